From an optimization exercise on the open Yosys and OpenROAD flow, aimed at small area; shortcuts taken in it are not production practice.
In this exercise RTL edits were held to simulation tests only and were not proved equivalent to the original.
Order is by start time. A run may have started before the one above it ended, and the first run may already hold edits.
The series may have gaps, and a smaller design here may also do less where the tests do not look.
Power is estimated from default activity; no workload was simulated.

==> flow/design.v <==
module decode_pipe #(
  parameter int XLEN      = 32,
  parameter bit HAZARD_EN = 1'b1,
  parameter bit BYPASS_EN = 1'b1
) (
  input  logic            i_clk,
  input  logic            i_rst,
  input  logic            i_valid_IF,
  input  logic [31:0]     i_instr,
  input  logic [XLEN-1:0] i_addr_IncrePC,
  input  logic            i_stall_EX,
  input  logic            i_flush,
  input  logic            i_wb_en,
  input  logic [4:0]      i_wb_addr,
  input  logic [XLEN-1:0] i_wb_data,
  output logic            o_stall_IF,
  output logic            o_valid_EX,
  output logic [XLEN-1:0] o_data_Rs,
  output logic [XLEN-1:0] o_data_Rt,
  output logic [XLEN-1:0] o_data_SignExt,
  output logic [XLEN-1:0] o_addr_IncrePC,
  output logic [4:0]      o_rs,
  output logic [4:0]      o_rt,
  output logic [4:0]      o_rd,
  output logic            o_con_WrBack,
  output logic            o_con_MemRd,
  output logic            o_con_MemWr,
  output logic            o_con_Branch,
  output logic            o_con_Jump,
  output logic            o_con_AluSrc,
  output logic [3:0]      o_con_AluOp,
  output logic            o_illegal
);
  localparam logic [5:0] OP_RTYPE = 6'h00;
  localparam logic [5:0] OP_J     = 6'h02;
  localparam logic [5:0] OP_BEQ   = 6'h04;
  localparam logic [5:0] OP_ADDI  = 6'h08;
  localparam logic [5:0] OP_ANDI  = 6'h0C;
  localparam logic [5:0] OP_ORI   = 6'h0D;
  localparam logic [5:0] OP_LW    = 6'h23;
  localparam logic [5:0] OP_SW    = 6'h2B;
  typedef struct packed {
    logic       wr_back;
    logic       mem_rd;
    logic       mem_wr;
    logic       branch;
    logic       jump;
    logic       alu_src;
    logic [3:0] alu_op;
    logic       illegal;
  } ctrl_t;
  logic [5:0]      opcode;
  logic [5:0]      funct;
  logic [4:0]      rs;
  logic [4:0]      rt;
  logic [15:0]     imm;
  logic            is_rtype;
  logic            uses_rt;
  logic            zero_ext;
  ctrl_t           ctrl_dec;
  ctrl_t           ctrl_q;
  logic [XLEN-1:0] imm_ext;
  logic [4:0]      rd_sel;
  logic [XLEN-1:0] rs_val;
  logic [XLEN-1:0] rt_val;
  logic            hazard;
  logic [XLEN-1:0] regs [32];
  logic            unused_shamt;
  assign opcode       = i_instr[31:26];
  assign rs           = i_instr[25:21];
  assign rt           = i_instr[20:16];
  assign imm          = i_instr[15:0];
  assign funct        = i_instr[5:0];
  assign unused_shamt = ^i_instr[10:6];
  assign is_rtype     = (opcode == OP_RTYPE);
  always_comb begin
    ctrl_dec = '0;
    uses_rt  = is_rtype;
    zero_ext = 1'b0;
    case (opcode)
      OP_RTYPE: begin
        ctrl_dec.wr_back = 1'b1;
        case (funct)
          6'h20: ctrl_dec.alu_op = 4'd0;
          6'h22: ctrl_dec.alu_op = 4'd1;
          6'h24: ctrl_dec.alu_op = 4'd2;
          6'h25: ctrl_dec.alu_op = 4'd3;
          6'h2A: ctrl_dec.alu_op = 4'd4;
          default: begin
            ctrl_dec.wr_back = 1'b0;
            ctrl_dec.illegal = 1'b1;
          end
        endcase
      end
      OP_LW: begin
        ctrl_dec.wr_back = 1'b1;
        ctrl_dec.mem_rd  = 1'b1;
        ctrl_dec.alu_src = 1'b1;
      end
      OP_SW: begin
        ctrl_dec.mem_wr  = 1'b1;
        ctrl_dec.alu_src = 1'b1;
        uses_rt          = 1'b1;
      end
      OP_BEQ: begin
        ctrl_dec.branch = 1'b1;
        ctrl_dec.alu_op = 4'd1;
        uses_rt         = 1'b1;
      end
      OP_ADDI: begin
        ctrl_dec.wr_back = 1'b1;
        ctrl_dec.alu_src = 1'b1;
      end
      OP_ANDI: begin
        ctrl_dec.wr_back = 1'b1;
        ctrl_dec.alu_src = 1'b1;
        ctrl_dec.alu_op  = 4'd2;
        zero_ext         = 1'b1;
      end
      OP_ORI: begin
        ctrl_dec.wr_back = 1'b1;
        ctrl_dec.alu_src = 1'b1;
        ctrl_dec.alu_op  = 4'd3;
        zero_ext         = 1'b1;
      end
      OP_J: ctrl_dec.jump = 1'b1;
      default: ctrl_dec.illegal = 1'b1;
    endcase
  end
  assign imm_ext = zero_ext ? {{(XLEN-16){1'b0}}, imm} : {{(XLEN-16){imm[15]}}, imm};
  assign rd_sel  = is_rtype ? i_instr[15:11] : rt;
  always_comb begin
    rs_val = regs[rs];
    rt_val = regs[rt];
    if (BYPASS_EN && i_wb_en && (i_wb_addr != 5'd0)) begin
      if (i_wb_addr == rs) rs_val = i_wb_data;
      if (i_wb_addr == rt) rt_val = i_wb_data;
    end
  end
  assign hazard = HAZARD_EN && o_valid_EX && ctrl_q.mem_rd && (o_rt != 5'd0) && i_valid_IF
                  && ((o_rt == rs) || (uses_rt && (o_rt == rt)));
  assign o_stall_IF = hazard || i_stall_EX;
  always_ff @(posedge i_clk or posedge i_rst) begin
    if (i_rst) begin
      for (int i = 0; i < 32; i++) regs[i] <= '0;
    end else if (i_wb_en && (i_wb_addr != 5'd0)) begin
      regs[i_wb_addr] <= i_wb_data;
    end
  end
  always_ff @(posedge i_clk or posedge i_rst) begin
    if (i_rst) begin
      o_valid_EX     <= 1'b0;
      ctrl_q         <= '0;
      o_data_Rs      <= '0;
      o_data_Rt      <= '0;
      o_data_SignExt <= '0;
      o_addr_IncrePC <= '0;
      o_rs           <= '0;
      o_rt           <= '0;
      o_rd           <= '0;
    end else if (i_flush || (!i_stall_EX && hazard)) begin
      o_valid_EX <= 1'b0;
      ctrl_q     <= '0;
    end else if (!i_stall_EX) begin
      o_valid_EX     <= i_valid_IF;
      ctrl_q         <= i_valid_IF ? ctrl_dec : '0;
      o_data_Rs      <= rs_val;
      o_data_Rt      <= rt_val;
      o_data_SignExt <= imm_ext;
      o_addr_IncrePC <= i_addr_IncrePC;
      o_rs           <= rs;
      o_rt           <= rt;
      o_rd           <= rd_sel;
    end
  end
  assign o_con_WrBack = ctrl_q.wr_back;
  assign o_con_MemRd  = ctrl_q.mem_rd;
  assign o_con_MemWr  = ctrl_q.mem_wr;
  assign o_con_Branch = ctrl_q.branch;
  assign o_con_Jump   = ctrl_q.jump;
  assign o_con_AluSrc = ctrl_q.alu_src;
  assign o_con_AluOp  = ctrl_q.alu_op;
  assign o_illegal    = ctrl_q.illegal;
endmodule
==> flow/run.sh <==
#!/bin/bash
# synth_recipe.tcl (not shown) runs the flow's synth.tcl, then flattens the netlist and writes it again
# the make line also repeats each setting of config.mk as NAME=value (left out here)
make -C /OpenROAD-flow-scripts/flow DESIGN_CONFIG=/design/flow/config.mk WORK_HOME=/design/flow/orfs CLKGATE_MAP_FILE= SYNTH_SCRIPT=/design/flow/synth_recipe.tcl finish
==> flow/config.mk <==
export PLATFORM = sky130hd
export DESIGN_NAME = decode_pipe
export DESIGN_NICKNAME = decode_pipe
export VERILOG_FILES = /design/flow/design.v
export SDC_FILE = /design/flow/constraint.sdc
export NUM_CORES = 4
export LEC_CHECK = 0
export CAP_MARGIN = 20
export CELL_PAD_IN_SITES_DETAIL_PLACEMENT = 1
export CELL_PAD_IN_SITES_GLOBAL_PLACEMENT = 2
export CORE_MARGIN = 2
export CORE_UTILIZATION = 30
export SLEW_MARGIN = 20
==> flow/constraint.sdc <==
create_clock -name core_clock -period 8.0 [get_ports {i_clk}]
set_input_delay 1.6000 -clock core_clock [delete_from_list [all_inputs] [get_ports {i_clk}]]
set_output_delay 1.6000 -clock core_clock [all_outputs]
set_load 0.01 [all_outputs]
==> run_results.csv, run 1 <==
group,metric,value,unit
layout,syn_to_final_growth,18.8,%
setup_path,path_delay_family,"buffers and inverters",
grt,grt_pass1_wl,480,mm
placement,portBuffers,261,
setup_path,critical_path_cell_count,6,
setup_path,end_kind,"output port",
power,seqPwrFrac,0.457,
floorplanning,pin_count,263,
layout,nFillCells,20600,
floorplanning,die_x,443,um
synthesis,async_reset_ff_frac,1.00,
timing,rsz0062_at_grt,"false",
synthesis,synthCells,4990,
min_path,hold_path.class,"reg2reg",
grt,overflow,0,
grt,grt_max_degree,151,
floorplanning,initial_core_util,0.301,
power,internal_power,0.0124,W
placement,post-dp-hpwl,222,mm
setup_path,path_class,"in2out",
power,switching_share,0.310,
placement,place.gp.congestion,0.960,
status,status,"no timing/DRC/antenna violations",
floorplanning,core_area,192000,um2
power,pwr-share-comb,0.158,
cts,cts.reportedPaths.clkPinSlew,0.06,ns
grt,first_global_vias,51100,
cts,postCtsResizedCells,0,
layout,ff_latch_area,29100,um2
timing,slew_viol_final,0,
min_path,min_delay_path_depth,0,
cts,cts_root_buf,"clkbuf_16",
setup_path,cp_max_fo,25,
floorplanning,row_count,161,
setup_path,cp.required,6.40,ns
grt,met1_usage,0.457,
setup_path,critPathArrivalTime,3.82,ns
synthesis,ys_ff_latch,1163,
setup_path,crit_buf_inv,2,
cts,clock-sinks,1163,
drt,firstDrtPassIters,6,
drt,via_count,52000,
cts,post_cts_buffers,0,
drt,drc_errors,0,
drt,postRouteAntennaNets,0,
timing,post-route-period-util,0.677,
grt,antenna_found_initial,29,
layout,multiInputGateArea,27100,um2
timing,setup_viol,0,
timing,tns,0,ns
layout,most-common-layout-cells,"dfrtp_1 (1163), mux2_2 (942), a22oi_1 (563)",
synthesis,syn_nets,5097,
cts,clockBufferDepth,3,
synthesis,netlist_area,57800,um2
cts,cts_hold_buf,0,
timing,slew_headroom,0.141,
power,leakagePower,29.2,nW
power,powerDensity,261,nW/um2
drt,routed_wl,360,mm
layout,final_common_cell,"dfrtp_1",
drt,drt_iter0_markers,8088,
power,finalPower,0.0179,W
synthesis,synth-main-ff-cell,"dfrtp_1",
timing,timing.final.crit_period,5.42,ns
grt,track_usage,0.359,
setup_path,rr_worst_depth,8,
layout,drive_gt1_frac,0.293,
power,p_sw,0.00557,W
drt,post_drt_wl_per_cell,46.5,um
grt,top_usage_layer,"met2",
timing,fmax,185,MHz
floorplanning,die_h,443,um
setup_path,crit_slowest_cell,"o31ai_1",
floorplanning,die-area,196000,um2
synthesis,avgSynthCellArea,11.6,um2
cts,h-tree-depth,4,
power,worst_ir_drop_vdd,236,uV
setup_path,worstPathCellList,"buf_4 > xnor2_1 > nand4_1 > o31ai_1 > or2_2 > clkdlybuf4s50_1",
power,power.share.clock,0.385,
timing,finalHoldViolations,0,
setup_path,max_stage_delay,0.55,ns
cts,clkLatencyLatePin,0.84,ns
cts,cts_tree,"done",
synthesis,synth_edf_count,0,
synthesis,synthDistinctLibCells,76,
cts,numCtsBuffers,144,
drt,via_per_inst,6.71,
timing,fin_skew,0.0440,ns
timing,worstMarginPinSlew,1.29,ns
grt,met3_usage,0.111,
grt,grt_use_met2,0.530,
synthesis,ys_seq_area_frac,0.504,
layout,nNetsFinal,5213,
setup_path,cp-start-kind,"input port",
synthesis,yosys_warnings,2,
job,cap_viol_max_count,0,
-- layer usage --
metal  up-vias  wire length (um)
met5         -               211
met4        34             26900
met3      1300             39000
met2      3976            154000
met1     27600            140000
li1      19100                 -
-- synthesized netlist by cell type, drive strengths merged, types with 8 or more instances --
library cell  number  area [um2]
a22oi            563        4230
a222oi            10         100
xnor2             11        96.3
xor2               9        78.8
and4              14         123
a21oi             84         420
o21ai            142         711
nor2             161         652
inv                9        33.8
mux2            1023       11500
clkbuf           272        1020
nand3             77         390
nand4            126         788
a31oi             17         106
a22o             104         911
nand2            360        1350
o32ai             26         228
o2bb2ai            9        78.8
or3               11        73.8
nor3              72         375
buf              235        1200
nand2b            14        87.6
a32oi             12         105
and3              10        62.6
o22ai             31         194
nand3b            10        75.1
dfrtp           1163       29100
and2               8        50.1
nor2b             24         150
nor4              33         206
or4                9        67.6
mux2i            156        1560
a221oi            95         832
-- cell families after synthesis --
kind of cell              after synthesis  synth area share
DFF                                  1163             0.504
muxes                                1179             0.226
buffers and inverters                 516            0.0390
AOI/OAI and AO/OA                    1153             0.146
xor gates and xnor gates               20           0.00303
other                                   1         0.0000649
and+or+nand+nor                       958            0.0812
-- worst reg2reg max path: cells and delay by family, from the launching register on --
kind / cells / cell delay, ns
compound gates: 3 / 0.94
flops: 1 / 0.50
simple gates: 4 / 1.03
buf+inv: 1 / 0.53
-- flip-flops by register name, summed over array words and instances (netlist names) --
signal	cells
ctrl_q	10
o_valid_EX	1
o_rd	5
o_data_SignExt	17
o_rt	5
o_rs	5
o_addr_IncrePC	32
o_data_Rs	32
o_data_Rt	32
regs	1024
-- path summary, 6_finish.rpt --
kind | from | endpoint | slack [ns]
worst max-delay path | i_instr[21] | o_stall_IF | 2.58
worst min-delay path | regs[0][25]$_DFFE_PP0P_ | regs[0][25]$_DFFE_PP0P_ | 0.41
worst max register to register | o_rt[3]$_DFFE_PP0P_ | o_data_Rs[23]$_DFFE_PP0P_ | 4.89
worst min register to register | regs[0][25]$_DFFE_PP0P_ | regs[0][25]$_DFFE_PP0P_ | 0.41
max in group asynchronous | i_rst | regs[29][22]$_DFFE_PP0P_ | 4.86
min in group asynchronous | i_rst | o_addr_IncrePC[4]$_DFFE_PP0P_ | 1.29
-- stage by stage --
stage                     setup slack (ns)  std cells  instance area, um2  hold slack (ns)  utilization
after floorplan                      -9.66       4990               57800            0.447            -
after global placement                2.41       7477               63700            0.386        0.332
after global routing                  2.48       7741               68600            0.412        0.357
final                                 2.58       7753               68600            0.405        0.358
after detailed placement              2.40       7482               63800            0.390        0.332
after CTS                             2.60       7735               68600            0.402        0.357
-- area by class of cell --
cell class / count / share of cell area
well taps: 2526 / 0.0460
clock inverters: 47 / 0.0101
clock buffers: 206 / 0.0599
diodes: 14 / 0.000510
multi-input cells: 3311 / 0.394
flip-flops and latches: 1163 / 0.424
repair buffers: 477 / 0.0645
inverters: 9 / 0.000547
-- power groups by stage --
stage | combinational, W | sequential, W | clock (W)
after floorplan | 0.00167 | 0.00776 | 0
after global placement | 0.00273 | 0.00820 | 0
after detailed placement | 0.00279 | 0.00822 | 0
after CTS | 0.00280 | 0.00813 | 0.00695
after global routing | 0.00299 | 0.00827 | 0.00718
final | 0.00284 | 0.00820 | 0.00690
==> inputs of run 2 (changes only) <==
==> flow/design.v (replaced) <==
module decode_pipe (
  input  logic        i_clk,
  input  logic        i_rst,
  input  logic        i_valid_IF,
  input  logic [31:0] i_instr,
  input  logic [31:0] i_addr_IncrePC,
  input  logic        i_stall_EX,
  input  logic        i_flush,
  input  logic        i_wb_en,
  input  logic [4:0]  i_wb_addr,
  input  logic [31:0] i_wb_data,
  output logic        o_stall_IF,
  output logic        o_valid_EX,
  output logic [31:0] o_data_Rs,
  output logic [31:0] o_data_Rt,
  output logic [31:0] o_data_SignExt,
  output logic [31:0] o_addr_IncrePC,
  output logic [4:0]  o_rs,
  output logic [4:0]  o_rt,
  output logic [4:0]  o_rd,
  output logic        o_con_WrBack,
  output logic        o_con_MemRd,
  output logic        o_con_MemWr,
  output logic        o_con_Branch,
  output logic        o_con_Jump,
  output logic        o_con_AluSrc,
  output logic [3:0]  o_con_AluOp,
  output logic        o_illegal
);
  localparam logic [3:0] C_NONE  = 4'd0;
  localparam logic [3:0] C_ADD   = 4'd1;
  localparam logic [3:0] C_SUB   = 4'd2;
  localparam logic [3:0] C_AND   = 4'd3;
  localparam logic [3:0] C_OR    = 4'd4;
  localparam logic [3:0] C_SLT   = 4'd5;
  localparam logic [3:0] C_RILL  = 4'd6;
  localparam logic [3:0] C_LW    = 4'd7;
  localparam logic [3:0] C_SW    = 4'd8;
  localparam logic [3:0] C_BEQ   = 4'd9;
  localparam logic [3:0] C_ADDI  = 4'd10;
  localparam logic [3:0] C_ANDI  = 4'd11;
  localparam logic [3:0] C_ORI   = 4'd12;
  localparam logic [3:0] C_J     = 4'd13;
  localparam logic [3:0] C_OPILL = 4'd14;
  logic [5:0]  opcode;
  logic [5:0]  funct;
  logic [4:0]  rs;
  logic [4:0]  rt;
  logic        uses_rt;
  logic [3:0]  cls_dec;
  logic [3:0]  cls_q;
  logic        rtype_q;
  logic        ext_q;
  logic [15:0] imm_q;
  logic [31:0] rs_val;
  logic [31:0] rt_val;
  logic        hazard;
  logic [31:0] regs [1:31];
  logic [31:1] vld;
  logic [31:1] wr_hit;
  logic        byp_s;
  logic        byp_t;
  logic [31:0] sel_s;
  logic [31:0] sel_t;
  assign opcode = i_instr[31:26];
  assign rs     = i_instr[25:21];
  assign rt     = i_instr[20:16];
  assign funct  = i_instr[5:0];
  always_comb begin
    uses_rt = 1'b0;
    case (opcode)
      6'h00: begin
        uses_rt = 1'b1;
        case (funct)
          6'h20:   cls_dec = C_ADD;
          6'h22:   cls_dec = C_SUB;
          6'h24:   cls_dec = C_AND;
          6'h25:   cls_dec = C_OR;
          6'h2A:   cls_dec = C_SLT;
          default: cls_dec = C_RILL;
        endcase
      end
      6'h23: cls_dec = C_LW;
      6'h2B: begin cls_dec = C_SW;  uses_rt = 1'b1; end
      6'h04: begin cls_dec = C_BEQ; uses_rt = 1'b1; end
      6'h08: cls_dec = C_ADDI;
      6'h0C: cls_dec = C_ANDI;
      6'h0D: cls_dec = C_ORI;
      6'h02: cls_dec = C_J;
      default: cls_dec = C_OPILL;
    endcase
  end
  always_comb begin
    for (int r = 1; r < 32; r++) wr_hit[r] = i_wb_en && (i_wb_addr == 5'(r));
  end
  always_ff @(posedge i_clk) begin
    for (int r = 1; r < 32; r++)
      if (wr_hit[r]) regs[r] <= i_wb_data;
  end
  always_ff @(posedge i_clk or posedge i_rst) begin
    if (i_rst) vld <= '0;
    else       vld <= vld | wr_hit;
  end
  assign byp_s = i_wb_en && (i_wb_addr != 5'd0) && (i_wb_addr == rs);
  assign byp_t = i_wb_en && (i_wb_addr != 5'd0) && (i_wb_addr == rt);
  always_comb begin
    sel_s[0] = byp_s;
    sel_t[0] = byp_t;
    for (int r = 1; r < 32; r++) begin
      sel_s[r] = !byp_s && vld[r] && (rs == 5'(r));
      sel_t[r] = !byp_t && vld[r] && (rt == 5'(r));
    end
  end
  for (genvar b = 0; b < 32; b++) begin : g_rd
    logic [31:0] col;
    assign col[0] = i_wb_data[b];
    for (genvar r = 1; r < 32; r++) begin : g_col
      assign col[r] = regs[r][b];
    end
    rd_bit u_rs (.d(col), .s(sel_s), .q(rs_val[b]));
    rd_bit u_rt (.d(col), .s(sel_t), .q(rt_val[b]));
  end
  assign hazard = (cls_q == C_LW) && (o_rt != 5'd0) && i_valid_IF
                  && ((o_rt == rs) || (uses_rt && (o_rt == rt)));
  assign o_stall_IF = hazard || i_stall_EX;
  always_ff @(posedge i_clk or posedge i_rst) begin
    if (i_rst)                          cls_q <= C_NONE;
    else if (i_flush)                   cls_q <= C_NONE;
    else if (!i_stall_EX)               cls_q <= (hazard || !i_valid_IF) ? C_NONE : cls_dec;
  end
  always_ff @(posedge i_clk) begin
    if (!i_stall_EX) begin
      o_data_Rs      <= rs_val;
      o_data_Rt      <= rt_val;
      imm_q          <= i_instr[15:0];
      ext_q          <= i_instr[15] && !(opcode == 6'h0C || opcode == 6'h0D);
      o_addr_IncrePC <= i_addr_IncrePC;
      o_rs           <= rs;
      o_rt           <= rt;
    end
  end
  assign rtype_q        = (cls_q == C_ADD) || (cls_q == C_SUB) || (cls_q == C_AND)
                          || (cls_q == C_OR) || (cls_q == C_SLT) || (cls_q == C_RILL);
  assign o_rd           = rtype_q ? imm_q[15:11] : o_rt;
  assign o_data_SignExt = {{16{ext_q}}, imm_q};
  always_comb begin
    o_valid_EX   = (cls_q != C_NONE);
    o_con_WrBack = 1'b0;
    o_con_MemRd  = 1'b0;
    o_con_MemWr  = 1'b0;
    o_con_Branch = 1'b0;
    o_con_Jump   = 1'b0;
    o_con_AluSrc = 1'b0;
    o_con_AluOp  = 4'd0;
    o_illegal    = 1'b0;
    case (cls_q)
      C_ADD:   begin o_con_WrBack = 1'b1; end
      C_SUB:   begin o_con_WrBack = 1'b1; o_con_AluOp = 4'd1; end
      C_AND:   begin o_con_WrBack = 1'b1; o_con_AluOp = 4'd2; end
      C_OR:    begin o_con_WrBack = 1'b1; o_con_AluOp = 4'd3; end
      C_SLT:   begin o_con_WrBack = 1'b1; o_con_AluOp = 4'd4; end
      C_LW:    begin o_con_WrBack = 1'b1; o_con_MemRd = 1'b1; o_con_AluSrc = 1'b1; end
      C_SW:    begin o_con_MemWr = 1'b1; o_con_AluSrc = 1'b1; end
      C_BEQ:   begin o_con_Branch = 1'b1; o_con_AluOp = 4'd1; end
      C_ADDI:  begin o_con_WrBack = 1'b1; o_con_AluSrc = 1'b1; end
      C_ANDI:  begin o_con_WrBack = 1'b1; o_con_AluSrc = 1'b1; o_con_AluOp = 4'd2; end
      C_ORI:   begin o_con_WrBack = 1'b1; o_con_AluSrc = 1'b1; o_con_AluOp = 4'd3; end
      C_J:     begin o_con_Jump = 1'b1; end
      C_RILL, C_OPILL: begin o_illegal = 1'b1; end
      default: ;
    endcase
  end
endmodule
module rd_bit (
  input  logic [31:0] d,
  input  logic [31:0] s,
  output logic        q
);
  logic [9:0]  n;
  logic [2:0]  m;
  for (genvar g = 0; g < 10; g++) begin : g_aoi
    aoi222 u_aoi (.a1(d[3*g]), .a2(s[3*g]), .b1(d[3*g+1]), .b2(s[3*g+1]),
                  .c1(d[3*g+2]), .c2(s[3*g+2]), .y(n[g]));
  end
  nand4 u_n0 (.a(n[0]), .b(n[1]), .c(n[2]), .d(n[3]), .y(m[0]));
  nand4 u_n1 (.a(n[4]), .b(n[5]), .c(n[6]), .d(n[7]), .y(m[1]));
  rd_tail u_n2 (.n0(n[8]), .n1(n[9]), .a1(d[30]), .a2(s[30]), .b1(d[31]), .b2(s[31]),
               .y(m[2]));
  or3   u_o   (.a(m[0]), .b(m[1]), .c(m[2]), .y(q));
endmodule
module aoi222 (
  input  logic a1, a2, b1, b2, c1, c2,
  output logic y
);
  assign y = !((a1 && a2) || (b1 && b2) || (c1 && c2));
endmodule
module rd_tail (
  input  logic n0, n1, a1, a2, b1, b2,
  output logic y
);
  assign y = !(n0 && n1 && !((a1 && a2) || (b1 && b2)));
endmodule
module nand4 (
  input  logic a, b, c, d,
  output logic y
);
  assign y = !(a && b && c && d);
endmodule
module or3 (
  input  logic a, b, c,
  output logic y
);
  assign y = a || b || c;
endmodule
--- a/flow/config.mk
+++ b/flow/config.mk
@@ -11,3 +11,4 @@
 export CORE_MARGIN = 2
 export CORE_UTILIZATION = 30
 export SLEW_MARGIN = 20
+export SYNTH_HIERARCHICAL = 1
==> run_results.csv, run 2 <==
group,metric,value,unit
power,leakagePower,17.7,nW
layout,regMostFlops,"regs",
timing,finalHoldViolations,0,
power,powerDensity,255,nW/um2
drt,drc_errors,0,
floorplanning,core_area,148000,um2
timing,tns,0,ns
synthesis,ys_seq_area_frac,0.769,
synthesis,synth_area_leaders,"edfxtp_1 (75%), a222oi_1 (14%), dfrtp_1 (2.0%)",
timing,fin_skew,0.0383,ns
timing,setup_viol,0,
power,power.share.clock,0.450,
cts,cts.reportedPaths.clkPinSlew,0.06,ns
layout,stdcell_area,55200,um2
synthesis,synthDistinctLibCells,44,
floorplanning,die_h,390,um
timing,timing.final.crit_period,5.56,ns
drt,routed_wl,192,mm
floorplanning,row_count,141,
power,p_sw,0.00320,W
timing,rsz0062_at_grt,"false",
synthesis,synth_top_cell_by_area,"edfxtp_1",
grt,overflow,0,
cts,cts_hold_buf,0,
cts,clkLatencyLatePin,0.79,ns
setup_path,max_stage_delay,0.57,ns
synthesis,synth_edf_count,1115,
job,cap_viol_max_count,0,
cts,clock-sinks,1150,
placement,portBuffers,261,
synthesis,syn_nets,2540,
layout,nNetsFinal,3018,
synthesis,yosys_warnings,8,
synthesis,async_reset_ff_frac,0.0304,
synthesis,ys_ff_latch,1150,
setup_path,cpMostUsedCell,"clkdlybuf4s50_1",
power,seqPwrFrac,0.491,
placement,post-dp-hpwl,107,mm
setup_path,path_class,"in2out",
grt,first_global_vias,33800,
status,status,"no timing/DRC/antenna violations",
setup_path,worstPathCellList,"clkdlybuf4s50_1 > nor4_1 > a21oi_1 > nor4b_1 > or3_4 > clkdlybuf4s50_1",
cts,h-tree-depth,4,
timing,post-route-period-util,0.694,
synthesis,netlist_area,44700,um2
grt,grt_pass1_wl,264,mm
setup_path,crit_slowest_cell,"clkdlybuf4s50_1",
cts,clockBufferDepth,3,
drt,postRouteAntennaNets,0,
drt,via_per_inst,6.61,
min_path,hold_path.class,"reg2reg",
grt,grt_max_degree,81,
layout,final_common_cell,"edfxtp_1",
synthesis,synth-main-ff-cell,"edfxtp_1",
layout,drive_gt1_frac,0.149,
setup_path,cp-start-kind,"input port",
timing,fmax,180,MHz
timing,worstMarginPinSlew,1.12,ns
layout,largest_reg_flops,992,
setup_path,end_kind,"output port",
cts,postCtsResizedCells,0,
setup_path,crit_buf_inv,2,
drt,drt_iter0_markers,6579,
grt,track_usage,0.246,
floorplanning,pin_count,263,
timing,slew_headroom,0.254,
setup_path,cp_max_fo,10,
placement,place_area,50700,um2
power,pwr-share-comb,0.059,
drt,firstDrtPassIters,13,
timing,slew_viol_final,0,
synthesis,synthCells,2433,
cts,numCtsBuffers,132,
synthesis,synth_common_cells,"edfxtp_1 (1115), a222oi_1 (640), nand4_1 (132)",
floorplanning,die_x,390,um
synthesis,avgSynthCellArea,18.4,um2
setup_path,path_delay_family,"buffers and inverters",
drt,post_drt_wl_per_cell,38.7,um
grt,antenna_found_initial,15,
drt,via_count,32700,
synthesis,yosysMostFrequentCell,"edfxtp_1",
cts,post_cts_buffers,0,
cts,cts_root_buf,"clkbuf_16",
setup_path,cp.required,6.40,ns
power,internal_power,0.0109,W
layout,syn_to_final_growth,23.5,%
layout,most-common-layout-cells,"edfxtp_1 (1115), a222oi_1 (640), clkdlybuf4s50_1 (251)",
power,switching_share,0.228,
setup_path,critPathArrivalTime,3.96,ns
cts,cts_tree,"done",
placement,place.gp.congestion,0.824,
synthesis,synth_top_area_share,0.749,
power,worst_ir_drop_vdd,213,uV
floorplanning,die-area,152000,um2
floorplanning,initial_core_util,0.302,
## run 2: cell type report
type	count	area (um2)
Multi-Input combinational cell	1245	10400
Inverter	6	27.5
Fill cell	14600	92600
Antenna cell	1	2.50
Sequential cell	1150	34400
Clock buffer	156	3460
Timing Repair Buffer	376	3450
Tap cell	1930	2410
Clock inverter	86	1060
## run 2: cell families after synthesis
family          synth area share
compound gates             0.159
buf+inv                  0.00465
mux                      0.00126
xor+xnor                 0.00431
other cells            0.0000839
flops                      0.769
simple gates              0.0624
## run 2: power by group through the flow
stage / clock [W] / combinational (W) / sequential (W)
final: 0.00633 / 0.000834 / 0.00691
after global routing: 0.00665 / 0.000875 / 0.00692
after CTS: 0.00644 / 0.000829 / 0.00691
after detailed placement: 0 / 0.000827 / 0.00704
after global placement: 0 / 0.000806 / 0.00703
after floorplan: 0 / 0.000282 / 0.00702
## run 2: routing by layer
metal / up-vias / global-route usage / wire, um
met1: 17100 / 0.308 / 71900
met4: 12 / 0.113 / 8610
li1: 12800 / - / -
met3: 515 / 0.0673 / 21600
met2: 2362 / 0.396 / 89400
met5: - / 0 / 67
## run 2: Yosys stat by module (local to each module, per instance), a selection
module | copies in the design | flip-flops and latches | cells inside
decode_pipe | 1 | 1150 | 1473
nand4 | 128 | 0 | 1
rd_tail | 64 | 0 | 2
aoi222 | 640 | 0 | 1
or3 | 64 | 0 | 1
## run 2: path summary, 6_finish.rpt
| check | from | endpoint | depth (start not counted) | slack [ns] |
|---|---|---|---|---|
| hold / removal | vld[1]$_DFF_PP0_ | vld[1]$_DFF_PP0_ | 1 | 0.48 |
| max in group asynchronous | i_rst | cls_q[0]$_DFFE_PP0P_ | 3 | 6.34 |
| setup reg to reg | vld[5]$_DFF_PP0_ | o_data_Rs[13]$_DFFE_PN_ | 5 | 5.25 |
| min in group asynchronous | i_rst | vld[16]$_DFF_PP0_ | 3 | 1.27 |
| setup / recovery | i_instr[29] | o_stall_IF | 6 | 2.44 |
| hold reg to reg | vld[1]$_DFF_PP0_ | vld[1]$_DFF_PP0_ | 1 | 0.48 |
## run 2: stage by stage
stage	hold WS, ns	utilization	total power, W	setup WS (ns)	std cells
finish	0.481	0.373	0.0141	2.44	4950
global route	0.509	0.373	0.0144	2.27	4949
CTS	0.479	0.374	0.0142	2.46	4949
detailed placement	0.464	0.343	0.00786	1.93	4707
global placement	0.466	0.343	0.00784	1.90	4706
floorplan	0.446	-	0.00730	2.80	2433
==> inputs of run 3 (changes only) <==
--- a/flow/design.v
+++ b/flow/design.v
@@ -58,6 +58,11 @@
   logic [31:0] regs [1:31];
   logic [31:1] vld;
   logic [31:1] wr_hit;
+  logic [31:1] wr_hit_n;
+  logic [31:0] regs_d [1:31];
+  logic [122:0] idex_new;
+  logic [122:0] idex_q;
+  logic [122:0] idex_d;
   logic        byp_s;
   logic        byp_t;
   logic [31:0] sel_s;
@@ -93,9 +98,15 @@
   always_comb begin
     for (int r = 1; r < 32; r++) wr_hit[r] = i_wb_en && (i_wb_addr == 5'(r));
   end
+  assign wr_hit_n = ~wr_hit;
+  for (genvar r = 1; r < 32; r++) begin : g_row
+    for (genvar b = 0; b < 32; b++) begin : g_bit
+      hold_mux u_hold (.ld(wr_hit[r]), .ld_n(wr_hit_n[r]), .d(i_wb_data[b]), .q(regs[r][b]),
+                       .y(regs_d[r][b]));
+    end
+  end
   always_ff @(posedge i_clk) begin
-    for (int r = 1; r < 32; r++)
-      if (wr_hit[r]) regs[r] <= i_wb_data;
+    for (int r = 1; r < 32; r++) regs[r] <= regs_d[r];
   end
   always_ff @(posedge i_clk or posedge i_rst) begin
     if (i_rst) vld <= '0;
@@ -128,16 +139,16 @@
     else if (i_flush)                   cls_q <= C_NONE;
     else if (!i_stall_EX)               cls_q <= (hazard || !i_valid_IF) ? C_NONE : cls_dec;
   end
+  assign idex_new = {rs_val, rt_val, i_instr[15:0],
+                     i_instr[15] && !(opcode == 6'h0C || opcode == 6'h0D),
+                     i_addr_IncrePC, rs, rt};
+  assign idex_q   = {o_data_Rs, o_data_Rt, imm_q, ext_q, o_addr_IncrePC, o_rs, o_rt};
+  for (genvar b = 0; b < 123; b++) begin : g_idex
+    hold_mux u_hold (.ld(!i_stall_EX), .ld_n(i_stall_EX), .d(idex_new[b]), .q(idex_q[b]),
+                     .y(idex_d[b]));
+  end
   always_ff @(posedge i_clk) begin
-    if (!i_stall_EX) begin
-      o_data_Rs      <= rs_val;
-      o_data_Rt      <= rt_val;
-      imm_q          <= i_instr[15:0];
-      ext_q          <= i_instr[15] && !(opcode == 6'h0C || opcode == 6'h0D);
-      o_addr_IncrePC <= i_addr_IncrePC;
-      o_rs           <= rs;
-      o_rt           <= rt;
-    end
+    {o_data_Rs, o_data_Rt, imm_q, ext_q, o_addr_IncrePC, o_rs, o_rt} <= idex_d;
   end
   assign rtype_q        = (cls_q == C_ADD) || (cls_q == C_SUB) || (cls_q == C_AND)
                           || (cls_q == C_OR) || (cls_q == C_SLT) || (cls_q == C_RILL);
@@ -212,3 +223,9 @@
 );
   assign y = a || b || c;
 endmodule
+module hold_mux (
+  input  logic ld, ld_n, d, q,
+  output logic y
+);
+  assign y = (ld && d) || (ld_n && q);
+endmodule
==> flow/flow/run.sh (new file) <==
#!/bin/bash
# Standard layout with smaller port buffers, a clock tree without dummy loads
# built from mid-size clock buffers, and power/area recovery after global route.
set -euo pipefail
bash standard.sh \
  "BUFFER_PORTS_ARGS=-buffer_cell sky130_fd_sc_hd__buf_1" \
  "CTS_ARGS=-sink_clustering_enable -repair_clock_nets -dont_use_dummy_load -buf_list {sky130_fd_sc_hd__clkbuf_4 sky130_fd_sc_hd__clkbuf_8}" \
  "RECOVER_POWER=100" \
  finish > standard_flow.log 2>&1
==> flow/standard.sh (new file) <==
#!/bin/bash
# synth_recipe.tcl (not shown) runs the flow's synth.tcl, then flattens the netlist and writes it again
# the make line also repeats each setting of config.mk as NAME=value (left out here)
make -C /OpenROAD-flow-scripts/flow DESIGN_CONFIG=/design/flow/config.mk WORK_HOME=/design/flow/orfs CLKGATE_MAP_FILE= SYNTH_SCRIPT=/design/flow/synth_recipe.tcl "${@:-finish}"
--- a/flow/config.mk
+++ b/flow/config.mk
@@ -9,6 +9,6 @@
 export CELL_PAD_IN_SITES_DETAIL_PLACEMENT = 1
 export CELL_PAD_IN_SITES_GLOBAL_PLACEMENT = 2
 export CORE_MARGIN = 2
-export CORE_UTILIZATION = 30
+export CORE_UTILIZATION = 45
 export SLEW_MARGIN = 20
 export SYNTH_HIERARCHICAL = 1
removed: flow/run.sh
==> run_results.csv, run 3 <==
group,metric,value,unit
status,status,"finished with violations",
status,so_faults,"capacitance limit, slew limit",
cts,cts_root_buf,"clkbuf_8",
drt,post_drt_wl_per_cell,42.0,um
synthesis,synth_area_leaders,"dfxtp_1 (51%), a22o_1 (22%), a222oi_1 (15%)",
timing,fmax,157,MHz
synthesis,ys_seq_area_frac,0.533,
layout,multiInputGateArea,20100,um2
synthesis,synth_top_cell_by_area,"dfxtp_1",
setup_path,rrSetupSlack,4.36,ns
layout,regMostFlops,"regs",
job,cap_viol_max_count,56,
grt,grt_pass1_wl,321,mm
synthesis,muxShareOfSynthArea,0.00152,
setup_path,worstPathCellList,"clkbuf_1 > and2b_1 > nand2_1 > clkbuf_1 > inv_1 > clkbuf_1 > a22o_1",
cts,numCtsBuffers,189,
grt,track_usage,0.443,
timing,slew_headroom,-1.20,
cts,cts_tree,"done",
timing,worstMarginPinSlew,3.30,ns
drt,via_count,44700,
synthesis,synthCells,3601,
layout,drive_gt1_frac,0.0845,
layout,nNetsFinal,4274,
layout,final_core_util,0.515,
cts,clock-sinks,1150,
grt,grt_max_degree,70,
grt,overflow,0,
power,powerDensity,281,nW/um2
floorplanning,core_area,96300,um2
timing,tns,0,ns
setup_path,cpMostUsedCell,"clkbuf_1",
synthesis,async_reset_ff_frac,0.0304,
power,worst_ir_drop_vdd,154,uV
synthesis,netlist_area,43500,um2
drt,drc_errors,0,
setup_path,max_stage_delay,2.02,ns
floorplanning,row_count,114,
placement,place.gp.congestion,0.926,
setup_path,cp.required,8.72,ns
timing,setup_viol,0,
cts,clockBufferDepth,3,
layout,ff_latch_area,23200,um2
synthesis,synth_xor_area_frac,0.00443,
cts,cts.reportedPaths.clkPinSlew,0.06,ns
grt,first_global_vias,44400,
drt,via_per_inst,8.20,
cts,post_cts_buffers,0,
synthesis,syn_nets,3708,
floorplanning,initial_core_util,0.452,
synthesis,synth-main-ff-cell,"dfxtp_1",
floorplanning,die_h,315,um
floorplanning,die-area,99200,um2
placement,portBuffers,261,
setup_path,end_kind,"flop",
min_path,hold_path.class,"reg2reg",
drt,routed_wl,229,mm
synthesis,ys_ff_latch,1150,
cts,cts_hold_buf,0,
cts,clkLatencyLatePin,0.90,ns
placement,post-dp-hpwl,132,mm
synthesis,synth_common_cells,"a22o_1 (1116), dfxtp_1 (1115), a222oi_1 (640)",
timing,timing.final.crit_period,6.36,ns
synthesis,synth_compound_area_frac,0.388,
setup_path,crit_buf_inv,4,
cts,postCtsResizedCells,0,
timing,fin_skew,0.0742,ns
power,leakagePower,20.2,nW
floorplanning,die_x,315,um
floorplanning,pin_count,263,
timing,slew_viol_final,1806,
synthesis,synth_comb_area_leader,"compound AO/OA/AOI/OAI gates",
placement,dp_cells,5252,
setup_path,cp-start-kind,"input port",
cts,h-tree-depth,4,
timing,finalHoldViolations,0,
synthesis,synthDistinctLibCells,47,
timing,post-route-period-util,0.795,
layout,most-common-layout-cells,"a22o_1 (1116), dfxtp_1 (1115), a222oi_1 (640)",
synthesis,synth_edf_count,0,
layout,largest_reg_flops,992,
synthesis,yosysMostFrequentCell,"a22o_1",
setup_path,critPathArrivalTime,7.08,ns
synthesis,yosys_warnings,10,
synthesis,synthSimpleGateAreaFrac,0.0651,
grt,antenna_found_initial,28,
setup_path,crit_slowest_cell,"clkbuf_1",
drt,postRouteAntennaNets,0,
layout,syn_to_final_growth,14.0,%
setup_path,cp_max_fo,33,
setup_path,path_class,"in2reg",
setup_path,path_delay_family,"buffers and inverters",
layout,stdcell_count,5456,
layout,final_common_cell,"a22o_1",
synthesis,synth_top_area_share,0.513,
drt,drt_iter0_markers,9492,
timing,rsz0062_at_grt,"false",
drt,firstDrtPassIters,13,
layout,nFillCells,10200,
synthesis,avgSynthCellArea,12.1,um2
synthesis,synthAdderAreaFrac,0,
-- run 3: power breakdown --
group / switching [W] / total (W) / internal (W) / leakage (nW)
clock network: 0.00222 / 0.00429 / 0.00207 / 1.36
registers: 0.000981 / 0.00784 / 0.00686 / 9.69
logic: 0.000920 / 0.00178 / 0.000864 / 9.11
total: 0.00412 / 0.0139 / 0.00979 / 20.2
-- run 3: kinds of logic (layout without fill, tap and decap cells) --
family | after synthesis | after routing
compound gates | 1847 | 1847
buf+inv | 74 | 638
flops | 1150 | 1150
xor+xnor | 22 | 22
mux | 6 | 6
other cells | 1 | 16
simple gates | 501 | 501
-- run 3: path summary, 6_finish.rpt --
kind,from,to,cells past startpoint
min in group asynchronous,i_rst,vld[31]$_DFF_PP0_,3
worst min-delay path,o_addr_IncrePC[11]$_DFF_P_,o_addr_IncrePC[11]$_DFF_P_,1
worst max register to register,vld[12]$_DFF_PP0_,o_data_Rs[26]$_DFF_P_,6
max in group asynchronous,i_rst,vld[7]$_DFF_PP0_,3
worst min register to register,o_addr_IncrePC[11]$_DFF_P_,o_addr_IncrePC[11]$_DFF_P_,1
worst max-delay path,i_wb_addr[2],regs[27][10]$_DFF_P_,7
-- run 3: worst register-to-register path, stage by stage, from the launching register on --
cell      delay, ns
dfrtp_1        0.40
and4_1         0.56
buf_4          0.49
a222oi_1       0.43
nand4_1        0.78
or3_1          0.64
a22o_1         0.22
-- run 3: layer usage --
| layer | up-vias | global-route usage | share of wire |
|---|---|---|---|
| met5 | - | 0 | 0.00048 |
| met4 | 16 | 0.279 | 0.071 |
| met3 | 939 | 0.154 | 0.14 |
| met2 | 3853 | 0.653 | 0.42 |
| met1 | 22500 | 0.553 | 0.37 |
| li1 | 17400 | - | - |
-- run 3: cell type report --
class	instances	area share
Multi-Input combinational cell	2377	0.405
Sequential cell	1150	0.468
Timing Repair Buffer	411	0.0394
Clock buffer	189	0.0525
Inverter	38	0.00290
Tap cell	1276	0.0322
Antenna cell	15	0.000757
-- run 3: stage by stage --
stage	power (W)	setup WS, ns	hold slack (ns)	cell area, um2
2_1_floorplan	0.00867	2.36	0.440	43500
3_3_place_gp	0.00943	1.91	0.451	47100
3_5_place_dp	0.00961	1.83	0.453	47200
4_1_cts	0.0138	2.71	0.469	49800
5_1_grt	0.0144	1.55	0.482	49600
6_report	0.0139	1.64	0.470	49600
-- run 3: per-module statistics from Yosys (local to each module, per instance), excerpt --
| module | cell area, um2 | copies in the design | cells inside | flops+latches |
|---|---|---|---|---|
| rd_tail | 12.5 | 64 | 2 | 0 |
| nand4 | 6.26 | 128 | 1 | 0 |
| decode_pipe | 25300 | 1 | 1526 | 1150 |
| hold_mux | 8.76 | 1115 | 1 | 0 |
| aoi222 | 10.0 | 640 | 1 | 0 |
| or3 | 6.26 | 64 | 1 | 0 |
==> inputs of run 4 (changes only) <==
==> flow/run.sh (new file) <==
#!/bin/bash
# synth_recipe.tcl (not shown) runs the flow's synth.tcl, then flattens the netlist and writes it again
# the make line also repeats each setting of config.mk as NAME=value (left out here)
make -C /OpenROAD-flow-scripts/flow DESIGN_CONFIG=/design/flow/config.mk WORK_HOME=/design/flow/orfs CLKGATE_MAP_FILE= SYNTH_SCRIPT=/design/flow/synth_recipe.tcl finish
--- a/flow/config.mk
+++ b/flow/config.mk
@@ -10,5 +10,6 @@
 export CELL_PAD_IN_SITES_GLOBAL_PLACEMENT = 2
 export CORE_MARGIN = 2
 export CORE_UTILIZATION = 45
+export CTS_BUF_LIST = sky130_fd_sc_hd__clkbuf_4 sky130_fd_sc_hd__clkbuf_8
 export SLEW_MARGIN = 20
 export SYNTH_HIERARCHICAL = 1
removed: flow/flow/run.sh
removed: flow/standard.sh
==> run_results.csv, run 4 <==
group,metric,value,unit
synthesis,yosysMostFrequentCell,"a22o_1",
power,worst_ir_drop_vdd,154,uV
cts,clkLatencyLatePin,0.94,ns
timing,worstMarginPinSlew,1.24,ns
floorplanning,die_x,315,um
floorplanning,core_area,96300,um2
floorplanning,initial_core_util,0.452,
drt,drt_iter0_markers,9410,
cts,h-tree-depth,4,
layout,largest_reg_flops,992,
timing,slew_headroom,0.176,
synthesis,synthDistinctLibCells,47,
floorplanning,die_h,315,um
status,status,"no timing/DRC/antenna violations",
synthesis,synthCells,3601,
setup_path,worstPathCellList,"clkdlybuf4s50_1 > nor3_1 > mux2i_1 > or4_1 > o211ai_1 > clkdlybuf4s50_1",
synthesis,avgSynthCellArea,12.1,um2
synthesis,ys_ff_latch,1150,
synthesis,yosys_warnings,10,
timing,tns,0,ns
grt,overflow,0,
layout,regMostFlops,"regs",
setup_path,path_class,"in2out",
layout,multiInputGateArea,20100,um2
floorplanning,die-area,99200,um2
drt,via_count,46000,
layout,syn_to_final_growth,21.4,%
cts,cts_root_buf,"clkbuf_8",
cts,postCtsResizedCells,0,
drt,routed_wl,238,mm
timing,post-route-period-util,0.714,
grt,first_global_vias,46200,
timing,slew_viol_final,0,
setup_path,max_stage_delay,0.60,ns
drt,via_per_inst,8.20,
power,leakagePower,21.7,nW
cts,clock-sinks,1150,
synthesis,netlist_area,43500,um2
placement,dp_slack,1.82,ns
setup_path,cp-start-kind,"input port",
setup_path,rrSetupSlack,4.78,ns
setup_path,cpMostUsedCell,"clkdlybuf4s50_1",
power,powerDensity,290,nW/um2
timing,fin_ws,2.29,ns
drt,firstDrtPassIters,11,
timing,fmax,175,MHz
cts,cts_hold_buf,0,
layout,most-common-layout-cells,"a22o_1 (1116), dfxtp_1 (1115), a222oi_1 (640)",
layout,final_common_cell,"a22o_1",
placement,post-dp-hpwl,136,mm
placement,place.gp.congestion,0.943,
timing,setup_viol,0,
synthesis,ys_seq_area_frac,0.533,
timing,timing.final.crit_period,5.71,ns
layout,drive_gt1_frac,0.124,
layout,nNetsFinal,4280,
floorplanning,row_count,114,
setup_path,end_kind,"output port",
cts,numCtsBuffers,188,
layout,nFillCells,10000,
grt,grt_max_degree,61,
cts,post_cts_buffers,0,
setup_path,cp_max_fo,7,
min_path,hold_path.class,"reg2reg",
grt,grt_pass1_wl,334,mm
synthesis,synth_common_cells,"a22o_1 (1116), dfxtp_1 (1115), a222oi_1 (640)",
timing,rsz0062_at_grt,"false",
cts,cts_tree,"done",
setup_path,crit_slowest_cell,"clkdlybuf4s50_1",
drt,postRouteAntennaNets,0,
cts,cts.reportedPaths.clkPinSlew,0.05,ns
timing,finalHoldViolations,0,
drt,post_drt_wl_per_cell,42.4,um
synthesis,synth_edf_count,0,
grt,track_usage,0.462,
grt,antenna_found_initial,39,
timing,fin_skew,0.0507,ns
drt,drc_errors,0,
placement,portBuffers,261,
synthesis,synth_area_leaders,"dfxtp_1 (51%), a22o_1 (22%), a222oi_1 (15%)",
synthesis,synth_top_area_share,0.513,
synthesis,syn_nets,3708,
setup_path,cp.required,6.40,ns
synthesis,synth-main-ff-cell,"dfxtp_1",
floorplanning,pin_count,263,
cts,clockBufferDepth,3,
layout,ff_latch_area,23200,um2
synthesis,synth_top_cell_by_area,"dfxtp_1",
synthesis,async_reset_ff_frac,0.0304,
setup_path,critPathArrivalTime,4.11,ns
job,cap_viol_max_count,0,
[run 4: cell counts after synthesis]
No cell type changed its count.
[run 4: worst paths after layout]
check | from | endpoint | depth (start not counted)
worst max-delay path | i_instr[26] | o_stall_IF | 6
worst min-delay path | o_addr_IncrePC[0]$_DFF_P_ | o_addr_IncrePC[0]$_DFF_P_ | 1
worst max register to register | vld[15]$_DFF_PP0_ | o_data_Rt[7]$_DFF_P_ | 6
worst min register to register | o_addr_IncrePC[0]$_DFF_P_ | o_addr_IncrePC[0]$_DFF_P_ | 1
max in group asynchronous | i_rst | vld[23]$_DFF_PP0_ | 3
min in group asynchronous | i_rst | vld[13]$_DFF_PP0_ | 3
[run 4: final cells by class]
class                      instances  share of cell area
sequential                      1150               0.439
multi-input combinational       2377               0.380
timing repair buffer             418              0.0724
clock buffer                     307              0.0710
tap                             1276              0.0302
clock inverter                    27             0.00396
inverter                          38             0.00275
antenna                           15            0.000711
[run 4: where the power goes]
| group | switching (W) | internal [W] | total, W |
|---|---|---|---|
| Combinational | 0.000936 | 0.00102 | 0.00196 |
| Clock | 0.00251 | 0.00298 | 0.00549 |
| Sequential | 0.000991 | 0.00685 | 0.00784 |
[run 4: through the flow]
step	hold WS, ns	cells	total power (W)	area [um2]	util
after floorplan	0.440	3601	0.00867	43500	-
after global placement	0.455	5256	0.00960	48800	0.506
after detailed placement	0.456	5256	0.00977	48800	0.506
after CTS	0.475	5590	0.0152	52700	0.548
after global routing	0.487	5597	0.0158	52800	0.548
final	0.467	5608	0.0153	52800	0.549
[run 4: routing by layer]
layer  share of wire  up-vias  wire [um]  track usage
met5          0.0011        -        259      0.00677
met4           0.074       28      17700        0.314
met3            0.15     1165      36100        0.194
met2            0.42     4187     100000        0.665
met1            0.35    23000      84000        0.558
li1                -    17600          -            -
[run 4: per-module statistics from Yosys, one instance, submodules excluded, excerpt]
module,copies in the design,cells,cell area (um2)
decode_pipe,1,1526,25300
rd_tail,64,2,12.5
aoi222,640,1,10.0
hold_mux,1115,1,8.76
nand4,128,1,6.26
or3,64,1,6.26
[run 4: critical path, delay by kind of cell]
kind,cells,cell delay (ns)
buffers and inverters,2,1.12
and+or+nand+nor,2,1.03
muxes,1,0.18
AOI/OAI and AO/OA,1,0.19
[run 4: logic make-up after synthesis]
group	count (synthesis)	synth area share
multiplexers	6	0.00152
XOR/XNOR	22	0.00443
buffers and inverters	74	0.00791
other	1	0.0000862
AO/OA/AOI/OAI	1847	0.388
flip-flops	1150	0.533
AND/OR/NAND/NOR	501	0.0651
==> inputs of run 5 (changes only) <==
==> flow/flow/run.sh (new file) <==
#!/bin/bash
# Standard layout with the smallest port buffers and a clock tree without
# dummy loads, built from clkbuf_8 sink buffers over clusters of at most 12
# flip-flops.
set -euo pipefail
bash standard.sh \
  "BUFFER_PORTS_ARGS=-buffer_cell sky130_fd_sc_hd__buf_1" \
  "CTS_ARGS=-sink_clustering_enable -repair_clock_nets -dont_use_dummy_load -sink_clustering_size 12 -sink_clustering_max_diameter 50 -buf_list {sky130_fd_sc_hd__clkbuf_4 sky130_fd_sc_hd__clkbuf_8}" \
  finish > standard_flow.log 2>&1
==> flow/standard.sh (new file) <==
#!/bin/bash
# synth_recipe.tcl (not shown) runs the flow's synth.tcl, then flattens the netlist and writes it again
# the make line also repeats each setting of config.mk as NAME=value (left out here)
make -C /OpenROAD-flow-scripts/flow DESIGN_CONFIG=/design/flow/config.mk WORK_HOME=/design/flow/orfs CLKGATE_MAP_FILE= SYNTH_SCRIPT=/design/flow/synth_recipe.tcl "${@:-finish}"
==> flow/config.mk (replaced) <==
export PLATFORM = sky130hd
export DESIGN_NAME = decode_pipe
export DESIGN_NICKNAME = decode_pipe
export VERILOG_FILES = /design/flow/design.v
export SDC_FILE = /design/flow/constraint.sdc
export NUM_CORES = 4
export LEC_CHECK = 0
export CAP_MARGIN = 0
export CELL_PAD_IN_SITES_DETAIL_PLACEMENT = 1
export CELL_PAD_IN_SITES_GLOBAL_PLACEMENT = 2
export CORE_MARGIN = 2
export CORE_UTILIZATION = 45
export SLEW_MARGIN = 0
export SYNTH_HIERARCHICAL = 1
removed: flow/run.sh
==> run_results.csv, run 5 <==
group,metric,value,unit
status,status,"no timing/DRC/antenna violations",
cts,postCtsResizedCells,0,
setup_path,cp.required,8.73,ns
min_path,worstHoldStart,"o_addr_IncrePC[19]$_DFF_P_",
drt,top_layer_used,"met5",
setup_path,cp-start-kind,"input port",
placement,post-dp-hpwl,132,mm
power,worst_ir_drop_vdd,169,uV
synthesis,ys_seq_area_frac,0.533,
drt,postRouteAntennaNets,0,
synthesis,synthCells,3601,
power,powerDensity,269,nW/um2
placement,place_area,47100,um2
drt,drt_iter0_markers,8854,
placement,dp_slack,1.84,ns
synthesis,async_reset_ff_frac,0.0304,
drt,via_count,44600,
layout,syn_to_final_growth,12.8,%
placement,dp_cells,5251,
drt,met1_length,83.1,mm
layout,regMostFlops,"regs",
synthesis,synth-main-ff-cell,"dfxtp_1",
cts,cts.reportedPaths.clkPinSlew,0.06,ns
drt,dr_wl_met3,32.1,mm
grt,first_global_vias,44000,
cts,cts_tree,"done",
setup_path,r2r_end,"o_data_Rs[26]$_DFF_P_",
timing,tns,0,ns
synthesis,netlist_area,43500,um2
drt,via_per_inst,8.24,
drt,routed_wl,228,mm
synthesis,synth_common_cells,"a22o_1 (1116), dfxtp_1 (1115), a222oi_1 (640)",
cts,h-tree-depth,4,
grt,overflow,0,
layout,stdcell_count,5410,
setup_path,timing.rr.start,"vld[12]$_DFF_PP0_",
setup_path,rr_worst_depth,6,
power,leakagePower,20.0,nW
floorplanning,core_area,96300,um2
layout,stdcell_area,49100,um2
timing,finalHoldViolations,0,
placement,portBuffers,261,
min_path,hold_path.class,"reg2reg",
timing,fmax,175,MHz
layout,final_common_cell,"a22o_1",
grt,track_usage,0.443,
cts,post_cts_buffers,0,
floorplanning,die_x,315,um
grt,grt_max_degree,70,
drt,post_drt_wl_per_cell,42.1,um
layout,drive_gt1_frac,0.0868,
layout,most-common-layout-cells,"a22o_1 (1116), dfxtp_1 (1115), a222oi_1 (640)",
synthesis,synth_top_area_share,0.513,
grt,antenna_found_initial,29,
floorplanning,die_h,315,um
synthesis,synthDistinctLibCells,47,
timing,worstMarginPinSlew,1.35,ns
timing,rsz0062_at_grt,"false",
synthesis,avgSynthCellArea,12.1,um2
synthesis,yosys_warnings,10,
floorplanning,die-area,99200,um2
synthesis,syn_nets,3708,
synthesis,synth_top_cell_by_area,"dfxtp_1",
min_path,min_to,"o_addr_IncrePC[19]$_DFF_P_",
timing,setup_viol,0,
floorplanning,pin_count,263,
setup_path,rrSetupSlack,4.31,ns
drt,wl_met2,96.4,mm
min_path,min_delay_path_depth,1,
floorplanning,row_count,114,
cts,clockBufferDepth,3,
cts,cts_root_buf,"clkbuf_8",
timing,fin_skew,0.0706,ns
job,cap_viol_max_count,0,
cts,clkLatencyLatePin,0.87,ns
placement,place.gp.congestion,0.926,
floorplanning,initial_core_util,0.452,
timing,slew_viol_final,0,
drt,drc_errors,0,
setup_path,cp_max_fo,20,
drt,firstDrtPassIters,12,
setup_path,end_kind,"flop",
synthesis,ys_ff_latch,1150,
timing,post-route-period-util,0.715,
setup_path,path_class,"in2reg",
synthesis,synth_area_leaders,"dfxtp_1 (51%), a22o_1 (22%), a222oi_1 (15%)",
timing,fin_ws,2.28,ns
synthesis,synth_edf_count,0,
timing,timing.final.crit_period,5.72,ns
cts,cts_hold_buf,0,
cts,clock-sinks,1150,
grt,grt_pass1_wl,320,mm
layout,nNetsFinal,4222,
timing,slew_headroom,0.101,
cts,numCtsBuffers,138,
setup_path,critPathArrivalTime,6.45,ns
layout,largest_reg_flops,992,
synthesis,yosysMostFrequentCell,"a22o_1",
[run 5: cell types whose count changed in the layout (fill, tap and decap cells not counted), sizes merged]
cell / change
buf: +225
bufinv: -1
clkbuf: -142
clkdlybuf4s50: -260
clkinv: -16
clkinvlp: -4
diode: +6
inv: -6
[run 5: cells by family (layout without fill, tap and decap cells)]
| group | Yosys count | count (layout) | share of synthesized area |
|---|---|---|---|
| AOI/OAI and AO/OA | 1847 | 1847 | 0.388 |
| xor gates and xnor gates | 22 | 22 | 0.00443 |
| buffers and inverters | 74 | 586 | 0.00791 |
| DFF | 1150 | 1150 | 0.533 |
| muxes | 6 | 6 | 0.00152 |
| other | 1 | 22 | 0.0000862 |
| and+or+nand+nor | 501 | 501 | 0.0651 |
[run 5: layout make-up]
cell class / instances / area, um2
fillers: 10200 / 47200
flip-flops and latches: 1150 / 23200
multi-input cells: 2377 / 20100
repair buffers: 410 / 2130
clock buffers: 138 / 1900
well taps: 1276 / 1600
inverters: 38 / 145
diodes: 21 / 52.6
[run 5: how the worst max path moves through the flow]
stage / startpoint / endpoint / slack, ns / cells after the start
4_1_cts: i_instr[22] / o_data_Rs[26]$_DFF_P_ / 2.71 / 12
6_report: i_instr[22] / o_data_Rs[26]$_DFF_P_ / 2.28 / 12
3_3_place_gp: i_instr[22] / o_data_Rs[22]$_DFF_P_ / 1.91 / 12
2_1_floorplan: i_wb_addr[4] / o_data_Rs[0]$_DFF_P_ / 2.36 / 10
5_1_grt: i_instr[22] / o_data_Rs[26]$_DFF_P_ / 2.36 / 12
3_5_place_dp: i_instr[22] / o_data_Rs[26]$_DFF_P_ / 1.84 / 12
[run 5: report_power, final]
group / leakage [nW] / internal [W] / total, W / switching [W]
clock: 0.992 / 0.00153 / 0.00361 / 0.00208
combinational: 9.29 / 0.000863 / 0.00178 / 0.000917
sequential: 9.69 / 0.00684 / 0.00783 / 0.000984
total: 20.0 / 0.00924 / 0.0132 / 0.00398
[run 5: modules after synthesis (local to each module, per instance), excerpt]
module	cells inside	flops+latches	area (um2)	times used
or3	1	0	6.26	64
hold_mux	1	0	8.76	1115
aoi222	1	0	10.0	640
nand4	1	0	6.26	128
rd_tail	2	0	12.5	64
decode_pipe	1526	1150	25300	1
[run 5: metrics by stage]
stage               total power (W)   util  hold WS, ns
finish                       0.0132  0.510        0.467
global route                 0.0137  0.509        0.483
CTS                          0.0131  0.509        0.472
detailed placement          0.00961  0.490        0.453
global placement            0.00943  0.490        0.451
floorplan                   0.00867      -        0.440
[run 5: layer usage]
metal / global-route usage / vias up
met1: 0.551 / 22400
met2: 0.649 / 3865
li1: - / 17400
met4: 0.284 / 18
met3: 0.158 / 889
met5: 0.00725 / -
[run 5: worst max-delay path, stage by stage]
cell and delay [ns]:
buf_1 0.50, xnor2_1 0.19, nand2_1 0.12, nor3_2 0.23
buf_4 0.37, nor2_1 0.14, and4_1 0.60, buf_4 0.44
a222oi_1 0.44, nand4_1 0.87, or3_1 0.65, a22o_1 0.22
==> inputs of run 6 (changes only) <==
==> flow/flow/run.sh (replaced) <==
#!/bin/bash
# Standard layout with the smallest port buffers and a clock tree without
# dummy loads, built from clkbuf_8 sink buffers over clusters of at most 10
# flip-flops.
set -euo pipefail
bash standard.sh \
  "BUFFER_PORTS_ARGS=-buffer_cell sky130_fd_sc_hd__buf_1" \
  "CTS_ARGS=-sink_clustering_enable -repair_clock_nets -dont_use_dummy_load -sink_clustering_size 10 -sink_clustering_max_diameter 40 -buf_list {sky130_fd_sc_hd__clkbuf_4 sky130_fd_sc_hd__clkbuf_8}" \
  finish > standard_flow.log 2>&1
==> run_results.csv, run 6 <==
group,metric,value,unit
status,status,"no timing/DRC/antenna violations",
job,cap_viol_max_count,0,
drt,met1_length,82.7,mm
synthesis,yosysMostFrequentCell,"a22o_1",
setup_path,cp.required,8.76,ns
layout,largest_reg_flops,992,
synthesis,synth_area_leaders,"dfxtp_1 (51%), a22o_1 (22%), a222oi_1 (15%)",
synthesis,ys_ff_latch,1150,
timing,slew_headroom,0.0636,
setup_path,rr_worst_depth,6,
layout,syn_to_final_growth,13.5,%
synthesis,syn_nets,3708,
grt,grt_max_degree,70,
cts,cts_hold_buf,0,
setup_path,cp_max_fo,20,
timing,tns,0,ns
cts,numCtsBuffers,160,
synthesis,synth_common_cells,"a22o_1 (1116), dfxtp_1 (1115), a222oi_1 (640)",
grt,track_usage,0.444,
floorplanning,initial_core_util,0.452,
drt,firstDrtPassIters,14,
placement,post-dp-hpwl,132,mm
setup_path,worstPathCellList,"buf_1 > xnor2_1 > nand2_1 > nor3_2 > buf_4 > nor2_1 > and4_1 > buf_4 > a222oi_1 > nand4_1 > or3_1 > a22o_1",
drt,drt_iter0_markers,8746,
setup_path,end_kind,"flop",
grt,overflow,0,
min_path,hold_path.class,"reg2reg",
drt,via_per_inst,8.23,
drt,postRouteAntennaNets,0,
timing,worstMarginPinSlew,1.40,ns
drt,wl_met2,96.2,mm
placement,portBuffers,261,
drt,dr_wl_met3,32.6,mm
timing,rsz0062_at_grt,"false",
drt,routed_wl,228,mm
cts,post_cts_buffers,0,
layout,final_common_cell,"a22o_1",
layout,most-common-layout-cells,"a22o_1 (1116), dfxtp_1 (1115), a222oi_1 (640)",
layout,drive_gt1_frac,0.0917,
timing,setup_viol,0,
synthesis,avgSynthCellArea,12.1,um2
floorplanning,core_area,96300,um2
min_path,min_to,"o_addr_IncrePC[19]$_DFF_P_",
synthesis,async_reset_ff_frac,0.0304,
synthesis,yosys_warnings,10,
setup_path,path_delay_family,"simple AND/OR/NAND/NOR gates",
synthesis,synthCells,3601,
cts,clock-sinks,1150,
drt,via_count,44700,
setup_path,cp-start-kind,"input port",
cts,postCtsResizedCells,0,
placement,place.gp.congestion,0.926,
drt,post_drt_wl_per_cell,42.1,um
setup_path,r2r_end,"o_data_Rs[26]$_DFF_P_",
setup_path,cpMostUsedCell,"buf_4",
cts,cts_tree,"done",
synthesis,synthDistinctLibCells,47,
cts,clockBufferDepth,3,
min_path,worstHoldStart,"o_addr_IncrePC[19]$_DFF_P_",
cts,clkLatencyLatePin,0.89,ns
synthesis,synth_top_area_share,0.513,
setup_path,crit_buf_inv,3,
timing,timing.final.crit_period,5.64,ns
floorplanning,row_count,114,
timing,fin_skew,0.0617,ns
setup_path,max_stage_delay,0.81,ns
setup_path,crit_slowest_cell,"nand4_1",
floorplanning,pin_count,263,
floorplanning,die_h,315,um
grt,grt_pass1_wl,321,mm
synthesis,synth_top_cell_by_area,"dfxtp_1",
synthesis,netlist_area,43500,um2
setup_path,path_class,"in2reg",
timing,slew_viol_final,0,
cts,cts.reportedPaths.clkPinSlew,0.07,ns
setup_path,timing.rr.start,"vld[12]$_DFF_PP0_",
drt,drc_errors,0,
timing,finalHoldViolations,0,
power,leakagePower,20.1,nW
power,powerDensity,273,nW/um2
setup_path,rrSetupSlack,4.35,ns
synthesis,synth_edf_count,0,
grt,antenna_found_initial,26,
drt,top_layer_used,"met5",
floorplanning,die-area,99200,um2
cts,cts_root_buf,"clkbuf_8",
floorplanning,die_x,315,um
layout,final_core_util,0.513,
power,worst_ir_drop_vdd,156,uV
synthesis,ys_seq_area_frac,0.533,
cts,h-tree-depth,4,
layout,nNetsFinal,4244,
timing,fmax,177,MHz
grt,first_global_vias,44400,
min_path,min_delay_path_depth,1,
timing,post-route-period-util,0.705,
setup_path,critPathArrivalTime,6.40,ns
layout,regMostFlops,"regs",
synthesis,synth-main-ff-cell,"dfxtp_1",
[run 6: cell types whose count changed in the layout (fill, tap and decap cells not counted)]
cell,before,now
clkbuf_8,138,160
diode_2,21,13
[run 6: metrics by stage]
stage               total power [W]  instances  hold slack (ns)  setup slack [ns]  cell area [um2]
CTS                          0.0134       5411            0.470              2.72            49300
finish                       0.0135       5424            0.465              2.36            49400
floorplan                   0.00867       3601            0.440              2.36            43500
global route                 0.0140       5417            0.479              2.38            49300
global placement            0.00943       5251            0.451              1.91            47100
detailed placement          0.00961       5251            0.453              1.84            47100
[run 6: power breakdown]
part	total [W]	internal, W	switching (W)
logic	0.00178	0.000863	0.000919
clock network	0.00389	0.00176	0.00212
registers	0.00783	0.00685	0.000984
total	0.0135	0.00947	0.00403
[run 6: logic make-up (layout without fill, tap and decap cells)]
logic type | after synthesis | after routing | synth area share
buffers and inverters | 74 | 608 | 0.00791
muxes | 6 | 6 | 0.00152
AOI/OAI and AO/OA | 1847 | 1847 | 0.388
DFF | 1150 | 1150 | 0.533
other | 1 | 14 | 0.0000862
xor gates and xnor gates | 22 | 22 | 0.00443
and+or+nand+nor | 501 | 501 | 0.0651
[run 6: worst max path at each step]
stage,startpoint,endpoint,slack (ns),depth (start not counted)
floorplan,i_wb_addr[4],o_data_Rs[0]$_DFF_P_,2.36,10
global route,i_instr[22],o_data_Rs[26]$_DFF_P_,2.38,12
CTS,i_instr[22],o_data_Rs[26]$_DFF_P_,2.72,12
global placement,i_instr[22],o_data_Rs[22]$_DFF_P_,1.91,12
detailed placement,i_instr[22],o_data_Rs[26]$_DFF_P_,1.84,12
finish,i_instr[22],o_data_Rs[26]$_DFF_P_,2.36,12
[run 6: per-module statistics from Yosys, one instance, submodules excluded, excerpt]
module	area (um2)	cells inside
decode_pipe	25300	1526
nand4	6.26	1
aoi222	10.0	1
or3	6.26	1
rd_tail	12.5	2
hold_mux	8.76	1
[run 6: area by class of cell]
cell class | instances | area (um2)
Antenna cell | 13 | 32.5
Multi-Input combinational cell | 2377 | 20100
Timing Repair Buffer | 410 | 2130
Fill cell | 10200 | 46900
Inverter | 38 | 145
Tap cell | 1276 | 1600
Sequential cell | 1150 | 23200
Clock buffer | 160 | 2200
[run 6: metal layers]
layer | vias up | global-route usage
met5 | - | 0.00725
met4 | 16 | 0.294
met3 | 897 | 0.157
met2 | 3871 | 0.648
met1 | 22500 | 0.551
li1 | 17400 | -
[run 6: worst register-to-register path, stage by stage, from the launching register on]
cell and delay, ns:
dfrtp_1 0.39, and4_1 0.56, buf_4 0.47, a222oi_1 0.45, nand4_1 0.81, or3_1 0.63
a22o_1 0.22
==> inputs of run 7 (changes only) <==
==> flow/flow/run.sh (replaced) <==
#!/bin/bash
# Standard layout with the smallest port buffers and a clock tree without
# dummy loads, built from clkbuf_4 buffers over clusters of at most 8
# flip-flops.
set -euo pipefail
bash standard.sh \
  "BUFFER_PORTS_ARGS=-buffer_cell sky130_fd_sc_hd__buf_1" \
  "CTS_ARGS=-sink_clustering_enable -repair_clock_nets -dont_use_dummy_load -sink_clustering_size 8 -sink_clustering_max_diameter 40 -buf_list {sky130_fd_sc_hd__clkbuf_4}" \
  finish > standard_flow.log 2>&1
==> run_results.csv, run 7 <==
group,metric,value,unit
cts,post_cts_buffers,0,
setup_path,end_kind,"flop",
cts,cts.reportedPaths.clkPinSlew,0.07,ns
setup_path,path_class,"in2reg",
setup_path,rrSetupSlack,4.41,ns
power,powerDensity,261,nW/um2
layout,final_common_cell,"a22o_1",
floorplanning,pin_count,263,
setup_path,critPathArrivalTime,6.33,ns
grt,antenna_found_initial,26,
floorplanning,die_h,315,um
synthesis,synth_area_leaders,"dfxtp_1 (51%), a22o_1 (22%), a222oi_1 (15%)",
setup_path,timing.rr.start,"vld[12]$_DFF_PP0_",
synthesis,yosys_warnings,10,
timing,rsz0062_at_grt,"false",
synthesis,synth-main-ff-cell,"dfxtp_1",
drt,postRouteAntennaNets,0,
min_path,worstHoldStart,"o_data_Rt[30]$_DFF_P_",
layout,most-common-layout-cells,"a22o_1 (1116), dfxtp_1 (1115), a222oi_1 (640)",
setup_path,crit_path_start,"i_instr[22]",
timing,timing.final.crit_period,5.28,ns
layout,stdcell_count,5446,
layout,regMostFlops,"regs",
synthesis,netlist_area,43500,um2
grt,first_global_vias,44200,
drt,firstDrtPassIters,14,
floorplanning,die-area,99200,um2
timing,fmax,189,MHz
setup_path,cp-start-kind,"input port",
placement,place.gp.congestion,0.926,
setup_path,cp.required,9.05,ns
min_path,hold_path.class,"reg2reg",
grt,overflow,0,
synthesis,synth_common_cells,"a22o_1 (1116), dfxtp_1 (1115), a222oi_1 (640)",
cts,clockBufferDepth,3,
drt,post_drt_wl_per_cell,41.8,um
drt,via_count,44600,
layout,final_core_util,0.504,
cts,cts_hold_buf,0,
synthesis,syn_nets,3708,
timing,tns,0,ns
synthesis,ys_seq_area_frac,0.533,
timing,finalHoldViolations,0,
setup_path,cp_max_fo,20,
synthesis,ys_ff_latch,1150,
timing,post-route-period-util,0.661,
setup_path,rr_worst_depth,6,
synthesis,synth_edf_count,0,
placement,dp_cells,5251,
synthesis,synth_top_cell_by_area,"dfxtp_1",
layout,drive_gt1_frac,0.0956,
timing,fin_skew,0.100,ns
cts,h-tree-depth,4,
synthesis,avgSynthCellArea,12.1,um2
status,status,"no timing/DRC/antenna violations",
min_path,min_delay_path_depth,1,
floorplanning,row_count,114,
drt,via_per_inst,8.18,
cts,clkLatencyLatePin,1.20,ns
synthesis,synth_top_area_share,0.513,
timing,setup_viol,0,
synthesis,synthDistinctLibCells,47,
drt,drt_iter0_markers,8997,
cts,numCtsBuffers,178,
layout,nNetsFinal,4262,
min_path,min_to,"o_data_Rt[30]$_DFF_P_",
synthesis,synthCells,3601,
floorplanning,initial_core_util,0.452,
cts,postCtsResizedCells,0,
placement,post-dp-hpwl,132,mm
power,worst_ir_drop_vdd,135,uV
synthesis,async_reset_ff_frac,0.0304,
drt,drc_errors,0,
layout,syn_to_final_growth,11.5,%
job,cap_viol_max_count,0,
grt,grt_max_degree,70,
cts,clock-sinks,1150,
floorplanning,core_area,96300,um2
layout,largest_reg_flops,992,
timing,slew_headroom,0.0800,
power,leakagePower,19.8,nW
cts,cts_tree,"done",
timing,worstMarginPinSlew,1.38,ns
grt,track_usage,0.442,
grt,grt_pass1_wl,320,mm
cts,cts_root_buf,"clkbuf_4",
floorplanning,die_x,315,um
timing,slew_viol_final,0,
synthesis,yosysMostFrequentCell,"a22o_1",
setup_path,r2r_end,"o_data_Rs[26]$_DFF_P_",
placement,portBuffers,261,
drt,routed_wl,228,mm
## run 7: cell count changes in the layout (fill, tap and decap cells not counted)
cell      before  now
clkbuf_4       1  179
clkbuf_8     160    0
diode_2       13   17
## run 7: where the power goes
part / switching [W] / leakage [nW] / internal (W)
Sequential: 0.000983 / 9.69 / 0.00684
Clock: 0.00204 / 0.819 / 0.00101
Combinational: 0.000917 / 9.29 / 0.000863
Total: 0.00394 / 19.8 / 0.00872
## run 7: worst max path at each step
stage / to / slack (ns) / depth (start not counted)
floorplan: o_data_Rs[0]$_DFF_P_ / 2.36 / 10
global placement: o_data_Rs[22]$_DFF_P_ / 1.91 / 12
detailed placement: o_data_Rs[26]$_DFF_P_ / 1.84 / 12
CTS: o_data_Rs[26]$_DFF_P_ / 3.03 / 12
global route: o_data_Rs[26]$_DFF_P_ / 2.71 / 12
finish: o_data_Rs[26]$_DFF_P_ / 2.72 / 12
## run 7: final cells by class
cell class | instances | area (um2)
Fill cell | 10300 | 47800
Clock buffer | 178 | 1340
Inverter | 38 | 145
Antenna cell | 17 | 42.5
Multi-Input combinational cell | 2377 | 20100
Tap cell | 1276 | 1600
Sequential cell | 1150 | 23200
Timing Repair Buffer | 410 | 2130
## run 7: routing by layer
layer	vias to the layer above	share of wire	GRT usage
met3	887	0.15	0.157
met1	22200	0.36	0.551
li1	17500	-	-
met5	-	0.00037	0
met2	3934	0.42	0.647
met4	12	0.070	0.284
## run 7: worst max-delay path: stages
cell	delay [ns]
buf_1	0.51
xnor2_1	0.19
nand2_1	0.12
nor3_2	0.24
buf_4	0.41
nor2_1	0.14
and4_1	0.59
buf_4	0.44
a222oi_1	0.42
nand4_1	0.76
or3_1	0.61
a22o_1	0.22
## run 7: metrics by stage
| step | total power [W] | setup slack, ns | cell area [um2] | hold WS, ns |
|---|---|---|---|---|
| 5_1_grt | 0.0131 | 2.71 | 48500 | 0.473 |
| 3_5_place_dp | 0.00961 | 1.84 | 47100 | 0.453 |
| 2_1_floorplan | 0.00867 | 2.36 | 43500 | 0.440 |
| 4_1_cts | 0.0126 | 3.03 | 48500 | 0.457 |
| 6_report | 0.0127 | 2.72 | 48500 | 0.473 |
| 3_3_place_gp | 0.00943 | 1.91 | 47100 | 0.451 |
## run 7: cells by family (layout without fill, tap and decap cells)
logic type             Yosys count  in the layout  share of synthesized area
XOR/XNOR                        22             22                    0.00443
AO/OA/AOI/OAI                 1847           1847                      0.388
flip-flops                    1150           1150                      0.533
other                            1             18                  0.0000862
multiplexers                     6              6                    0.00152
AND/OR/NAND/NOR                501            501                     0.0651
buffers and inverters           74            626                    0.00791
## run 7: modules after synthesis, one instance, submodules excluded, excerpt
module	flip-flops and latches	cells inside	times used	area (um2)
decode_pipe	1150	1526	1	25300
rd_tail	0	2	64	12.5
aoi222	0	1	640	10.0
hold_mux	0	1	1115	8.76
nand4	0	1	128	6.26
or3	0	1	64	6.26
==> inputs of run 8 (changes only) <==
==> flow/flow/run.sh (replaced) <==
#!/bin/bash
# Standard layout with the smallest port buffers and a clock tree without
# dummy loads, built from clkbuf_4 buffers over clusters of at most 9
# flip-flops.
set -euo pipefail
bash standard.sh \
  "BUFFER_PORTS_ARGS=-buffer_cell sky130_fd_sc_hd__buf_1" \
  "CTS_ARGS=-sink_clustering_enable -repair_clock_nets -dont_use_dummy_load -sink_clustering_size 9 -sink_clustering_max_diameter 40 -buf_list {sky130_fd_sc_hd__clkbuf_4}" \
  finish > standard_flow.log 2>&1
==> run_results.csv, run 8 <==
group,metric,value,unit
status,status,"no timing/DRC/antenna violations",
timing,post-route-period-util,0.675,
layout,syn_to_final_growth,11.4,%
cts,cts_hold_buf,0,
layout,nNetsFinal,4255,
drt,postRouteAntennaNets,0,
power,leakagePower,19.8,nW
layout,final_common_cell,"a22o_1",
power,powerDensity,260,nW/um2
timing,setup_viol,0,
synthesis,synth_compound_area_frac,0.388,
timing,rsz0062_at_grt,"false",
floorplanning,core_area,96300,um2
setup_path,critical_path_cell_count,12,
floorplanning,die_h,315,um
timing,finalHoldViolations,0,
drt,drt_iter0_markers,8572,
setup_path,rrSetupSlack,4.33,ns
layout,drive_gt1_frac,0.0941,
grt,grt_max_degree,70,
cts,cts.reportedPaths.clkPinSlew,0.09,ns
timing,slew_viol_final,0,
placement,place.gp.congestion,0.926,
grt,grt_pass1_wl,320,mm
synthesis,synthSimpleGateAreaFrac,0.0651,
power,pwr-share-comb,0.141,
job,cap_viol_max_count,0,
floorplanning,initial_core_util,0.452,
synthesis,async_reset_ff_frac,0.0304,
power,finalPower,0.0126,W
timing,tns,0,ns
synthesis,synth_area_leaders,"dfxtp_1 (51%), a22o_1 (22%), a222oi_1 (15%)",
timing,fin_skew,0.103,ns
cts,clock-sinks,1150,
setup_path,cp_max_fo,20,
grt,antenna_found_initial,29,
setup_path,cp-start-kind,"input port",
setup_path,crit_slowest_cell,"nand4_1",
floorplanning,pin_count,263,
power,seqPwrFrac,0.621,
setup_path,crit_buf_inv,3,
synthesis,yosys_warnings,10,
grt,overflow,0,
setup_path,rr_worst_depth,6,
power,worst_ir_drop_vdd,142,uV
layout,regMostFlops,"regs",
setup_path,max_stage_delay,0.85,ns
setup_path,r2r_end,"o_data_Rs[26]$_DFF_P_",
power,switching_share,0.312,
layout,largest_reg_flops,992,
synthesis,synth_edf_count,0,
cts,h-tree-depth,4,
drt,via_per_inst,8.21,
floorplanning,die_x,315,um
drt,via_count,44700,
setup_path,path_delay_family,"simple AND/OR/NAND/NOR gates",
drt,post_drt_wl_per_cell,41.8,um
setup_path,cp.required,9.03,ns
drt,firstDrtPassIters,14,
cts,cts_root_buf,"clkbuf_4",
synthesis,synth_common_cells,"a22o_1 (1116), dfxtp_1 (1115), a222oi_1 (640)",
cts,postCtsResizedCells,0,
grt,first_global_vias,44200,
synthesis,netlist_area,43500,um2
layout,nFillCells,10300,
setup_path,path_class,"in2reg",
synthesis,synth_xor_area_frac,0.00443,
setup_path,cpMostUsedCell,"buf_4",
power,internal_power,0.00868,W
synthesis,synth_top_area_share,0.513,
timing,slew_headroom,0.0990,
layout,most-common-layout-cells,"a22o_1 (1116), dfxtp_1 (1115), a222oi_1 (640)",
synthesis,muxShareOfSynthArea,0.00152,
setup_path,crit_path_start,"i_instr[22]",
synthesis,yosysMostFrequentCell,"a22o_1",
timing,timing.final.crit_period,5.40,ns
synthesis,ys_seq_area_frac,0.533,
floorplanning,die-area,99200,um2
synthesis,syn_nets,3708,
placement,portBuffers,261,
synthesis,synth-main-ff-cell,"dfxtp_1",
layout,stdcell_area,48500,um2
grt,track_usage,0.442,
power,p_sw,0.00393,W
placement,post-dp-hpwl,132,mm
setup_path,crit_end,"o_data_Rs[26]$_DFF_P_",
timing,worstMarginPinSlew,1.35,ns
setup_path,timing.rr.start,"vld[12]$_DFF_PP0_",
setup_path,worstPathCellList,"buf_1 > xnor2_1 > nand2_1 > nor3_2 > buf_4 > nor2_1 > and4_1 > buf_4 > a222oi_1 > nand4_1 > or3_1 > a22o_1",
synthesis,synth_comb_area_leader,"compound AO/OA/AOI/OAI gates",
synthesis,synthCells,3601,
cts,cts_tree,"done",
synthesis,avgSynthCellArea,12.1,um2
drt,routed_wl,227,mm
setup_path,end_kind,"flop",
power,power.share.clock,0.238,
cts,numCtsBuffers,171,
synthesis,synthAdderAreaFrac,0,
timing,fmax,185,MHz
cts,clkLatencyLatePin,1.21,ns
synthesis,synth_top_cell_by_area,"dfxtp_1",
floorplanning,row_count,114,
synthesis,synthDistinctLibCells,47,
placement,place_area,47100,um2
synthesis,ys_ff_latch,1150,
min_path,hold_path.class,"reg2reg",
cts,clockBufferDepth,3,
setup_path,critPathArrivalTime,6.43,ns
cts,post_cts_buffers,0,
drt,drc_errors,0,
## run 8: power by group through the flow
| stage | sequential, W | combinational (W) | clock, W |
|---|---|---|---|
| floorplan | 0.00761 | 0.00106 | 0 |
| global placement | 0.00780 | 0.00164 | 0 |
| detailed placement | 0.00788 | 0.00172 | 0 |
| CTS | 0.00777 | 0.00173 | 0.00301 |
| global route | 0.00794 | 0.00188 | 0.00325 |
| finish | 0.00782 | 0.00178 | 0.00301 |
## run 8: layout make-up
class / instances / area, um2 / area share
inverter: 38 / 145 / 0.00299
antenna: 20 / 50.0 / 0.00103
tap: 1276 / 1600 / 0.0329
sequential: 1150 / 23200 / 0.479
multi-input combinational: 2377 / 20100 / 0.414
timing repair buffer: 410 / 2130 / 0.0440
clock buffer: 171 / 1280 / 0.0265
## run 8: worst min path at each step
stage,from,endpoint,slack (ns),cells past startpoint
6_report,o_addr_IncrePC[19]$_DFF_P_,o_addr_IncrePC[19]$_DFF_P_,0.47,1
2_1_floorplan,vld[10]$_DFF_PP0_,vld[10]$_DFF_PP0_,0.44,1
4_1_cts,o_rs[3]$_DFF_P_,o_rs[3]$_DFF_P_,0.48,1
5_1_grt,o_rs[2]$_DFF_P_,o_rs[2]$_DFF_P_,0.48,1
3_5_place_dp,o_data_Rt[30]$_DFF_P_,o_data_Rt[30]$_DFF_P_,0.45,1
3_3_place_gp,o_addr_IncrePC[23]$_DFF_P_,o_addr_IncrePC[23]$_DFF_P_,0.45,1
## run 8: worst reg2reg max path, delay by kind of cell, from the launching register on
family,cells,cell delay [ns]
simple gates,3,2.05
compound gates,2,0.65
buf+inv,1,0.47
flops,1,0.40
## run 8: cell families after synthesis
logic type | after synthesis
XOR/XNOR | 22
multiplexers | 6
other | 1
AO/OA/AOI/OAI | 1847
AND/OR/NAND/NOR | 501
buffers and inverters | 74
flip-flops | 1150
## run 8: per-module statistics from Yosys (local to each module, per instance), excerpt
| module | cells inside | area [um2] | times used |
|---|---|---|---|
| decode_pipe | 1526 | 25300 | 1 |
| rd_tail | 2 | 12.5 | 64 |
| aoi222 | 1 | 10.0 | 640 |
| hold_mux | 1 | 8.76 | 1115 |
| nand4 | 1 | 6.26 | 128 |
| or3 | 1 | 6.26 | 64 |
## run 8: metal layers
layer	GRT usage	routed length (um)	up-vias
met3	0.167	33400	895
li1	-	-	17500
met2	0.647	96400	3882
met4	0.285	15800	17
met5	0	138	-
met1	0.544	81700	22400
## run 8: stage by stage
stage | util | hold slack (ns) | instances | setup slack (ns)
floorplan | - | 0.440 | 3601 | 2.36
global placement | 0.490 | 0.451 | 5251 | 1.91
detailed placement | 0.490 | 0.453 | 5251 | 1.84
CTS | 0.503 | 0.477 | 5422 | 3.02
global route | 0.503 | 0.485 | 5431 | 2.72
finish | 0.503 | 0.472 | 5442 | 2.60
==> inputs of run 9 (changes only) <==
==> flow/flow/run.sh (replaced) <==
#!/bin/bash
# Standard layout with the smallest port buffers and a clock tree without
# dummy loads, built from clkbuf_4 buffers over clusters of at most 8
# flip-flops.
set -euo pipefail
bash standard.sh \
  "BUFFER_PORTS_ARGS=-buffer_cell sky130_fd_sc_hd__buf_1" \
  "CTS_ARGS=-sink_clustering_enable -repair_clock_nets -dont_use_dummy_load -sink_clustering_size 8 -sink_clustering_max_diameter 40 -buf_list {sky130_fd_sc_hd__clkbuf_4}" \
  finish > standard_flow.log 2>&1
--- a/flow/config.mk
+++ b/flow/config.mk
@@ -10,5 +10,6 @@
 export CELL_PAD_IN_SITES_GLOBAL_PLACEMENT = 2
 export CORE_MARGIN = 2
 export CORE_UTILIZATION = 45
+export GPL_TIMING_DRIVEN = 0
 export SLEW_MARGIN = 0
 export SYNTH_HIERARCHICAL = 1
==> run_results.csv, run 9 <==
group,metric,value,unit
layout,largest_reg_flops,992,
drt,firstDrtPassIters,13,
cts,cts.reportedPaths.clkPinSlew,0.08,ns
min_path,hold_path.class,"reg2reg",
grt,antenna_found_initial,25,
cts,h-tree-depth,4,
setup_path,cp-start-kind,"input port",
drt,routed_wl,223,mm
layout,syn_to_final_growth,14.8,%
setup_path,cp_max_fo,18,
layout,final_common_cell,"a22o_1",
synthesis,netlist_area,43500,um2
timing,fmax,195,MHz
cts,clockBufferDepth,3,
cts,cts_root_buf,"clkbuf_4",
timing,rsz0062_at_grt,"false",
cts,clkLatencyLatePin,1.20,ns
timing,tns,0,ns
layout,drive_gt1_frac,0.116,
cts,postCtsResizedCells,0,
power,leakagePower,20.1,nW
grt,first_global_vias,44700,
synthesis,synthCells,3601,
power,p_sw,0.00390,W
layout,regMostFlops,"regs",
layout,stdcell_count,5429,
floorplanning,row_count,114,
cts,cts_tree,"done",
layout,nFillCells,10100,
synthesis,synth_edf_count,0,
drt,postRouteAntennaNets,0,
synthesis,synth_top_cell_by_area,"dfxtp_1",
placement,post-dp-hpwl,140,mm
synthesis,synth_area_leaders,"dfxtp_1 (51%), a22o_1 (22%), a222oi_1 (15%)",
timing,worstMarginPinSlew,1.13,ns
grt,track_usage,0.432,
floorplanning,core_area,96300,um2
power,power.share.clock,0.244,
power,seqPwrFrac,0.612,
timing,slew_headroom,0.245,
min_path,worstHoldStart,"o_rs[2]$_DFF_P_",
timing,setup_viol,0,
drt,via_per_inst,8.22,
grt,overflow,0,
timing,slew_viol_final,0,
placement,place.gp.congestion,0.895,
drt,drt_iter0_markers,8863,
power,internal_power,0.00876,W
power,pwr-share-comb,0.144,
synthesis,avgSynthCellArea,12.1,um2
grt,grt_max_degree,77,
setup_path,path_class,"in2reg",
drt,drc_errors,0,
placement,dp_cells,5231,
floorplanning,die_x,315,um
synthesis,yosys_warnings,10,
drt,via_count,44600,
synthesis,synthDistinctLibCells,47,
setup_path,end_kind,"flop",
synthesis,syn_nets,3708,
power,powerDensity,253,nW/um2
power,finalPower,0.0127,W
timing,timing.final.crit_period,5.12,ns
setup_path,r2r_end,"o_data_Rt[21]$_DFF_P_",
layout,most-common-layout-cells,"a22o_1 (1116), dfxtp_1 (1115), a222oi_1 (640)",
min_path,min_delay_path_depth,1,
timing,fin_skew,0.113,ns
min_path,min_to,"o_rs[2]$_DFF_P_",
cts,clock-sinks,1150,
setup_path,cp.required,9.04,ns
synthesis,ys_seq_area_frac,0.533,
floorplanning,initial_core_util,0.452,
synthesis,synth_common_cells,"a22o_1 (1116), dfxtp_1 (1115), a222oi_1 (640)",
floorplanning,die-area,99200,um2
drt,post_drt_wl_per_cell,41.1,um
setup_path,rr_worst_depth,5,
power,switching_share,0.308,
grt,grt_pass1_wl,314,mm
floorplanning,die_h,315,um
setup_path,timing.rr.start,"vld[24]$_DFF_PP0_",
layout,final_core_util,0.519,
synthesis,yosysMostFrequentCell,"a22o_1",
placement,portBuffers,257,
power,worst_ir_drop_vdd,149,uV
timing,post-route-period-util,0.640,
synthesis,synth_top_area_share,0.513,
synthesis,synth-main-ff-cell,"dfxtp_1",
setup_path,critPathArrivalTime,6.16,ns
job,cap_viol_max_count,0,
cts,cts_hold_buf,0,
synthesis,ys_ff_latch,1150,
timing,fin_ws,2.88,ns
placement,dp_slack,1.97,ns
timing,finalHoldViolations,0,
status,status,"no timing/DRC/antenna violations",
setup_path,rrSetupSlack,5.07,ns
layout,nNetsFinal,4245,
cts,post_cts_buffers,0,
cts,numCtsBuffers,181,
floorplanning,pin_count,263,
synthesis,async_reset_ff_frac,0.0304,
[run 9: cell counts after synthesis]
Identical to the previous run, type by type.
[run 9: how the worst max path moves through the flow]
stage | start | to | slack (ns) | cells past startpoint
floorplan | i_wb_addr[4] | o_data_Rs[0]$_DFF_P_ | 2.36 | 10
CTS | i_instr[18] | o_stall_IF | 2.98 | 7
global route | i_instr[18] | o_stall_IF | 2.81 | 7
finish | i_instr[23] | o_data_Rs[12]$_DFF_P_ | 2.88 | 13
global placement | i_stall_EX | o_stall_IF | -5.79 | 4
detailed placement | i_wb_addr[0] | o_data_Rs[12]$_DFF_P_ | 1.97 | 12
[run 9: final cells by class]
class,count,area [um2],area share
Sequential cell,1150,23200,0.464
Multi-Input combinational cell,2377,20200,0.404
Timing Repair Buffer,354,3210,0.0643
Tap cell,1276,1600,0.0320
Clock buffer,181,1360,0.0272
Buffer,36,201,0.00403
Inverter,38,145,0.00291
Antenna cell,17,42.5,0.000852
[run 9: kinds of logic after synthesis]
| group | count (synthesis) | synth area share |
|---|---|---|
| AO/OA/AOI/OAI | 1847 | 0.388 |
| XOR/XNOR | 22 | 0.00443 |
| buffers and inverters | 74 | 0.00791 |
| flip-flops | 1150 | 0.533 |
| multiplexers | 6 | 0.00152 |
| other | 1 | 0.0000862 |
| AND/OR/NAND/NOR | 501 | 0.0651 |
[run 9: layer usage]
layer  track usage  share of wire  up-vias
met5             0        0.00029        -
met4         0.309          0.074       10
met3         0.125           0.13      918
met2         0.643           0.43     3759
met1         0.536           0.36    22500
li1              -              -    17400
[run 9: stage by stage]
| stage | instance area, um2 | hold slack [ns] |
|---|---|---|
| floorplan | 43500 | 0.440 |
| global placement | 46100 | 0.450 |
| detailed placement | 48600 | 0.453 |
| CTS | 49900 | 0.478 |
| global route | 49900 | 0.495 |
| finish | 50000 | 0.473 |
[run 9: modules after synthesis, one instance, submodules excluded, a selection]
module / flip-flops and latches / copies in the design
hold_mux: 0 / 1115
or3: 0 / 64
rd_tail: 0 / 64
decode_pipe: 1150 / 1
nand4: 0 / 128
aoi222: 0 / 640
[run 9: power by group through the flow]
stage / sequential (W) / clock [W] / combinational, W
global route: 0.00787 / 0.00335 / 0.00192
detailed placement: 0.00782 / 0 / 0.00176
global placement: 0.00768 / 0 / 0.00163
finish: 0.00775 / 0.00308 / 0.00183
floorplan: 0.00761 / 0 / 0.00106
CTS: 0.00770 / 0.00309 / 0.00177
[run 9: critical path: stages]
cell	delay [ns]
buf_1	0.11
clkbuf_1	0.36
xnor2_1	0.20
nand3_1	0.18
nor3_2	0.82
buf_6	0.29
nand3b_1	0.56
nor2_4	0.30
buf_16	0.26
a222oi_1	0.40
nand3_1	0.37
or3_1	0.46
a22o_1	0.22

==> port drivers added, routing unchanged <==
The flow's constraints put no driver on any port. The routed layouts listed below were extracted and timed again, unchanged, in two steps. Step 1 assumes that a clkbuf_16 drives the clock port and a buf_2 every other input. Step 2 adds t to the input delays and takes it off the output delays; t is the mean of the earliest and latest rising clock arrival at the registers after step 1. Input paths then give back, and output paths get back, about the clock's delay inside the block. a / b / c = ideal ports / drivers / drivers and shift; a / b = the first two.
| run | t, ns | setup slack, ns | hold slack, ns | worst data-port slew with drivers (ns) | pins driven straight from the clock port |
|---|---|---|---|---|---|
| run 1 | 0.906 | 2.585 / 2.557 / 2.123 | 0.405 / 0.405 / 0.405 | 0.13 | 1 |
| run 2 | 0.845 | 2.444 / 2.412 / 1.723 | 0.481 / 0.481 / 0.481 | 0.18 | 1 |
| run 3 | 0.930 | 1.643 / 1.652 / 0.722 | 0.470 / 0.470 / 0.470 | 0.15 | 1 |
| run 4 | 0.984 | 2.288 / 2.248 / 1.471 | 0.467 / 0.467 / 0.467 | 0.18 | 1 |
| run 5 | 0.906 | 2.277 / 2.322 / 1.415 | 0.467 / 0.467 / 0.467 | 0.16 | 1 |
| run 6 | 0.929 | 2.359 / 2.405 / 1.476 | 0.465 / 0.465 / 0.465 | 0.15 | 1 |
| run 7 | 1.220 | 2.715 / 2.756 / 1.536 | 0.473 / 0.463 / 0.473 | 0.16 | 1 |
| run 8 | 1.223 | 2.601 / 2.646 / 1.423 | 0.472 / 0.472 / 0.472 | 0.15 | 1 |
| run 9 | 1.200 | 2.878 / 2.811 / 1.612 | 0.473 / 0.473 / 0.473 | 0.14 | 1 |
The setup slack of run 9, which loses most, moves by -0.067 ns with the drivers and by -1.266 ns with both steps.
